Source: an optimization exercise on an open RTL-to-GDS flow (aim: small area). Production flows keep margins and buffers that such runs may drop.
RTL that was checked went through simulation tests only; none was proved equivalent to the original.
Order is by start time. A run may have started before the one above it ended, and the first run may already hold edits.
Some runs may be left out. An edit can pass the tests and still lose a function that they never use.
No functional check of the RTL was part of runs 1 and 2.
Power figures rest on the tool's default switching activity, not on a simulated workload.

$ cat design.v
module regfile_scoreboard #(
    parameter int               XLEN    = 32,
    parameter int               NREG    = 32,
    parameter int               SP_IDX  = 2,
    parameter logic [XLEN-1:0]  SP_INIT = 32'h0001_0000,
    parameter int               BYPASS  = 1,
    localparam int              AW      = $clog2(NREG)
) (
    input  logic            clk,
    input  logic            rst,
    input  logic            iss_valid,
    input  logic            iss_we,
    input  logic [AW-1:0]   iss_rd,
    input  logic [AW-1:0]   iss_rs1,
    input  logic [AW-1:0]   iss_rs2,
    output logic            iss_ready,
    output logic [XLEN-1:0] rs1_data,
    output logic [XLEN-1:0] rs2_data,
    input  logic            wb_valid,
    input  logic [AW-1:0]   wb_rd,
    input  logic [XLEN-1:0] wb_data,
    input  logic            flush,
    output logic [NREG-1:0] busy_vec,
    output logic [AW:0]     pend_cnt,
    output logic            err_wb
);
    localparam bit BYP = (BYPASS != 0);
    logic [XLEN-1:0] regs [1:NREG-1];
    logic [NREG-1:0] busy_q;    
    logic [NREG-1:1] busy_r;
    logic [AW:0]     cnt_q;
    logic            err_q;
    logic [NREG-1:0] dec_rs1, dec_rs2, dec_rd, dec_wb;
    always_comb begin
        for (int i = 0; i < NREG; i++) begin
            dec_rs1[i] = (iss_rs1 == i[AW-1:0]);
            dec_rs2[i] = (iss_rs2 == i[AW-1:0]);
            dec_rd[i]  = (iss_rd  == i[AW-1:0]);
            dec_wb[i]  = (wb_rd   == i[AW-1:0]);
        end
    end
    logic wb_hit, fwd1, fwd2, fwd_rd;
    assign wb_hit = wb_valid && (wb_rd != '0);
    assign fwd1   = BYP && wb_hit && (wb_rd == iss_rs1);
    assign fwd2   = BYP && wb_hit && (wb_rd == iss_rs2);
    assign fwd_rd = BYP && wb_hit && (wb_rd == iss_rd);
    logic [NREG-1:0] sel1, sel2;
    assign sel1 = dec_rs1 & {NREG{!fwd1}};
    assign sel2 = dec_rs2 & {NREG{!fwd2}};
    for (genvar b = 0; b < XLEN; b++) begin : g_rd
        logic [NREG-1:0] t1, t2;
        always_comb begin
            t1[0] = wb_data[b];
            t2[0] = wb_data[b];
            for (int i = 1; i < NREG; i++) begin
                t1[i] = regs[i][b];
                t2[i] = regs[i][b];
            end
        end
        regfile_sb_andor32 u_rs1 (.sel({sel1[NREG-1:1], fwd1}), .d(t1), .y(rs1_data[b]));
        regfile_sb_andor32 u_rs2 (.sel({sel2[NREG-1:1], fwd2}), .d(t2), .y(rs2_data[b]));
    end
    logic busy_rs1, busy_rs2, busy_rd, busy_wb;
    assign busy_rs1 = |(dec_rs1 & busy_q);
    assign busy_rs2 = |(dec_rs2 & busy_q);
    assign busy_rd  = |(dec_rd  & busy_q);
    assign busy_wb  = |(dec_wb  & busy_q);
    assign busy_q = {busy_r, 1'b0};
    assign iss_ready = !flush && (!busy_rs1 || fwd1) && (!busy_rs2 || fwd2)
                     && (!iss_we || !busy_rd || fwd_rd);
    logic set_en;
    assign set_en = iss_valid && iss_ready && iss_we && (iss_rd != '0);
    logic [NREG-1:0] busy_d;
    always_comb begin
        busy_d[0] = 1'b0;
        for (int i = 1; i < NREG; i++) begin
            busy_d[i] = !flush && ((set_en && dec_rd[i]) || (busy_q[i] && !(wb_valid && dec_wb[i])));
        end
    end
    logic inc, dec;
    assign inc = set_en && !busy_rd;
    assign dec = wb_hit && busy_wb && !(set_en && busy_rd);
    always_ff @(posedge clk) begin
        if (!rst) begin
            busy_r <= '0;
            cnt_q  <= '0;
            err_q  <= 1'b0;
        end else begin
            busy_r <= busy_d[NREG-1:1];
            if (flush)
                cnt_q <= '0;
            else if (inc && !dec)
                cnt_q <= cnt_q + 1'b1;
            else if (dec && !inc)
                cnt_q <= cnt_q - 1'b1;
            if (wb_hit && !busy_wb)
                err_q <= 1'b1;
        end
    end
    logic [XLEN-1:0] wd;
    assign wd = wb_data & {XLEN{rst}};
    for (genvar i = 1; i < NREG; i++) begin : g_reg
        logic            we_i;
        logic [XLEN-1:0] wd_i;
        assign we_i = !rst || (wb_valid && dec_wb[i]);
        if (i == SP_IDX) begin : g_sp
            assign wd_i = wd | (SP_INIT & {XLEN{!rst}});
        end else begin : g_plain
            assign wd_i = wd;
        end
        always_ff @(posedge clk) begin
            if (we_i)
                regs[i] <= wd_i;
        end
    end
    assign busy_vec = busy_q;
    assign pend_cnt = cnt_q;
    assign err_wb   = err_q;
endmodule
module regfile_sb_andor32 (
    input  logic [31:0] sel,
    input  logic [31:0] d,
    output logic        y
);
    logic [11:0] g;
    for (genvar k = 0; k < 10; k++) begin : g_aoi
        regfile_sb_aoi222 u (.a1(sel[3*k]), .a2(d[3*k]), .b1(sel[3*k+1]), .b2(d[3*k+1]),
                             .c1(sel[3*k+2]), .c2(d[3*k+2]), .y(g[k]));
    end
    regfile_sb_nand2 u_t30 (.a(sel[30]), .b(d[30]), .y(g[10]));
    regfile_sb_nand2 u_t31 (.a(sel[31]), .b(d[31]), .y(g[11]));
    logic [2:0] h;
    regfile_sb_nand4 u_n0 (.a(g[0]), .b(g[1]), .c(g[2]), .d(g[3]), .y(h[0]));
    regfile_sb_nand4 u_n1 (.a(g[4]), .b(g[5]), .c(g[6]), .d(g[7]), .y(h[1]));
    regfile_sb_nand4 u_n2 (.a(g[8]), .b(g[9]), .c(g[10]), .d(g[11]), .y(h[2]));
    regfile_sb_or3   u_o  (.a(h[0]), .b(h[1]), .c(h[2]), .y(y));
endmodule
module regfile_sb_aoi222 (
    input  logic a1, a2, b1, b2, c1, c2,
    output logic y
);
    assign y = !((a1 && a2) || (b1 && b2) || (c1 && c2));
endmodule
module regfile_sb_nand2 (
    input  logic a, b,
    output logic y
);
    assign y = !(a && b);
endmodule
module regfile_sb_nand4 (
    input  logic a, b, c, d,
    output logic y
);
    assign y = !(a && b && c && d);
endmodule
module regfile_sb_or3 (
    input  logic a, b, c,
    output logic y
);
    assign y = a || b || c;
endmodule
$ cat constraint.sdc
create_clock -name core_clock -period 10.0 [get_ports {clk}]
set_input_delay 2.0000 -clock core_clock [delete_from_list [all_inputs] [get_ports {clk}]]
set_output_delay 2.0000 -clock core_clock [all_outputs]
set_load 0.01 [all_outputs]
$ cat run.sh
#!/bin/bash
# synth_recipe.tcl (not shown) runs the flow's synth.tcl, then flattens the netlist and writes it again
# the make line also repeats each setting of config.mk as NAME=value (left out here)
make -C /OpenROAD-flow-scripts/flow DESIGN_CONFIG=/design/flow/config.mk WORK_HOME=/design/flow/orfs CLKGATE_MAP_FILE= SYNTH_SCRIPT=/design/flow/synth_recipe.tcl finish
$ cat config.mk
export PLATFORM = sky130hd
export DESIGN_NAME = regfile_scoreboard
export DESIGN_NICKNAME = regfile_scoreboard
export VERILOG_FILES = /design/flow/design.v
export SDC_FILE = /design/flow/constraint.sdc
export NUM_CORES = 4
export LEC_CHECK = 0
export CAP_MARGIN = 20
export CORE_MARGIN = 2
export CORE_UTILIZATION = 40
export PLACE_DENSITY = 0.6
export SLEW_MARGIN = 20
export SYNTH_HIERARCHICAL = 1
==> summary.txt, run 1 <==
Worst setup path
  • Critical Path End: rs2_data[13]
  • R2r setup slk: ~5.5 ns
  • CP Data Required Time: 8.00 ns
  • Crit. End Element: primary output
  • Setup crit start: iss_rs2[0]
  • Crit path launch type: primary input
  • Arrival time worst endpoint: 6.84 ns
  • Crit Reg-Reg Endpoint: cnt_q[5]$_SDFFE_PP0P_
  • Kind of critical path: primary input to primary output
  • RR Startpoint: busy_r[23]$_SDFF_PN0_
  • Reg2Reg Depth: 18
  • CP max FO: 32

Floorplanning
  • Core area: 106000 um^2
  • Chip height: 330 um
  • Die area: 109000 um^2
  • Initial core utilization: around 40%
  • Chip Width: 330 um
  • Top Ports: 162
  • Number of core rows: 119

Detailed routing
  • Final WL: around 170 mm
  • Wirelength per Cell: 38.7 um
  • Router iterations before antenna repair: 17
  • Vias: 33900
  • DRC Markers: 0
  • Final ANT Viol Nets: 0
  • Via density: 7.59
  • DR iter-0 viols: between 8000 and 9000

Clock network
  • Setup bufs post-CTS: 0
  • Clk latency of the worst-skew pair: approximately 0.71 ns
  • Reg clk slew, reported paths: ~0.06 ns
  • Clk sink count: 1030
  • Root Driver: clkbuf_16
  • Cts bufs inserted: 106
  • TritonCTS clock tree: done
  • H-tree depth: 3
  • Clock buffer depth: 3
  • Post-cts sizing count: 0
  • Hold_buf cts: 0

Logic synthesis
  • Synth top area share: 69.9%
  • Mean Syn Cell Area: 16.1 um^2
  • Synth top cells by count: edfxtp_1 (992), a222oi_1 (640), nand2_1 (212)
  • Post-synthesis simple-gate area fraction: under 10%
  • Cells after synthesis: 2655
  • Cell with the most instances after synthesis: edfxtp_1
  • Synth area leaders: edfxtp_1 (70%), a222oi_1 (15%), nand4_1 (2.9%)
  • Adder-Cell Fraction of Synth Area: 0.194%
  • Compound-Gate Fraction of Synth Area: 17.0%
  • Largest family of logic cells by synthesized area: compound AO/OA/AOI/OAI gates
  • Register area share after synthesis: 71.7%
  • #FFs+latches synth: 1030
  • Post-synth ARST share: 0%
  • Xor/xnor share of the synthesized area: less than 1%
  • Post-synth top flop: edfxtp_1
  • Mux share of post-synthesis cell area: less than 1%
  • Cell Area, Synth: 42600 um^2
  • Post-synth EDFFs: around 990
  • Synth unique cells: 81
  • Ys Warns: 8
  • Largest area contributor in the netlist: edfxtp_1

STA
  • Fin. Hold Viols: 0
  • Post-route minimum period: 8.84 ns
  • Final Max Slew Viols: 0
  • Period utilization: roughly nine tenths
  • Total negative setup slack: 0 ns
  • Slew HR: 21.2%
  • Endpoints failing setup: 0
  • RSZ-0062 raised after global routing: false
  • Worst-margin pin slew: 1.18 ns
  • Clock skew: roughly 0.044 ns
  • Fmax: 113 MHz

Pwr
  • Lkg Pwr: 16.1 nW
  • Pwr Density: 199 nW/um^2
  • VDD IR-drop max: 0.169 mV
  • Design Power: around 10 mW

Global routing
  • Vias in the first global route: roughly 32000
  • Initial antenna violation count: 6
  • Total grt overflow: 0
  • Total track usage: 30.8%
  • First-pass GRT wire length: 239 mm
  • Largest net degree at the start of global routing: 46

Layout
  • Multi-input logic area: 12300 um^2
  • Area Overhead vs Synth: 18.6%
  • Sequential cell area: between 30000 and 40000 um^2
  • Fillers: 8941
  • Non-filler instance count after layout: 4462
  • Share of cells above drive strength 1: 13.1%
  • Nets: 3045

Placement
  • DP Cell Count: 4263
  • Port bufs: 160
  • Placer Congestion: 0.952
  • Post-detail-place hpwl: 101 mm

Job
  • Max-Cap Viols: 0

Status
  • Outcome: timing/DRC/antenna clean

Min path
  • Min-Delay Path Class: flop to flop
[logic make-up after synthesis]
| family | after synthesis |
|---|---|
| DFF | 1030 |
| AOI/OAI and AO/OA | 755 |
| adders and majority gates | 6 |
| buffers and inverters | 68 |
| and+or+nand+nor | 750 |
| xor gates and xnor gates | 20 |
| muxes | 25 |
| other | 1 |
[metrics by stage]
stage / setup WS, ns / area [um^2] / hold slack, ns / util (%)
after floorplan: 2.31 / 42600 / 0.502 / -
after global placement: 1.36 / 47200 / 0.465 / 44.7
after detailed placement: 1.34 / 47200 / 0.494 / 44.7
after CTS: 1.30 / 50500 / 0.509 / 47.8
after global routing: 1.03 / 50500 / 0.521 / 47.9
final: 1.16 / 50500 / 0.499 / 47.9
[cell type report]
| type | instances | share of cell area, % |
|---|---|---|
| Antenna cell | 3 | 0.0149 |
| Clock buffer | 132 | 5.44 |
| Clock inverter | 63 | 1.14 |
| Inverter | 11 | 0.0817 |
| Multi-Input combinational cell | 1557 | 24.3 |
| Sequential cell | 1030 | 60.4 |
| Tap cell | 1391 | 3.44 |
| Timing Repair Buffer | 275 | 5.08 |
[routing by layer]
| layer | track usage (%) | vias up | part of all wire (%) |
|---|---|---|---|
| li1 | - | 13100 | - |
| met1 | 39.9 | 16700 | 34 |
| met4 | 18.4 | 4 | 6.9 |
| met2 | 46.3 | 3377 | 44 |
| met5 | 0 | - | 0.012 |
| met3 | 8.43 | 631 | 15 |
[Yosys stat by module (local to each module, per instance), excerpt]
module | area (um^2) | cells inside
regfile_sb_or3 | 6.26 | 1
regfile_sb_aoi222 | 10.0 | 1
regfile_sb_nand4 | 6.26 | 1
regfile_sb_nand2 | 3.75 | 1
regfile_scoreboard | 34100 | 1631
[state kept, by name (all words and copies together) (netlist names)]
name / flops
regs: 992
busy_r: 31
cnt_q: 6
err_q: 1
[cells in the final DEF (no fill, tap or decap), types with 13 or more instances in the layout]
| cell type | netlist | routed |
|---|---|---|
| edfxtp_1 | 992 | 992 |
| a222oi_1 | 640 | 640 |
| nand4_1 | 200 | 200 |
| nand2_1 | 212 | 181 |
| clkdlybuf4s50_1 | 0 | 159 |
| clkbuf_16 | 0 | 106 |
| buf_4 | 3 | 106 |
| or3_1 | 68 | 68 |
| nand3_1 | 51 | 51 |
| nor2_4 | 0 | 51 |
| dfxtp_1 | 38 | 38 |
| nor2_1 | 87 | 34 |
| nand2_2 | 0 | 31 |
| o21ai_0 | 27 | 27 |
| clkbuf_1 | 26 | 26 |
| a21oi_1 | 23 | 23 |
| and2_1 | 39 | 21 |
| clkinv_2 | 0 | 21 |
| clkinv_1 | 0 | 20 |
| and2_2 | 0 | 18 |
| mux2i_1 | 18 | 18 |
| nand2b_1 | 13 | 13 |
[how the worst min path moves through the flow]
stage,cells past startpoint,to,slack [ns],startpoint
6_report,1,err_q$_SDFFE_PN0P_,0.50,err_q$_SDFFE_PN0P_
5_1_grt,1,err_q$_SDFFE_PN0P_,0.52,err_q$_SDFFE_PN0P_
4_1_cts,1,err_q$_SDFFE_PN0P_,0.51,err_q$_SDFFE_PN0P_
3_5_place_dp,1,err_q$_SDFFE_PN0P_,0.49,err_q$_SDFFE_PN0P_
3_3_place_gp,1,err_q$_SDFFE_PN0P_,0.47,err_q$_SDFFE_PN0P_
2_1_floorplan,2,cnt_q[5]$_SDFFE_PP0P_,0.50,cnt_q[5]$_SDFFE_PP0P_
[critical path, stage by stage]
cell and delay (ns):
clkdlybuf4s50_1 1.05, xnor2_1 0.20, nand3_1 0.17, nor4_4 0.51, nor2_1 0.16, nand2_1 0.46, nor3_2 0.07, buf_4 0.36
a222oi_1 0.50, nand4_1 0.26, or3_1 0.52, clkdlybuf4s50_1 0.54
[report_power, final]
group	leakage, nW	switching, mW	total, mW	internal [mW]
registers	9.90	0.180	5.32	5.14
clock network	1.61	1.70	3.82	2.12
logic	4.55	0.633	0.911	0.277
==> run 2, diff against run 1 <==
--- a/config.mk
+++ b/config.mk
@@ -9,4 +9,6 @@
 export CORE_MARGIN = 2
-export CORE_UTILIZATION = 40
-export PLACE_DENSITY = 0.6
+export CORE_UTILIZATION = 70
+export CTS_CLUSTER_DIAMETER = 80
+export CTS_CLUSTER_SIZE = 25
+export PLACE_DENSITY = 0.8
 export SLEW_MARGIN = 20
==> run 2 against run 1 <==
  * Global-route usage is 19 points higher
  * Total power is 16% lower
  * Final cell count is 17% lower
  * Die area is 42% lower
  * Critical path type unchanged
  * Largest cell class unchanged
  * Largest power group unchanged
  * Highest routed layer unchanged
==> summary.txt, run 2 <==
Status
  • Outcome: timing/DRC/antenna clean

Placement
  • Placed inst area: 45900 um^2
  • Post-detail-place hpwl: between 90 and 100 mm
  • Placer Congestion: 1.04
  • Dpl ws: 1.07 ns
  • Port bufs: 160

Worst setup path
  • Crit path launch type: primary input
  • Arrival time worst endpoint: 7.42 ns
  • CP Data Required Time: 8.00 ns
  • CP max FO: 34
  • Crit. End Element: primary output
  • Kind of critical path: primary input to primary output

Floorplanning
  • Chip Width: between 200 and 300 um
  • Number of core rows: 90
  • Core area: ~60000 um^2
  • Initial core utilization: a little over two thirds
  • Chip height: 251 um
  • Top Ports: 162
  • Die area: 62900 um^2

Layout
  • Commonest non-fill, non-tap cell in the layout: edfxtp_1
  • Largest register FFs: 992
  • Regs by FF count: regs x992, busy_r x31, cnt_q x6
  • Nets: 2964
  • Top reg by flops: regs
  • Commonest non-fill, non-tap cells in the layout: edfxtp_1 (992), a222oi_1 (640), nand4_1 (200), nand2_1 (181), clkdlybuf4s50_1 (159)
  • Share of cells above drive strength 1: 9.61%
  • Core Util, Final: 78.6%
  • Fillers: 3186
  • Post-route cell area: 47400 um^2
  • Multi-input logic area: roughly 12000 um^2
  • Sequential cell area: 30500 um^2
  • Area Overhead vs Synth: 11.1%

Global routing
  • Vias in the first global route: 33000
  • Total track usage: 50.2%
  • Largest net degree at the start of global routing: 68
  • Initial antenna violation count: 10
  • Total grt overflow: 0
  • First-pass GRT wire length: 227 mm

Detailed routing
  • Via density: 9.36
  • Final ANT Viol Nets: 0
  • DR iter-0 viols: 11100
  • Router iterations before antenna repair: 23
  • Vias: between 30000 and 40000
  • Final WL: 161 mm
  • Wirelength per Cell: 43.5 um
  • DRC Markers: 0

Logic synthesis
  • Cells after synthesis: 2655
  • Largest area contributor in the netlist: edfxtp_1
  • Synth unique cells: 81
  • Cell with the most instances after synthesis: edfxtp_1
  • #FFs+latches synth: 1030
  • Mean Syn Cell Area: 16.1 um^2
  • Post-synth ARST share: 0%
  • Synth top cells by count: edfxtp_1 (992), a222oi_1 (640), nand2_1 (212)
  • Ys Warns: 8
  • Synth area leaders: edfxtp_1 (70%), a222oi_1 (15%), nand4_1 (2.9%)
  • Register area share after synthesis: 71.7%
  • Synth top area share: 69.9%
  • Post-synth EDFFs: ~990
  • Cell Area, Synth: 42600 um^2
  • Post-synth top flop: edfxtp_1

Clock network
  • Post-cts sizing count: 0
  • Clk latency of the worst-skew pair: 0.65 ns
  • Root Driver: clkbuf_16
  • Clock buffer depth: 3
  • TritonCTS clock tree: done
  • Hold_buf cts: 0
  • Cts bufs inserted: 48
  • Setup bufs post-CTS: 0
  • Clk sink count: 1030
  • Reg clk slew, reported paths: 0.09 ns
  • H-tree depth: 2

STA
  • Endpoints failing setup: 0
  • Post-route minimum period: between 9 and 10 ns
  • Final Max Slew Viols: 0
  • Fmax: 106 MHz
  • RSZ-0062 raised after global routing: false
  • Slew HR: 16.8%
  • Final WS setup: 0.581 ns
  • Clock skew: 0.0144 ns
  • Period utilization: 94.2%
  • Fin. Hold Viols: 0
  • Total negative setup slack: 0 ns
  • Worst-margin pin slew: 1.24 ns

Pwr
  • VDD IR-drop max: approximately 0.32 mV
  • Lkg Pwr: between 10 and 15 nW
  • Pwr Density: 178 nW/um^2

Job
  • Max-Cap Viols: 0

Min path
  • Min-Delay Path Class: flop to flop
==> run 2: changes by cell type in the layout (fill, tap and decap cells not counted), sizes merged <==
| cell | change |
|---|---|
| buf | -23 |
| bufinv | -6 |
| clkbuf | -74 |
| clkinv | -44 |
| clkinvlp | -4 |
| inv | -2 |
==> run 2: critical path, stage by stage <==
cell and delay (ns):
clkdlybuf4s50_1 0.82, or4_4 0.25, o21ai_4 0.09, nor4_4 0.41, buf_4 0.53, nor2_1 0.16, nand2_1 0.40, nor2_2 0.05
buf_4 0.33, a222oi_1 0.51, nand4_1 0.70, or3_1 0.61, clkdlybuf4s50_1 0.51
==> run 2: per-module statistics from Yosys, one instance, submodules excluded, excerpt <==
module              area, um^2  flops+latches  times used  cells inside
regfile_sb_aoi222         10.0              0         640             1
regfile_sb_nand2          3.75              0         128             1
regfile_sb_nand4          6.26              0         192             1
regfile_sb_or3            6.26              0          64             1
regfile_scoreboard       34100           1030           1          1631
==> run 2: power breakdown <==
part	leakage (nW)	internal, mW	switching, mW	total (mW)
Clock	0.647	0.907	1.31	2.22
Sequential	9.90	5.13	0.207	5.34
Combinational	4.42	0.270	0.617	0.887
==> run 2: final cells by class <==
| class | instances | area share (%) |
|---|---|---|
| flip-flops and latches | 1030 | 64.5 |
| multi-input cells | 1557 | 25.6 |
| repair buffers | 252 | 4.90 |
| clock buffers | 58 | 2.66 |
| well taps | 782 | 2.07 |
| clock inverters | 7 | 0.151 |
| inverters | 11 | 0.0871 |
| diodes | 3 | 0.0158 |
==> run 2: per-layer routing <==
| metal | GRT usage (%) | vias up | share of wire, % |
|---|---|---|---|
| li1 | - | 12900 | - |
| met1 | 62.0 | 15700 | 27 |
| met2 | 74.8 | 4774 | 42 |
| met3 | 16.4 | 1221 | 19 |
| met4 | 37.4 | 18 | 11 |
| met5 | 0 | - | 0.082 |
==> run 2: path summary, 6_finish.rpt <==
kind / cells after the start / startpoint / slack [ns] / endpoint
setup / recovery: 13 / wb_rd[0] / 0.58 / rs2_data[2]
hold reg to reg: 2 / cnt_q[5]$_SDFFE_PP0P_ / 0.49 / cnt_q[5]$_SDFFE_PP0P_
setup reg to reg: 18 / busy_r[23]$_SDFF_PN0_ / 5.03 / cnt_q[5]$_SDFFE_PP0P_
hold / removal: 2 / cnt_q[5]$_SDFFE_PP0P_ / 0.49 / cnt_q[5]$_SDFFE_PP0P_
==> run 2: cells by family after synthesis <==
| family | count (synthesis) | share of synthesized area, % |
|---|---|---|
| flops | 1030 | 71.7 |
| compound gates | 755 | 17.0 |
| simple gates | 750 | 9.35 |
| buf+inv | 68 | 0.743 |
| mux | 25 | 0.634 |
| xor+xnor | 20 | 0.429 |
| fa+ha+maj | 6 | 0.194 |
| other cells | 1 | 0.00880 |
==> run 2: metrics by stage <==
step                total power [mW]  instances  hold slack, ns
finish                          8.45       3700           0.490
floorplan                       5.72       2655           0.502
detailed placement              6.23       3628           0.477
global placement                6.16       3627           0.452
CTS                             8.31       3693           0.495
global route                    8.56       3698           0.517
==> run 3, diff against run 2 <==
--- a/design.v
+++ b/design.v
@@ -102,5 +102,6 @@
     for (genvar i = 1; i < NREG; i++) begin : g_reg
-        logic            we_i;
-        logic [XLEN-1:0] wd_i;
-        assign we_i = !rst || (wb_valid && dec_wb[i]);
+        logic            ld_i, hold_i;
+        logic [XLEN-1:0] wd_i, nxt_i;
+        assign ld_i   = !rst || (wb_valid && dec_wb[i]);
+        assign hold_i = rst && !(wb_valid && dec_wb[i]);
         if (i == SP_IDX) begin : g_sp
@@ -110,5 +111,7 @@
         end
+        for (genvar b = 0; b < XLEN; b++) begin : g_bit
+            regfile_sb_ao22 u_nxt (.a1(ld_i), .a2(wd_i[b]), .b1(hold_i), .b2(regs[i][b]), .y(nxt_i[b]));
+        end
         always_ff @(posedge clk) begin
-            if (we_i)
-                regs[i] <= wd_i;
+            regs[i] <= nxt_i;
         end
@@ -161 +164,7 @@
 endmodule
+module regfile_sb_ao22 (
+    input  logic a1, a2, b1, b2,
+    output logic y
+);
+    assign y = (a1 && a2) || (b1 && b2);
+endmodule
==> flow/run.sh (new file) <==
#!/bin/bash
# The standard layout, with small buffers on the ports instead of the default
# clkdlybuf4s50_1 that buffer_ports picks; everything else is the standard flow's own flow.
set -euo pipefail
cd "$(dirname "${BASH_SOURCE[0]}")/.."
export BUFFER_PORTS_ARGS="-buffer_cell sky130_fd_sc_hd__buf_1"
bash standard.sh > flow_make.log 2>&1
==> standard.sh (new file) <==
#!/bin/bash
# synth_recipe.tcl (not shown) runs the flow's synth.tcl, then flattens the netlist and writes it again
# the make line also repeats each setting of config.mk as NAME=value (left out here)
make -C /OpenROAD-flow-scripts/flow DESIGN_CONFIG=/design/flow/config.mk WORK_HOME=/design/flow/orfs CLKGATE_MAP_FILE= SYNTH_SCRIPT=/design/flow/synth_recipe.tcl "${@:-finish}"
--- a/config.mk
+++ b/config.mk
@@ -9,6 +9,6 @@
 export CORE_MARGIN = 2
-export CORE_UTILIZATION = 70
+export CORE_UTILIZATION = 62
 export CTS_CLUSTER_DIAMETER = 80
 export CTS_CLUSTER_SIZE = 25
-export PLACE_DENSITY = 0.8
+export PLACE_DENSITY = 0.72
 export SLEW_MARGIN = 20
removed: run.sh
==> run 3 against run 2 <==
  * Core utilization decreased by 8.9 points
  * Critical path type unchanged
  * Critical endpoint is now rs2_data[14]
  * Non-clock buffer count increased by 53
  * Clock power increased by 6%
  * Largest cell class is now multi-input combinational cells
==> summary.txt, run 3 <==
Layout
  • Nets: 4073
  • Share of cells above drive strength 1: under 10%
  • Multi-input logic area: approximately 21000 um^2
  • Top reg by flops: regs
  • Area Overhead vs Synth: 10.8%
  • Core Util, Final: a little over two thirds
  • Commonest non-fill, non-tap cells in the layout: dfxtp_1 (1030), a22o_1 (997), a222oi_1 (642), nand2_1 (219), nand4_1 (196)
  • Fillers: 4877
  • Commonest non-fill, non-tap cell in the layout: dfxtp_1
  • Post-route cell area: 46100 um^2
  • Non-filler instance count after layout: approximately 4900
  • Sequential cell area: 20600 um^2
  • Largest register FFs: 992
  • Regs by FF count: regs x992, busy_r x31, cnt_q x6

Logic synthesis
  • Largest area contributor in the netlist: dfxtp_1
  • Register area share after synthesis: 49.6%
  • Synth top cells by count: dfxtp_1 (1030), a22o_1 (997), a222oi_1 (642)
  • Cell with the most instances after synthesis: dfxtp_1
  • Mean Syn Cell Area: about 11 um^2
  • Ys Warns: 9
  • Post-synth ARST share: 0%
  • Synth unique cells: 73
  • Post-synth top flop: dfxtp_1
  • Cell Area, Synth: 41600 um^2
  • Synth area leaders: dfxtp_1 (50%), a22o_1 (21%), a222oi_1 (15%)
  • #FFs+latches synth: 1030
  • Synth top area share: a little under 50%
  • Post-synth EDFFs: 0
  • Cells after synthesis: ~3700

Clock network
  • TritonCTS clock tree: done
  • Clock buffer depth: 3
  • Setup bufs post-CTS: 0
  • Cts bufs inserted: 49
  • Clk latency of the worst-skew pair: 0.66 ns
  • Hold_buf cts: 0
  • Post-cts sizing count: 0
  • Reg clk slew, reported paths: 0.09 ns
  • Clk sink count: 1030
  • H-tree depth: 2
  • Root Driver: clkbuf_16

Global routing
  • Largest net degree at the start of global routing: 44
  • Total grt overflow: 0
  • First-pass GRT wire length: approximately 280 mm
  • Initial antenna violation count: 25
  • Total track usage: 54.2%
  • Vias in the first global route: between 40000 and 50000

Floorplanning
  • Top Ports: 162
  • Initial core utilization: a little over three fifths
  • Number of core rows: 94
  • Die area: 69200 um^2
  • Chip Width: about 260 um
  • Chip height: 263 um
  • Core area: 66100 um^2

Pwr
  • Lkg Pwr: between 15 and 20 nW
  • Psw: 2.43 mW
  • VDD IR-drop max: around 0.15 mV
  • Switch share: 29.5%
  • Pwr Density: 179 nW/um^2
  • Sequential fraction of design power: 57.4%
  • Power share of the clock group: 28.6%
  • Comb pwr share: 14.0%
  • Internal Dissipation: 5.81 mW

Detailed routing
  • Final WL: 199 mm
  • Final ANT Viol Nets: 0
  • Wirelength per Cell: 40.7 um
  • DR iter-0 viols: 12200
  • Vias: 45000
  • Router iterations before antenna repair: 15
  • DRC Markers: 0
  • Via density: 9.18

Placement
  • Placer Congestion: 1.03
  • Placed inst area: between 40000 and 50000 um^2
  • DP Cell Count: 4818
  • Dpl ws: 1.34 ns
  • Post-detail-place hpwl: 116 mm
  • Port bufs: 160

Worst setup path
  • Arrival time worst endpoint: 7.20 ns
  • Largest stage delay on the critical path: 0.68 ns
  • CP max stage cell: buf_4
  • CP max FO: 33
  • Worst Path Buf+Inv: 4
  • Crit path max-delay family: simple AND/OR/NAND/NOR gates
  • Crit. End Element: primary output
  • Kind of critical path: primary input to primary output
  • Crit-path cells: buf_1 -> or4_1 -> o21ai_0 -> nor4_2 -> buf_4 -> nor2_1 -> nand3_1 -> nor2_4 -> buf_4 -> a222oi_1 -> nand4_1 -> or3_1 -> buf_1
  • CP Data Required Time: 8.00 ns
  • Crit path launch type: primary input

STA
  • Clock skew: about 0.034 ns
  • Post-route minimum period: ~9.2 ns
  • Period utilization: 92.0%
  • Worst-margin pin slew: approximately 1.3 ns
  • Final Max Slew Viols: 0
  • Endpoints failing setup: 0
  • Fmax: 109 MHz
  • Final WS setup: 0.798 ns
  • Slew HR: 10.7%
  • RSZ-0062 raised after global routing: false
  • Total negative setup slack: 0 ns
  • Fin. Hold Viols: 0

Status
  • Outcome: timing/DRC/antenna clean

Min path
  • Min-Delay Path Class: flop to flop

Job
  • Max-Cap Viols: 0
run 3: cell count changes in the layout (fill, tap and decap cells not counted), sizes merged, moves of 13 or more:
cell | previous run | this run
a22o | 2 | 997
buf | 93 | 305
clkdlybuf4s50 | 159 | 0
clkinv | 1 | 22
dfxtp | 38 | 1030
edfxtp | 992 | 0
inv | 16 | 29
nand2 | 212 | 230
nor4 | 7 | 20
run 3: cells by family after synthesis:
group	synth area share, %
compound gates	38.3
flops	49.6
simple gates	9.96
buf+inv	1.03
xor+xnor	0.421
mux	0.505
fa+ha+maj	0.199
other cells	0.00901
run 3: layout make-up:
type	instances	share of cell area, %
clock inverter	9	0.320
multi-input combinational	2579	45.5
timing repair buffer	305	3.91
sequential	1030	44.7
inverter	44	0.358
tap	864	2.34
clock buffer	52	2.75
antenna	14	0.0760
run 3: metal layers:
metal | global-route usage [%] | routed length, um | part of all wire [%]
met2 | 75.1 | 78100 | 39
met5 | 1.80 | 302 | 0.15
met1 | 64.5 | 62700 | 31
met4 | 42.0 | 19800 | 9.9
met3 | 25.4 | 38300 | 19
run 3: worst paths after layout:
check,startpoint,slack [ns],end,cells past startpoint
max,wb_rd[1],0.80,rs2_data[14],13
min,cnt_q[5]$_SDFFE_PP0P_,0.49,cnt_q[5]$_SDFFE_PP0P_,2
max reg2reg,busy_r[24]$_SDFF_PN0_,5.04,cnt_q[5]$_SDFFE_PP0P_,17
min reg2reg,cnt_q[5]$_SDFFE_PP0P_,0.49,cnt_q[5]$_SDFFE_PP0P_,2
run 3: per-stage QoR:
stage / total power, mW / hold WS [ns]
floorplan: 5.34 / 0.460
global placement: 5.79 / 0.470
detailed placement: 5.85 / 0.478
CTS: 8.08 / 0.493
global route: 8.36 / 0.519
finish: 8.23 / 0.491
run 3: power by group through the flow:
stage | clock network [mW] | registers, mW | logic [mW]
floorplan | 0 | 4.72 | 0.625
global placement | 0 | 4.76 | 1.03
detailed placement | 0 | 4.79 | 1.06
CTS | 2.32 | 4.71 | 1.06
global route | 2.46 | 4.76 | 1.15
finish | 2.35 | 4.73 | 1.15
run 3: per-module statistics from Yosys (local to each module, per instance), excerpt:
module / times used / cells inside / area, um^2 / flops+latches
regfile_sb_nand4: 192 / 1 / 6.26 / 0
regfile_sb_aoi222: 640 / 1 / 10.0 / 0
regfile_sb_or3: 64 / 1 / 6.26 / 0
regfile_sb_nand2: 128 / 1 / 3.75 / 0
regfile_sb_ao22: 992 / 1 / 8.76 / 0
regfile_scoreboard: 1 / 1700 / 24400 / 1030
run 3: worst min-delay path, stage by stage (launching register included):
cell and delay, ns:
dfxtp_1 0.33, o21ai_0 0.07, a21oi_1 0.06
==> run 4, diff against run 3 <==
==> flow/run.sh (replaced) <==
#!/bin/bash
# The standard layout (standard.sh: standard synthesis, then ORFS to finish) with two
# layout-only changes:
#  - port buffers are buf_1 instead of the clkdlybuf4s50_1 that buffer_ports picks;
#  - clock tree: clkbuf_8 sink clusters of at most 16 flops within 60 um, and no dummy
#    balancing loads (the clock period leaves ample hold and setup margin).
# make's full output goes to flow_make.log; ORFS writes each step's log under orfs/logs/.
set -euo pipefail
cd "$(dirname "${BASH_SOURCE[0]}")/.."
export BUFFER_PORTS_ARGS="-buffer_cell sky130_fd_sc_hd__buf_1"
export CTS_ARGS="-sink_clustering_enable -repair_clock_nets -sink_clustering_size 16 -sink_clustering_max_diameter 60 -buf_list sky130_fd_sc_hd__clkbuf_8 -dont_use_dummy_load"
bash standard.sh > flow_make.log 2>&1
--- a/config.mk
+++ b/config.mk
@@ -10,4 +10,2 @@
 export CORE_UTILIZATION = 62
-export CTS_CLUSTER_DIAMETER = 80
-export CTS_CLUSTER_SIZE = 25
 export PLACE_DENSITY = 0.72
==> run 4 against run 3 <==
  * Cell area down 0.88%
  * Still clean on timing, DRC and antenna
  * Combinational power about the same
  * Largest power group unchanged
  * Global-route usage up 0.23 points
  * Die area unchanged
  * Clock power down 13%
  * Critical endpoint unchanged
  * Clock skew up 0.027 ns
  * Sequential power about the same
  * Final cell count up 0.27%
  * Critical path type unchanged
  * Maximum frequency up 0.30%
==> summary.txt, run 4 <==
Layout
  • Regs by FF count: regs x992, busy_r x31, cnt_q x6
  • Largest register FFs: 992
  • Top reg by flops: regs
  • Commonest non-fill, non-tap cells in the layout: dfxtp_1 (1030), a22o_1 (997), a222oi_1 (642), nand2_1 (219), nand4_1 (196)
  • Share of cells above drive strength 1: 8.21%
  • Non-filler instance count after layout: 4910
  • Nets: a little over 4000
  • Area Overhead vs Synth: 9.87%
  • Commonest non-fill, non-tap cell in the layout: dfxtp_1

Logic synthesis
  • Cell Area, Synth: between 40000 and 50000 um^2
  • Register area share after synthesis: 49.6%
  • Ys Warns: 9
  • Mean Syn Cell Area: 11.2 um^2
  • Cell with the most instances after synthesis: dfxtp_1
  • Post-synth EDFFs: 0
  • Synth unique cells: 73
  • Synth area leaders: dfxtp_1 (50%), a22o_1 (21%), a222oi_1 (15%)
  • Largest area contributor in the netlist: dfxtp_1
  • Post-synth top flop: dfxtp_1
  • Synth top area share: 49.6%
  • Cells after synthesis: 3716
  • #FFs+latches synth: 1030
  • Post-synth ARST share: 0%
  • Synth top cells by count: dfxtp_1 (1030), a22o_1 (997), a222oi_1 (642)

Placement
  • DP Cell Count: ~4800
  • Placer Congestion: 1.03
  • Port bufs: 160
  • Dpl ws: 1.34 ns
  • Post-detail-place hpwl: 116 mm

Clock network
  • TritonCTS clock tree: done
  • Reg clk slew, reported paths: 0.11 ns
  • Cts bufs inserted: 77
  • Root Driver: clkbuf_8
  • H-tree depth: 3
  • Clock buffer depth: 3
  • Clk latency of the worst-skew pair: about 0.74 ns
  • Post-cts sizing count: 0
  • Clk sink count: 1030
  • Setup bufs post-CTS: 0
  • Hold_buf cts: 0

Global routing
  • Total grt overflow: 0
  • Peak-usage layer in the global routing report: met2
  • Met3 usage: 27.3%
  • Initial antenna violation count: 30
  • First-pass GRT wire length: about 280 mm
  • Vias in the first global route: roughly 43000
  • Met2 usage: ~75%
  • Largest net degree at the start of global routing: 44
  • Met1 GRT Util: 63.7%
  • Total track usage: 54.5%

Detailed routing
  • DR iter-0 viols: 12500
  • Router iterations before antenna repair: 17
  • Vias: 45100
  • Wirelength per Cell: about 41 um
  • DRC Markers: 0
  • Final ANT Viol Nets: 0
  • Final WL: 200 mm
  • Via density: 9.18

Pwr
  • Design Power: between 7 and 8 mW
  • Lkg Pwr: 16.9 nW
  • VDD IR-drop max: around 0.14 mV
  • Pwr Density: 174 nW/um^2

Floorplanning
  • Chip height: approximately 260 um
  • Initial core utilization: 62.9%
  • Chip Width: ~260 um
  • Number of core rows: 94
  • Top Ports: 162
  • Core area: 66100 um^2
  • Die area: 69200 um^2

STA
  • Total negative setup slack: 0 ns
  • RSZ-0062 raised after global routing: false
  • Fmax: 109 MHz
  • Worst-margin pin slew: 1.38 ns
  • Slew HR: ~7.5%
  • Period utilization: 91.7%
  • Clock skew: 0.0619 ns
  • Fin. Hold Viols: 0
  • Endpoints failing setup: 0
  • Worst hold slack: 0.490 ns
  • Final WS setup: 0.826 ns
  • Final Max Slew Viols: 0
  • Post-route minimum period: 9.17 ns

Worst setup path
  • Crit. End Element: primary output
  • CP max stage cell: buf_4
  • Crit path max-delay family: simple AND/OR/NAND/NOR gates
  • Kind of critical path: primary input to primary output
  • Arrival time worst endpoint: 7.17 ns
  • Largest stage delay on the critical path: ~0.7 ns
  • CP Data Required Time: 8.00 ns
  • Crit path launch type: primary input
  • Worst Path Buf+Inv: 4
  • Crit-path cells: buf_1 -> or4_1 -> o21ai_0 -> nor4_2 -> buf_4 -> nor2_1 -> nand3_1 -> nor2_4 -> buf_4 -> a222oi_1 -> nand4_1 -> or3_1 -> buf_1
  • CP max FO: 33

Job
  • Max-Cap Viols: 0

Status
  • Outcome: timing/DRC/antenna clean

Min path
  • Min-Delay Path Class: flop to flop
==> run 4: cell counts after synthesis <==
No cell type changed its count.
==> run 4: cell families (layout without fill, tap and decap cells) <==
family                     Yosys count  count (layout)  share of synthesized area (%)
AOI/OAI and AO/OA                 1748            1748                           38.3
DFF                               1030            1030                           49.6
and+or+nand+nor                    785             785                           9.96
buffers and inverters              107             424                           1.03
xor gates and xnor gates            20              20                          0.421
muxes                               19              19                          0.505
adders and majority gates            6               6                          0.199
other                                1              14                        0.00901
==> run 4: layout make-up <==
class                      instances  area, um^2
inverter                          44         165
tap                              864        1080
clock buffer                      77        1060
timing repair buffer             303        1760
fill                            4943       20400
sequential                      1030       20600
multi-input combinational       2579       21000
antenna                           13        32.5
==> run 4: path summary, 6_finish.rpt <==
check,from,end,slack [ns],cells after the start
worst max-delay path,wb_rd[1],rs2_data[14],0.83,13
worst min register to register,cnt_q[5]$_SDFFE_PP0P_,cnt_q[5]$_SDFFE_PP0P_,0.49,2
worst min-delay path,cnt_q[5]$_SDFFE_PP0P_,cnt_q[5]$_SDFFE_PP0P_,0.49,2
worst max register to register,busy_r[24]$_SDFF_PN0_,cnt_q[5]$_SDFFE_PP0P_,5.00,17
==> run 4: per-stage QoR <==
stage	util, %	instance area (um^2)
2_1_floorplan	-	41600
3_3_place_gp	67.3	44500
3_5_place_dp	67.4	44600
4_1_cts	69.0	45600
5_1_grt	69.1	45700
6_report	69.1	45700
==> run 4: routing by layer <==
metal	vias up	part of all wire [%]	wire, um
li1	17200	-	-
met1	21200	31	62700
met2	5106	39	77700
met3	1563	19	38500
met4	28	10	20400
met5	-	0.15	292
==> run 4: per-module statistics from Yosys (local to each module, per instance), a selection <==
module              cell area [um^2]  flip-flops and latches
regfile_sb_aoi222               10.0                       0
regfile_sb_or3                  6.26                       0
regfile_sb_ao22                 8.76                       0
regfile_scoreboard             24400                    1030
regfile_sb_nand4                6.26                       0
regfile_sb_nand2                3.75                       0
==> run 4: worst reg2reg max path, cell delays in order (launching register included) <==
cell	delay, ns
dfxtp_1	0.49
mux2i_1	0.24
nor4bb_1	0.08
or4_1	0.48
or4_4	0.57
o31ai_4	0.31
nand3_2	0.26
nor4_1	0.58
ha_1	0.29
inv_1	0.12
ha_1	0.30
a21o_1	0.18
a21oi_1	0.25
o21bai_1	0.09
a21oi_1	0.18
xnor2_1	0.09
or3_1	0.30
a21oi_1	0.13
==> run 4: power by group <==
part,switching (mW),total (mW),internal (mW)
Clock,1.36,2.05,0.693
Sequential,0.286,4.73,4.44
Combinational,0.764,1.15,0.390
==> run 5, diff against run 4 <==
==> design.v (replaced) <==
module regfile_scoreboard #(
    parameter int               XLEN    = 32,
    parameter int               NREG    = 32,
    parameter int               SP_IDX  = 2,
    parameter logic [XLEN-1:0]  SP_INIT = 32'h0001_0000,
    parameter int               BYPASS  = 1,
    localparam int              AW      = $clog2(NREG)
) (
    input  logic            clk,
    input  logic            rst,
    input  logic            iss_valid,
    input  logic            iss_we,
    input  logic [AW-1:0]   iss_rd,
    input  logic [AW-1:0]   iss_rs1,
    input  logic [AW-1:0]   iss_rs2,
    output logic            iss_ready,
    output logic [XLEN-1:0] rs1_data,
    output logic [XLEN-1:0] rs2_data,
    input  logic            wb_valid,
    input  logic [AW-1:0]   wb_rd,
    input  logic [XLEN-1:0] wb_data,
    input  logic            flush,
    output logic [NREG-1:0] busy_vec,
    output logic [AW:0]     pend_cnt,
    output logic            err_wb
);
    localparam bit BYP = (BYPASS != 0);
    logic [XLEN-1:0] regs [1:NREG-1];
    logic [NREG-1:1] busy_r;
    logic [AW:0]     cnt_q;
    logic            err_q;
    logic wb_hit, fwd1, fwd2, fwd_rd;
    assign wb_hit = wb_valid && (wb_rd != '0);
    assign fwd1   = BYP && wb_hit && (wb_rd == iss_rs1);
    assign fwd2   = BYP && wb_hit && (wb_rd == iss_rs2);
    assign fwd_rd = BYP && wb_hit && (wb_rd == iss_rd);
    logic [NREG-1:1] sel1, sel2, dec_rd, wr;
    regfile_sb_dec5e u_dec_rs1 (.a(iss_rs1), .en(!fwd1),           .y(sel1));
    regfile_sb_dec5e u_dec_rs2 (.a(iss_rs2), .en(!fwd2),           .y(sel2));
    regfile_sb_dec5  u_dec_rd  (.a(iss_rd),                        .y(dec_rd));
    regfile_sb_dec5e u_dec_wb  (.a(wb_rd),   .en(wb_valid && rst), .y(wr));
    for (genvar b = 0; b < XLEN; b++) begin : g_rd
        logic [NREG-1:0] t;
        always_comb begin
            t[0] = wb_data[b];
            for (int i = 1; i < NREG; i++) t[i] = regs[i][b];
        end
        regfile_sb_andor32 u_rs1 (.sel({sel1, fwd1}), .d(t), .y(rs1_data[b]));
        regfile_sb_andor32 u_rs2 (.sel({sel2, fwd2}), .d(t), .y(rs2_data[b]));
    end
    logic busy_rs1, busy_rs2, busy_rd, busy_wb;
    regfile_sb_andor32 u_bz_rs1 (.sel({sel1, 1'b0}),   .d({busy_r, 1'b0}), .y(busy_rs1));
    regfile_sb_andor32 u_bz_rs2 (.sel({sel2, 1'b0}),   .d({busy_r, 1'b0}), .y(busy_rs2));
    regfile_sb_andor32 u_bz_rd  (.sel({dec_rd, 1'b0}), .d({busy_r, 1'b0}), .y(busy_rd));
    regfile_sb_andor32 u_bz_wb  (.sel({wr, 1'b0}),     .d({busy_r, 1'b0}), .y(busy_wb));
    assign iss_ready = !flush && !busy_rs1 && !busy_rs2 && (!iss_we || !busy_rd || fwd_rd);
    logic set_en;
    assign set_en = iss_valid && iss_ready && iss_we && rst;
    logic [NREG-1:1] hold, busy_d;
    for (genvar i = 1; i < NREG; i++) begin : g_reg
        regfile_sb_nor2 u_hold (.a(!rst), .b(wr[i]), .y(hold[i]));
        regfile_sb_ao32 u_busy (.a1(busy_r[i]), .a2(hold[i]), .a3(!flush),
                                .b1(set_en), .b2(dec_rd[i]), .y(busy_d[i]));
        logic [XLEN-1:0] nxt;
        for (genvar b = 0; b < XLEN; b++) begin : g_bit
            if (i == SP_IDX && SP_INIT[b]) begin : g_one
                regfile_sb_ao221 u_nxt (.a1(wr[i]), .a2(wb_data[b]), .b1(hold[i]), .b2(regs[i][b]),
                                        .c(!rst), .y(nxt[b]));
            end else begin : g_zero
                regfile_sb_ao22 u_nxt (.a1(wr[i]), .a2(wb_data[b]), .b1(hold[i]), .b2(regs[i][b]),
                                       .y(nxt[b]));
            end
        end
        always_ff @(posedge clk) begin
            regs[i]   <= nxt;
            busy_r[i] <= busy_d[i];
        end
    end
    logic inc, dec;
    assign inc = set_en && (iss_rd != '0) && !busy_rd;
    assign dec = wb_hit && busy_wb && !(set_en && busy_rd);
    always_ff @(posedge clk) begin
        if (!rst) begin
            cnt_q <= '0;
            err_q <= 1'b0;
        end else begin
            if (flush)
                cnt_q <= '0;
            else if (inc && !dec)
                cnt_q <= cnt_q + 1'b1;
            else if (dec && !inc)
                cnt_q <= cnt_q - 1'b1;
            if (wb_hit && !busy_wb)
                err_q <= 1'b1;
        end
    end
    assign busy_vec = {busy_r, 1'b0};
    assign pend_cnt = cnt_q;
    assign err_wb   = err_q;
endmodule
module regfile_sb_dec5e (
    input  logic [4:0]  a,
    input  logic        en,
    output logic [31:1] y
);
    logic [7:0] hi;
    logic [3:0] lo;
    always_comb begin
        for (int k = 0; k < 8; k++) hi[k] = en && (a[4:2] == k[2:0]);
        for (int k = 0; k < 4; k++) lo[k] = (a[1:0] == k[1:0]);
        for (int i = 1; i < 32; i++) y[i] = hi[i / 4] && lo[i % 4];
    end
endmodule
module regfile_sb_dec5 (
    input  logic [4:0]  a,
    output logic [31:1] y
);
    logic [7:0] hi;
    logic [3:0] lo;
    always_comb begin
        for (int k = 0; k < 8; k++) hi[k] = (a[4:2] == k[2:0]);
        for (int k = 0; k < 4; k++) lo[k] = (a[1:0] == k[1:0]);
        for (int i = 1; i < 32; i++) y[i] = hi[i / 4] && lo[i % 4];
    end
endmodule
module regfile_sb_andor32 (
    input  logic [31:0] sel,
    input  logic [31:0] d,
    output logic        y
);
    logic [11:0] g;
    for (genvar k = 0; k < 10; k++) begin : g_aoi
        regfile_sb_aoi222 u (.a1(sel[3*k]), .a2(d[3*k]), .b1(sel[3*k+1]), .b2(d[3*k+1]),
                             .c1(sel[3*k+2]), .c2(d[3*k+2]), .y(g[k]));
    end
    regfile_sb_nand2 u_t30 (.a(sel[30]), .b(d[30]), .y(g[10]));
    regfile_sb_nand2 u_t31 (.a(sel[31]), .b(d[31]), .y(g[11]));
    logic [2:0] h;
    regfile_sb_nand4 u_n0 (.a(g[0]), .b(g[1]), .c(g[2]),  .d(g[3]),  .y(h[0]));
    regfile_sb_nand4 u_n1 (.a(g[4]), .b(g[5]), .c(g[6]),  .d(g[7]),  .y(h[1]));
    regfile_sb_nand4 u_n2 (.a(g[8]), .b(g[9]), .c(g[10]), .d(g[11]), .y(h[2]));
    regfile_sb_or3   u_o  (.a(h[0]), .b(h[1]), .c(h[2]), .y(y));
endmodule
module regfile_sb_aoi222 (
    input  logic a1, a2, b1, b2, c1, c2,
    output logic y
);
    assign y = !((a1 && a2) || (b1 && b2) || (c1 && c2));
endmodule
module regfile_sb_ao22 (
    input  logic a1, a2, b1, b2,
    output logic y
);
    assign y = (a1 && a2) || (b1 && b2);
endmodule
module regfile_sb_ao221 (
    input  logic a1, a2, b1, b2, c,
    output logic y
);
    assign y = (a1 && a2) || (b1 && b2) || c;
endmodule
module regfile_sb_ao32 (
    input  logic a1, a2, a3, b1, b2,
    output logic y
);
    assign y = (a1 && a2 && a3) || (b1 && b2);
endmodule
module regfile_sb_nand2 (
    input  logic a, b,
    output logic y
);
    assign y = !(a && b);
endmodule
module regfile_sb_nor2 (
    input  logic a, b,
    output logic y
);
    assign y = !(a || b);
endmodule
module regfile_sb_nand4 (
    input  logic a, b, c, d,
    output logic y
);
    assign y = !(a && b && c && d);
endmodule
module regfile_sb_or3 (
    input  logic a, b, c,
    output logic y
);
    assign y = a || b || c;
endmodule
==> run 5 against run 4 <==
  * Sequential power fell by 12%
  * Worst hold slack improved by 0.013 ns
  * Register-to-register slack better by 0.93 ns
  * Still clean on timing, DRC and antenna
  * Clock-buffer cell count fell by 1
  * Critical endpoint is now rs2_data[16]
  * Highest routed layer unchanged
  * Setup slack improved by 0.71 ns
  * Global-route usage increased by 1.5 points
  * Die area down 3.2%
  * First-iteration DRC count grew 5.7%
==> summary.txt, run 5 <==
Worst setup path
  • Arrival time worst endpoint: 6.46 ns
  • CP max FO: 20
  • Kind of critical path: primary input to primary output
  • Crit. End Element: primary output
  • Crit path launch type: primary input
  • CP Data Required Time: ~8.0 ns

Logic synthesis
  • Register area share after synthesis: approximately 51%
  • Ys Warns: 11
  • Synth top area share: between 50 and 60%
  • Mean Syn Cell Area: 11.7 um^2
  • #FFs+latches synth: between 1000 and 1500
  • Cell with the most instances after synthesis: dfxtp_1
  • Post-synth ARST share: 0%
  • Synth unique cells: 43
  • Post-synth top flop: dfxtp_1
  • Synth top cells by count: dfxtp_1 (1030), a22o_1 (991), a222oi_1 (680)
  • Synth area leaders: dfxtp_1 (51%), a22o_1 (22%), a222oi_1 (17%)
  • Cells after synthesis: 3443
  • Largest area contributor in the netlist: dfxtp_1
  • Cell Area, Synth: 40200 um^2
  • Post-synth EDFFs: 0

STA
  • Clock skew: approximately 0.07 ns
  • Endpoints failing setup: 0
  • Fin. Hold Viols: 0
  • Worst-margin pin slew: 1.31 ns
  • Final Max Slew Viols: 0
  • Total negative setup slack: 0 ns
  • Post-route minimum period: about 8.5 ns
  • Slew HR: roughly an eighth
  • Period utilization: a little over four fifths
  • RSZ-0062 raised after global routing: false
  • Fmax: roughly 120 MHz

Layout
  • Commonest non-fill, non-tap cells in the layout: dfxtp_1 (1030), a22o_1 (991), a222oi_1 (680), nand4_1 (207), buf_1 (158)
  • Top reg by flops: regs
  • Core Util, Final: 70.8%
  • Nets: between 3000 and 4000
  • Share of cells above drive strength 1: a little under a tenth
  • Area Overhead vs Synth: 13.2%
  • Regs by FF count: regs x992, busy_r x31, cnt_q x6
  • Largest register FFs: 992
  • Post-route cell area: 45600 um^2
  • Commonest non-fill, non-tap cell in the layout: dfxtp_1

Detailed routing
  • Router iterations before antenna repair: 20
  • DRC Markers: 0
  • Vias: 43800
  • Via density: 9.37
  • Wirelength per Cell: 42.0 um
  • DR iter-0 viols: 13200
  • Final ANT Viol Nets: 0
  • Final WL: 197 mm

Floorplanning
  • Initial core utilization: between 60% and 70%
  • Core area: 64300 um^2
  • Number of core rows: 93
  • Chip Width: 259 um
  • Top Ports: 162
  • Die area: 67000 um^2
  • Chip height: 259 um

Clock network
  • Root Driver: clkbuf_8
  • Clk latency of the worst-skew pair: 0.74 ns
  • Reg clk slew, reported paths: around 0.10 ns
  • Hold_buf cts: 0
  • Clk sink count: roughly 1000
  • Clock buffer depth: 3
  • Setup bufs post-CTS: 0
  • TritonCTS clock tree: done
  • H-tree depth: 3
  • Cts bufs inserted: 76
  • Post-cts sizing count: 0

Placement
  • Port bufs: 160
  • Post-detail-place hpwl: 111 mm
  • Placer Congestion: 0.990
  • Placed inst area: between 40000 and 50000 um^2

Global routing
  • First-pass GRT wire length: approximately 280 mm
  • Total track usage: 56.0%
  • Initial antenna violation count: 20
  • Total grt overflow: 0
  • Vias in the first global route: 41500
  • Largest net degree at the start of global routing: 35

Pwr
  • Lkg Pwr: 15.9 nW
  • VDD IR-drop max: about 0.12 mV
  • Pwr Density: approximately 150 nW/um^2

Job
  • Max-Cap Viols: 0

Min path
  • Min-Delay Path Class: flop to flop

Status
  • Outcome: timing/DRC/antenna clean
## run 5: changes by cell type after synthesis, sizes merged, moves of 36 or more
| cell | change |
|---|---|
| nand2 | -88 |
| nor2 | +88 |
| nand3 | -56 |
| a222oi | +38 |
| inv | -38 |
| and2 | -36 |
## run 5: critical path: stages
cell and delay (ns):
buf_1 0.24, or4_4 0.61, o21ai_2 0.20, nor4_1 0.09, nand3_1 0.32, nand4bb_1 0.46
nor2_2 1.01, buf_4 0.46, a222oi_1 0.16, nand4_1 0.53, or3_1 0.21, buf_1 0.15
## run 5: report_power, final
group          internal [mW]  leakage (nW)  switching, mW
Combinational          0.102          7.05          0.415
Sequential              4.13          8.30         0.0270
Clock                  0.684         0.546           1.34
Total                   4.92          15.9           1.78
## run 5: area by class of cell
cell class | count | area [um^2]
Clock buffer | 76 | 1050
Timing Repair Buffer | 300 | 2290
Multi-Input combinational cell | 2401 | 20500
Antenna cell | 8 | 20.0
Sequential cell | 1030 | 20600
Fill cell | 4609 | 18800
Inverter | 6 | 23.8
Tap cell | 855 | 1070
## run 5: cell families after synthesis
group | after synthesis | share of synthesized area (%)
AOI/OAI and AO/OA | 1719 | 39.5
xor gates and xnor gates | 18 | 0.392
adders and majority gates | 6 | 0.205
buffers and inverters | 20 | 0.196
DFF | 1030 | 51.2
muxes | 1 | 0.0249
other | 1 | 0.00932
and+or+nand+nor | 648 | 8.40
## run 5: stage by stage
stage	setup slack, ns	hold WS [ns]	total power, mW	std cells
floorplan	2.91	0.460	4.40	3451
global placement	2.02	0.472	4.68	4558
detailed placement	1.95	0.478	4.70	4564
CTS	1.90	0.498	6.59	4640
global route	1.29	0.515	6.79	4670
finish	1.54	0.502	6.70	4676
## run 5: final timing paths
path / startpoint / end / slack [ns] / depth (start not counted)
worst max-delay path: wb_rd[1] / rs2_data[16] / 1.54 / 12
worst min register to register: cnt_q[4]$_SDFFE_PP0P_ / cnt_q[4]$_SDFFE_PP0P_ / 0.50 / 2
worst min-delay path: cnt_q[4]$_SDFFE_PP0P_ / cnt_q[4]$_SDFFE_PP0P_ / 0.50 / 2
worst max register to register: busy_r[3]$_DFF_P_ / cnt_q[5]$_SDFFE_PP0P_ / 5.93 / 15
## run 5: per-layer routing
layer  share of wire, %  global-route usage (%)  vias up  routed length, um
li1                   -                       -    16500                  -
met1                 32                    65.9    20600              62200
met2                 39                    75.8     5040              75800
met3                 19                    29.0     1554              38100
met4                 10                    44.3       20              20200
met5               0.13                    1.78        -                248
## run 5: modules after synthesis (local to each module, per instance), a selection
module,area [um^2],cells inside,times used,flip-flops and latches
regfile_sb_ao22,8.76,1,991,0
regfile_sb_dec5,218,46,1,0
regfile_sb_nand2,3.75,1,136,0
regfile_sb_aoi222,10.0,1,680,0
regfile_scoreboard,21200,1117,1,1030
regfile_sb_ao32,10.0,1,31,0
regfile_sb_dec5e,226,46,3,0
regfile_sb_or3,6.26,1,68,0
regfile_sb_nor2,3.75,1,31,0
regfile_sb_ao221,10.0,1,1,0
regfile_sb_nand4,6.26,1,204,0
==> run 6, diff against run 5 <==
--- a/design.v
+++ b/design.v
@@ -105,8 +105,17 @@
 );
-    logic [7:0] hi;
-    logic [3:0] lo;
-    always_comb begin
-        for (int k = 0; k < 8; k++) hi[k] = en && (a[4:2] == k[2:0]);
-        for (int k = 0; k < 4; k++) lo[k] = (a[1:0] == k[1:0]);
-        for (int i = 1; i < 32; i++) y[i] = hi[i / 4] && lo[i % 4];
+    logic [4:0] na;
+    logic [7:0] nhi;
+    logic [3:0] nlo;
+    for (genvar j = 0; j < 5; j++) begin : g_inv
+        regfile_sb_inv u (.a(a[j]), .y(na[j]));
+    end
+    for (genvar k = 0; k < 8; k++) begin : g_hi
+        regfile_sb_nand4 u (.a(en), .b(k[2] ? a[4] : na[4]), .c(k[1] ? a[3] : na[3]),
+                            .d(k[0] ? a[2] : na[2]), .y(nhi[k]));
+    end
+    for (genvar k = 0; k < 4; k++) begin : g_lo
+        regfile_sb_nand2 u (.a(k[1] ? a[1] : na[1]), .b(k[0] ? a[0] : na[0]), .y(nlo[k]));
+    end
+    for (genvar i = 1; i < 32; i++) begin : g_out
+        regfile_sb_nor2 u (.a(nhi[i / 4]), .b(nlo[i % 4]), .y(y[i]));
     end
@@ -117,8 +126,17 @@
 );
-    logic [7:0] hi;
-    logic [3:0] lo;
-    always_comb begin
-        for (int k = 0; k < 8; k++) hi[k] = (a[4:2] == k[2:0]);
-        for (int k = 0; k < 4; k++) lo[k] = (a[1:0] == k[1:0]);
-        for (int i = 1; i < 32; i++) y[i] = hi[i / 4] && lo[i % 4];
+    logic [4:0] na;
+    logic [7:0] nhi;
+    logic [3:0] nlo;
+    for (genvar j = 0; j < 5; j++) begin : g_inv
+        regfile_sb_inv u (.a(a[j]), .y(na[j]));
+    end
+    for (genvar k = 0; k < 8; k++) begin : g_hi
+        regfile_sb_nand3 u (.a(k[2] ? a[4] : na[4]), .b(k[1] ? a[3] : na[3]),
+                            .c(k[0] ? a[2] : na[2]), .y(nhi[k]));
+    end
+    for (genvar k = 0; k < 4; k++) begin : g_lo
+        regfile_sb_nand2 u (.a(k[1] ? a[1] : na[1]), .b(k[0] ? a[0] : na[0]), .y(nlo[k]));
+    end
+    for (genvar i = 1; i < 32; i++) begin : g_out
+        regfile_sb_nor2 u (.a(nhi[i / 4]), .b(nlo[i % 4]), .y(y[i]));
     end
@@ -191 +209,13 @@
 endmodule
+module regfile_sb_inv (
+    input  logic a,
+    output logic y
+);
+    assign y = !a;
+endmodule
+module regfile_sb_nand3 (
+    input  logic a, b, c,
+    output logic y
+);
+    assign y = !(a && b && c);
+endmodule
==> run 6 against run 5 <==
  * Routed wire length fell by 7.7%
  * Global-route usage down 4.1 points
  * Highest routed layer unchanged
  * Maximum frequency down 0.80%
  * Critical path type unchanged
  * Register-to-register slack got worse by 0.25 ns
  * Still clean
==> summary.txt, run 6 <==
Floorplanning
  • Initial core utilization: 62.5%
  • Chip height: 258 um
  • Number of core rows: between 90 and 100
  • Chip Width: 258 um
  • Die area: 66800 um^2
  • Core area: 64200 um^2
  • Top Ports: 162

Clock network
  • Reg clk slew, reported paths: 0.10 ns
  • Root Driver: clkbuf_8
  • H-tree depth: 3
  • Clk latency of the worst-skew pair: between 0.7 and 0.8 ns
  • Clock buffer depth: 3
  • Post-cts sizing count: 0
  • Cts bufs inserted: 76
  • TritonCTS clock tree: done
  • Setup bufs post-CTS: 0
  • Clk sink count: 1030
  • Hold_buf cts: 0

STA
  • Clock skew: 0.0713 ns
  • Period utilization: 85.3%
  • Endpoints failing setup: 0
  • Slew HR: between 10% and 20%
  • Fin. Hold Viols: 0
  • Final WS setup: ~1.5 ns
  • Post-route minimum period: 8.53 ns
  • Worst-margin pin slew: ~1.3 ns
  • Final Max Slew Viols: 0
  • Total negative setup slack: 0 ns
  • RSZ-0062 raised after global routing: false
  • Fmax: 117 MHz

Layout
  • Fillers: slightly below 5000
  • Core Util, Final: 69.5%
  • Commonest non-fill, non-tap cell in the layout: dfxtp_1
  • Top reg by flops: regs
  • Share of cells above drive strength 1: 7.92%
  • Regs by FF count: regs x992, busy_r x31, cnt_q x6
  • Commonest non-fill, non-tap cells in the layout: dfxtp_1 (1030), a22o_1 (991), a222oi_1 (680), nand4_1 (228), buf_1 (159)
  • Area Overhead vs Synth: 11.2%
  • Nets: 3852
  • Largest register FFs: 992

Logic synthesis
  • Synth area leaders: dfxtp_1 (51%), a22o_1 (22%), a222oi_1 (17%)
  • Post-synth ARST share: 0%
  • Synth unique cells: 36
  • Cell Area, Synth: 40100 um^2
  • Synth top cells by count: dfxtp_1 (1030), a22o_1 (991), a222oi_1 (680)
  • Register area share after synthesis: 51.4%
  • Cells after synthesis: 3451
  • #FFs+latches synth: 1030
  • Mean Syn Cell Area: 11.6 um^2
  • Synth top area share: 51.4%
  • Post-synth EDFFs: 0
  • Cell with the most instances after synthesis: dfxtp_1
  • Largest area contributor in the netlist: dfxtp_1
  • Post-synth top flop: dfxtp_1
  • Ys Warns: 9

Worst setup path
  • Worst Path Buf+Inv: 3
  • CP Data Required Time: 8.00 ns
  • CP max FO: 33
  • Crit path launch type: primary input
  • Largest stage delay on the critical path: 0.80 ns
  • Kind of critical path: primary input to primary output
  • Crit path max-delay family: simple AND/OR/NAND/NOR gates
  • Crit. End Element: primary output
  • Arrival time worst endpoint: 6.53 ns
  • Crit-path cells: buf_1 -> or4_4 -> o21ai_2 -> nor4_1 -> nand3_1 -> nand4_1 -> nor2_2 -> buf_4 -> a222oi_1 -> nand4_1 -> or3_1 -> buf_1
  • CP max stage cell: nand4_1

Detailed routing
  • DR iter-0 viols: 12300
  • Vias: between 40000 and 50000
  • Wirelength per Cell: 39.0 um
  • Router iterations before antenna repair: 22
  • Via density: 9.12
  • Final WL: 182 mm
  • DRC Markers: 0
  • Final ANT Viol Nets: 0

Placement
  • Port bufs: 160
  • Placer Congestion: 1.09
  • Dpl ws: 2.05 ns
  • Post-detail-place hpwl: 108 mm

Global routing
  • Total track usage: 51.8%
  • Initial antenna violation count: 11
  • First-pass GRT wire length: 263 mm
  • Largest net degree at the start of global routing: 35
  • Vias in the first global route: 39500
  • Total grt overflow: 0

Pwr
  • VDD IR-drop max: 0.134 mV
  • Lkg Pwr: 15.6 nW
  • Pwr Density: approximately 150 nW/um^2

Status
  • Outcome: timing/DRC/antenna clean

Job
  • Max-Cap Viols: 0

Min path
  • Min-Delay Path Class: flop to flop
-- run 6: cell count changes after synthesis, moves of 3 or more --
cell and delta:
clkbuf_1 -12, nand3_1 +7, or2_1 -3, nand3b_1 -3, nand4bb_1 -9, or3b_4 -3
or4b_1 -3, nand4_1 +21, nand2b_1 -8, nand2_1 +12, nand4b_1 -9, inv_1 +20
-- run 6: report_power, final --
part | leakage (nW) | internal, mW | switching [mW] | total, mW
combinational | 6.75 | 0.0838 | 0.379 | 0.463
sequential | 8.30 | 4.13 | 0.0271 | 4.16
clock | 0.546 | 0.684 | 1.33 | 2.02
-- run 6: path summary, 6_finish.rpt --
| kind | start | depth (start not counted) | slack [ns] | end |
|---|---|---|---|---|
| worst min-delay path | err_q$_SDFFE_PN0P_ | 2 | 0.51 | err_q$_SDFFE_PN0P_ |
| worst max register to register | busy_r[12]$_DFF_P_ | 15 | 5.68 | cnt_q[5]$_SDFFE_PP0P_ |
| worst max-delay path | wb_rd[2] | 12 | 1.47 | rs2_data[22] |
| worst min register to register | err_q$_SDFFE_PN0P_ | 2 | 0.51 | err_q$_SDFFE_PN0P_ |
-- run 6: cell type report --
cell class / instances / area (um^2) / area share [%]
tap: 855 / 1070 / 2.40
antenna: 10 / 25.0 / 0.0560
inverter: 26 / 98.8 / 0.221
sequential: 1030 / 20600 / 46.2
multi-input combinational: 2401 / 20300 / 45.5
timing repair buffer: 253 / 1460 / 3.27
clock buffer: 76 / 1050 / 2.34
-- run 6: layer usage --
metal	GRT usage (%)	routed length, um
met1	65.2	60000
met2	72.7	72300
met3	18.7	31300
met4	38.9	17900
met5	0.214	42
-- run 6: Yosys stat by module, one instance, submodules excluded, excerpt --
module / flops+latches / copies in the design
regfile_scoreboard: 1030 / 1
regfile_sb_ao221: 0 / 1
regfile_sb_aoi222: 0 / 680
regfile_sb_ao32: 0 / 31
regfile_sb_ao22: 0 / 991
regfile_sb_nand4: 0 / 228
regfile_sb_nand3: 0 / 8
regfile_sb_inv: 0 / 20
regfile_sb_nor2: 0 / 155
-- run 6: worst reg2reg max path, stage by stage, from the launching register on --
cell	delay, ns
dfxtp_1	0.43
a222oi_1	0.38
nand4_1	0.22
or3_1	0.45
nor3_1	0.30
nand3_1	0.18
or3b_1	0.38
nand3_1	0.14
ha_1	0.25
inv_1	0.14
ha_1	0.32
a211oi_1	0.26
nor2_1	0.12
and4b_1	0.23
o31a_1	0.25
nor3_1	0.18
-- run 6: per-stage QoR --
stage               area (um^2)  std cells  power, mW  hold WS (ns)
finish                    44600       4651       6.64         0.505
global route              44600       4643       6.75         0.517
detailed placement        43300       4554       4.67         0.476
floorplan                 40200       3459       4.40         0.460
global placement          43300       4554       4.65         0.463
CTS                       44400       4630       6.56         0.503
-- run 6: cell families after synthesis --
group	count (synthesis)	synth area share (%)
adders and majority gates	6	0.206
xor gates and xnor gates	18	0.393
DFF	1030	51.4
other	1	0.00934
and+or+nand+nor	648	8.08
muxes	1	0.0249
buffers and inverters	28	0.271
AOI/OAI and AO/OA	1719	39.6
==> run 7, diff against run 6 <==
--- a/config.mk
+++ b/config.mk
@@ -7,3 +7,3 @@
 export LEC_CHECK = 0
-export CAP_MARGIN = 20
+export CAP_MARGIN = 10
 export CORE_MARGIN = 2
@@ -11,3 +11,3 @@
 export PLACE_DENSITY = 0.72
-export SLEW_MARGIN = 20
+export SLEW_MARGIN = 10
 export SYNTH_HIERARCHICAL = 1
==> run 7 against run 6 <==
  * Sequential power about the same
  * Routed wire length about the same
  * Total power is 0.30% lower
  * Critical path depth decreased by 1
  * Via count is 0.20% lower
  * Still clean on timing, DRC and antenna
  * Worst hold slack lost 0.0027 ns
  * Global-route usage unchanged
  * Clock skew is 0.0010 ns higher
  * First-iteration DRC count fell by 3.6%
  * Combinational power is 2% lower
==> summary.txt, run 7 <==
Detailed routing
  • Final WL: 181 mm
  • Via density: ~9.1
  • DR iter-0 viols: 11900
  • Router iterations before antenna repair: 17
  • Wirelength per Cell: 39.1 um
  • DRC Markers: 0
  • Vias: 42400
  • Final ANT Viol Nets: 0

Worst setup path
  • Largest stage delay on the critical path: about 0.80 ns
  • Crit. End Element: primary output
  • Crit-path cells: buf_1 -> or4_4 -> o21ai_2 -> nor4_1 -> nand3_1 -> nand4_1 -> nor2_4 -> a222oi_1 -> nand4_1 -> or3_1 -> buf_1
  • Worst Path Buf+Inv: 2
  • Crit path launch type: primary input
  • CP max stage cell: nand4_1
  • CP Depth: 11
  • Reg2Reg Depth: 15
  • Crit path max-delay family: simple AND/OR/NAND/NOR gates
  • CP max FO: 33
  • CP Data Required Time: 8.00 ns
  • Kind of critical path: primary input to primary output
  • Arrival time worst endpoint: between 6 and 7 ns

Layout
  • Commonest non-fill, non-tap cells in the layout: dfxtp_1 (1030), a22o_1 (991), a222oi_1 (680), nand4_1 (228), buf_1 (159)
  • Multi-input logic area: a little over 20000 um^2
  • Regs by FF count: regs x992, busy_r x31, cnt_q x6
  • Largest register FFs: 992
  • Commonest non-fill, non-tap cell in the layout: dfxtp_1
  • Area Overhead vs Synth: 10.6%
  • Nets: 3841
  • Sequential cell area: ~21000 um^2
  • Post-route cell area: 44400 um^2
  • Fillers: 4880
  • Share of cells above drive strength 1: 7.66%
  • Top reg by flops: regs

Placement
  • Placed inst area: approximately 43000 um^2
  • Port bufs: between 150 and 200
  • Placer Congestion: roughly 1.1
  • Post-detail-place hpwl: roughly 110 mm

Floorplanning
  • Initial core utilization: between 60% and 70%
  • Die area: 66800 um^2
  • Chip Width: roughly 260 um
  • Chip height: 258 um
  • Number of core rows: 93
  • Top Ports: around 160
  • Core area: 64200 um^2

STA
  • Fin. Hold Viols: 0
  • Total negative setup slack: 0 ns
  • Worst hold slack: 0.503 ns
  • Worst-margin pin slew: 1.42 ns
  • Fmax: 119 MHz
  • Post-route minimum period: between 8 and 9 ns
  • Slew HR: 5.10%
  • Endpoints failing setup: 0
  • Final Max Slew Viols: 0
  • Clock skew: 0.0724 ns
  • RSZ-0062 raised after global routing: false
  • Period utilization: 84.0%

Logic synthesis
  • #FFs+latches synth: 1030
  • Cells after synthesis: about 3500
  • Post-synth EDFFs: 0
  • Synth top cells by count: dfxtp_1 (1030), a22o_1 (991), a222oi_1 (680)
  • Synth top area share: approximately half
  • Synth area leaders: dfxtp_1 (51%), a22o_1 (22%), a222oi_1 (17%)
  • Post-synth top flop: dfxtp_1
  • Register area share after synthesis: 51.4%
  • Cell Area, Synth: 40100 um^2
  • Mean Syn Cell Area: 11.6 um^2
  • Ys Warns: 9
  • Synth unique cells: 36
  • Largest area contributor in the netlist: dfxtp_1
  • Post-synth ARST share: 0%
  • Cell with the most instances after synthesis: dfxtp_1

Clock network
  • Post-cts sizing count: 0
  • Hold_buf cts: 0
  • H-tree depth: 3
  • Cts bufs inserted: 76
  • Clk latency of the worst-skew pair: 0.73 ns
  • Reg clk slew, reported paths: 0.10 ns
  • Clk sink count: 1030
  • Setup bufs post-CTS: 0
  • TritonCTS clock tree: done
  • Clock buffer depth: 3
  • Root Driver: clkbuf_8

Min path
  • Hold Crit Depth: 2
  • Min-Delay Path Class: flop to flop

Pwr
  • VDD IR-drop max: 0.132 mV
  • Pwr Density: around 150 nW/um^2
  • Lkg Pwr: 15.5 nW

Global routing
  • Largest net degree at the start of global routing: 35
  • Initial antenna violation count: 11
  • Total grt overflow: 0
  • Vias in the first global route: 39500
  • First-pass GRT wire length: 263 mm
  • Total track usage: 51.8%

Job
  • Max-Cap Viols: 0

Status
  • Outcome: timing/DRC/antenna clean
## run 7: cell counts after synthesis
No cell type changed its count.
## run 7: where the power goes
part           internal (mW)  switching (mW)
Sequential              4.13          0.0271
Combinational         0.0750           0.377
Clock                  0.684            1.32
Total                   4.89            1.73
## run 7: metrics by stage
stage	total power, mW	setup WS (ns)	utilization [%]	instances
after floorplan	4.40	3.20	-	3459
after global placement	4.65	2.10	67.5	4554
after detailed placement	4.67	2.05	67.5	4554
after CTS	6.56	2.11	69.1	4630
after global routing	6.73	1.60	69.1	4632
final	6.62	1.60	69.1	4640
## run 7: final timing paths
kind	from	end	slack (ns)
min reg2reg	err_q$_SDFFE_PN0P_	err_q$_SDFFE_PN0P_	0.50
max	wb_rd[2]	rs2_data[22]	1.60
min	err_q$_SDFFE_PN0P_	err_q$_SDFFE_PN0P_	0.50
max reg2reg	busy_r[12]$_DFF_P_	cnt_q[5]$_SDFFE_PP0P_	5.74
## run 7: area by class of cell
cell class | count | area share, %
tap | 855 | 2.41
inverter | 26 | 0.223
timing repair buffer | 242 | 2.74
sequential | 1030 | 46.4
clock buffer | 76 | 2.36
multi-input combinational | 2401 | 45.8
antenna | 10 | 0.0564
## run 7: modules after synthesis (local to each module, per instance), a selection
module / cells / times used
regfile_scoreboard: 1117 / 1
regfile_sb_nand2: 1 / 152
regfile_sb_inv: 1 / 20
regfile_sb_nor2: 1 / 155
regfile_sb_or3: 1 / 68
regfile_sb_ao221: 1 / 1
regfile_sb_nand3: 1 / 8
regfile_sb_ao32: 1 / 31
regfile_sb_ao22: 1 / 991
regfile_sb_aoi222: 1 / 680
regfile_sb_nand4: 1 / 228
## run 7: logic make-up (layout without fill, tap and decap cells)
family                     after synthesis  in the layout  synth area share, %
AOI/OAI and AO/OA                     1719           1719                 39.6
DFF                                   1030           1030                 51.4
buffers and inverters                   28            344                0.271
xor gates and xnor gates                18             18                0.393
muxes                                    1              1               0.0249
adders and majority gates                6              6                0.206
and+or+nand+nor                        648            648                 8.08
other                                    1             19              0.00934
## run 7: layer usage
layer	share of wire, %	track usage (%)	up-vias
met2	40	72.7	4710
met5	0.013	0.214	-
met3	17	18.7	1146
met1	33	65.2	20000
met4	9.9	38.9	4
li1	-	-	16500
## run 7: worst reg2reg max path, stage by stage (launching register included)
cell and delay [ns]:
dfxtp_1 0.42, a222oi_1 0.38, nand4_1 0.21, or3_1 0.45, nor3_1 0.29, nand3_1 0.18
or3b_1 0.38, nand3_1 0.14, ha_1 0.25, inv_1 0.14, ha_1 0.32, a211oi_1 0.26
nor2_1 0.12, and4b_1 0.23, o31a_1 0.24, nor3_1 0.18

## what the ideal ports hide
The flow's constraints put no driver on any port. The routed layouts listed below were extracted and timed again, unchanged, in two steps. Step 1 sets driving cells, clkbuf_16 on the clock port and buf_2 on the other inputs (assumed; they add their load-dependent delay and slew). Step 2 adds t to the input delays and takes it off the output delays; t is the mean of the earliest and latest rising clock arrival at the registers after step 1. Input paths then give back, and output paths get back, about the clock's delay inside the block. Three values: ideal, step 1, step 2; two values: the first two.
run | t (ns) | slack for setup (ns) | worst setup path after step 2 | slew at the worst register clock pin (ns)
run 1 | 0.763 | 1.155 / 1.128 / 1.128 | input to output | 0.07 / 0.07
run 2 | 0.710 | 0.581 / 0.548 / 0.548 | input to output | 0.10 / 0.10
run 3 | 0.720 | 0.798 / 0.761 / 0.761 | input to output | 0.10 / 0.10
run 4 | 0.787 | 0.826 / 0.783 / 0.783 | input to output | 0.11 / 0.11
run 5 | 0.784 | 1.536 / 1.488 / 1.488 | input to output | 0.11 / 0.11
run 6 | 0.772 | 1.467 / 1.444 / 1.444 | input to output | 0.11 / 0.11
run 7 | 0.769 | 1.602 / 1.579 / 1.579 | input to output | 0.11 / 0.11
After both steps setup and hold are still met in every run listed. The setup slack of run 5, which loses most, moves by -0.048 ns with the drivers and by -0.048 ns with both steps.
